This design comes from an exercise in tuning for small area on the open sky130 flow, not from production work.
In this exercise RTL edits were held to simulation tests only and were not proved equivalent to the original.
Order is by start time. A run may have started before the one above it ended, and the first run may already hold edits.
Some runs may be left out. An edit can pass the tests and still lose a function that they never use.
Power figures rest on the tool's default switching activity, not on a simulated workload.

`flow/design.v`:
```
`timescale 1ns/1ns
package decodePkg;
	typedef struct packed {
		logic [5:0]				opcode;
		logic [5-1:0]	rd;
		logic [5-1:0]	rs1;
		logic [5-1:0]	rs2;
		logic [5:0]				unused;
		logic [5-1:0]	shamt;
	} regView;
	typedef struct packed {
		logic [5:0]		opcode;
		logic [2:0]		cond;
		logic [22:0]	offsetLow;
	} branchView;
	typedef union packed {
		regView		r;
		branchView	b;
	} instrWord;
	typedef enum logic [1:0] {
		EXU_ALU	= 2'b00,
		EXU_MDU	= 2'b01,
		EXU_FPU	= 2'b10
	} exuSel;
	typedef enum logic [2:0] {
		B_NEQ, B_EQ, B_GT, B_LT, B_GTE, B_LTE, B_OVFL, B_UNCON
	} branchCond;
endpackage
`timescale 1ns/1ns
module instrDecoder (
	input	decodePkg::instrWord		instr,
	output	logic [5-1:0]		readAddr0,
	output	logic						readEn0,
	output	logic [5-1:0]		readAddr1,
	output	logic						readEn1,
	output	logic [5-1:0]		writeAddr,
	output	logic						writeEn,
	output	decodePkg::exuSel			exu,
	output	logic [3:0]					aluOp,
	output	logic [2:0]					fpuOp,
	output	logic						mduOp,
	output	decodePkg::branchCond		branchOp,
	output	logic [5-1:0]		shiftAmt,
	output	logic [26-1:0]		offset,
	output	logic						memValid,
	output	logic						memWrite,
	output	logic						memToReg,
	output	logic						flagEn,
	output	logic						branchCmd,
	output	logic						jumpCmd,
	output	logic						callCmd,
	output	logic						retCmd,
	output	logic						loadCmd,
	output	logic						storeCmd,
	output	logic						aluCmd,
	output	logic						cacheFlush,
	output	logic						halt,
	output	logic						npuCfg,
	output	logic						npuEnq,
	output	logic						npuDeq
);
	logic [5:0]	op;
	logic		isLink;
	logic		isMem;
	logic		isShift;
	logic		isFpu;
	logic		isMdu;
	assign op		= instr.r.opcode;
	assign isLink	= (op == 6'b01_0001) || (op == 6'b01_0010);
	assign isMem	= (op == 6'b01_0100) || (op == 6'b01_0101);
	assign isShift	= (op == 6'b00_1000) || (op == 6'b00_1001) || (op == 6'b00_1010);
	assign isFpu	= (op >= 6'b01_1000) && (op <= 6'b01_1110);
	assign isMdu	= (op == 6'b01_0110) || (op == 6'b01_0111);
	assign writeEn		= !((op == 6'b00_1100) || (op == 6'b01_0000) || (op == 6'b01_0101) ||
							(op == 6'b01_1111) || (op == 6'b10_0000) || (op == 6'b10_0100));
	assign writeAddr	= isLink ? 5'd1 : instr.r.rd;
	assign readEn0		= !((op == 6'b00_0011) || (op == 6'b00_1100) || (op == 6'b01_0000) ||
							(op == 6'b01_1111) || (op == 6'b10_0000) || (op == 6'b10_0101));
	assign readAddr0	= ((op == 6'b00_0010) || (op == 6'b10_0100)) ? instr.r.rd :
							(isLink ? 5'd1 : instr.r.rs1);
	assign readEn1		= !((op == 6'b00_0010) || (op == 6'b00_0011) || (op == 6'b00_0111) || isShift ||
							(op == 6'b00_1100) || (op == 6'b01_0000) || (op == 6'b01_0001) ||
							(op == 6'b01_1100) || (op == 6'b01_1101) || (op == 6'b01_1110) ||
							(op == 6'b01_1111) || (op == 6'b10_0000) || (op == 6'b10_0100) ||
							(op == 6'b10_0101));
	assign readAddr1	= (op == 6'b01_0101) ? instr.r.rd :
							((op == 6'b01_0100) ? instr.r.rs1 :
							((op == 6'b01_0010) ? '0 : instr.r.rs2));
	assign flagEn		= !((op == 6'b00_0010) || (op == 6'b00_0011) || (op == 6'b00_1100) ||
							(op == 6'b01_0000) || isLink || isMem || (op == 6'b01_1111) ||
							(op == 6'b10_0000) || (op == 6'b10_0100) || (op == 6'b10_0101));
	assign memToReg		= (op == 6'b01_0100);
	assign memValid		= isMem || isLink;
	assign memWrite		= (op == 6'b01_0101) || (op == 6'b01_0001);
	assign exu			= isFpu ? decodePkg::EXU_FPU :
							(isMdu ? decodePkg::EXU_MDU : decodePkg::EXU_ALU);
	assign aluOp		= (isMem || isLink) ? 4'b0000 : op[3:0];
	assign fpuOp		= op[2:0];
	assign mduOp		= op[0];
	assign shiftAmt		= isShift ? instr.r.shamt : '0;
	assign branchOp		= decodePkg::branchCond'(instr.b.cond);
	assign offset		= {instr.b.cond, instr.b.offsetLow};
	assign branchCmd	= (op == 6'b01_0000);
	assign jumpCmd		= (op == 6'b01_0001);
	assign callCmd		= (op == 6'b01_0001);
	assign retCmd		= (op == 6'b01_0010);
	assign loadCmd		= (op == 6'b00_0010);
	assign storeCmd		= (op == 6'b01_0101);
	assign aluCmd		= (op == 6'b00_0010) || (op == 6'b00_0011) || isMem;
	assign cacheFlush	= (op == 6'b00_1100);
	assign halt			= (op == 6'b01_1111);
	assign npuCfg		= (op == 6'b10_0000);
	assign npuEnq		= (op == 6'b10_0100);
	assign npuDeq		= (op == 6'b10_0101);
endmodule
`timescale 1ns/1ns
module regFile (
	input	logic						clk,
	input	logic [5-1:0]		readAddr0,
	input	logic						readEn0,
	input	logic [5-1:0]		readAddr1,
	input	logic						readEn1,
	input	logic						wbEn,
	input	logic [5-1:0]		wbAddr,
	input	logic [32-1:0]			wbData,
	output	logic [32-1:0]			readData0,
	output	logic [32-1:0]			readData1
);
	logic [32-1:0]	regs [32];
	always_ff @(posedge clk) begin
		if (wbEn && wbAddr != 5'd0)
			regs[wbAddr] <= wbData;
	end
	always_comb begin
		if (!readEn0 || readAddr0 == 5'd0)
			readData0 = 32'd0;
		else if (wbEn && wbAddr == readAddr0)
			readData0 = wbData;
		else
			readData0 = regs[readAddr0];
		if (!readEn1 || readAddr1 == 5'd0)
			readData1 = 32'd0;
		else if (wbEn && wbAddr == readAddr1)
			readData1 = wbData;
		else
			readData1 = regs[readAddr1];
	end
endmodule
`timescale 1ns/1ns
module issueRegister (
	input	logic						clk,
	input	logic						arstN,
	input	logic						instValid,
	input	logic [32-1:0]			readData0,
	input	logic [32-1:0]			readData1,
	input	logic [5-1:0]		decWriteAddr,
	input	logic						decWriteEn,
	input	decodePkg::exuSel			decExu,
	input	logic [3:0]					decAluOp,
	input	logic [2:0]					decFpuOp,
	input	logic						decMduOp,
	input	decodePkg::branchCond		decBranchOp,
	input	logic [5-1:0]		decShiftAmt,
	input	logic [26-1:0]		decOffset,
	input	logic						decMemValid,
	input	logic						decMemWrite,
	input	logic						decMemToReg,
	input	logic						decFlagEn,
	input	logic						decBranchCmd,
	input	logic						decJumpCmd,
	input	logic						decCallCmd,
	input	logic						decRetCmd,
	input	logic						decLoadCmd,
	input	logic						decStoreCmd,
	input	logic						decAluCmd,
	input	logic						decCacheFlush,
	input	logic						decHalt,
	input	logic						decNpuCfg,
	input	logic						decNpuEnq,
	input	logic						decNpuDeq,
	output	logic						issueValid,
	output	logic [32-1:0]			operandA,
	output	logic [32-1:0]			operandB,
	output	logic [5-1:0]		writeAddr,
	output	logic						writeEn,
	output	decodePkg::exuSel			exu,
	output	logic [3:0]					aluOp,
	output	logic [2:0]					fpuOp,
	output	logic						mduOp,
	output	decodePkg::branchCond		branchOp,
	output	logic [5-1:0]		shiftAmt,
	output	logic [26-1:0]		offset,
	output	logic						memValid,
	output	logic						memWrite,
	output	logic						memToReg,
	output	logic						flagEn,
	output	logic						branchCmd,
	output	logic						jumpCmd,
	output	logic						callCmd,
	output	logic						retCmd,
	output	logic						loadCmd,
	output	logic						storeCmd,
	output	logic						aluCmd,
	output	logic						cacheFlush,
	output	logic						halt,
	output	logic						npuCfg,
	output	logic						npuEnq,
	output	logic						npuDeq
);
	localparam int CTRL_W = 16;
	logic [CTRL_W-1:0]	ctrlD;
	logic [CTRL_W-1:0]	ctrlQ;
	assign ctrlD = {decWriteEn, decMemValid, decMemWrite, decFlagEn,
					decBranchCmd, decJumpCmd, decCallCmd, decRetCmd,
					decLoadCmd, decStoreCmd, decAluCmd, decCacheFlush,
					decHalt, decNpuCfg, decNpuEnq, decNpuDeq};
	assign {writeEn, memValid, memWrite, flagEn,
			branchCmd, jumpCmd, callCmd, retCmd,
			loadCmd, storeCmd, aluCmd, cacheFlush,
			halt, npuCfg, npuEnq, npuDeq} = ctrlQ;
	always_ff @(posedge clk or negedge arstN) begin
		if (!arstN) begin
			issueValid	<= 1'b0;
			ctrlQ		<= '0;
		end else begin
			issueValid	<= instValid;
			ctrlQ		<= instValid ? ctrlD : '0;
		end
	end
	always_ff @(posedge clk) begin
		if (instValid) begin
			operandA	<= readData0;
			operandB	<= readData1;
			writeAddr	<= decWriteAddr;
			exu			<= decExu;
			aluOp		<= decAluOp;
			fpuOp		<= decFpuOp;
			mduOp		<= decMduOp;
			branchOp	<= decBranchOp;
			shiftAmt	<= decShiftAmt;
			offset		<= decOffset;
			memToReg	<= decMemToReg;
		end
	end
endmodule
`timescale 1ns/1ns
module decodeUnit (
	input	logic						clk,
	input	logic						arstN,
	input	logic						instValid,
	input	logic [32-1:0]		instr,
	input	logic						wbEn,
	input	logic [5-1:0]		wbAddr,
	input	logic [32-1:0]			wbData,
	output	logic						issueValid,
	output	logic [32-1:0]			operandA,
	output	logic [32-1:0]			operandB,
	output	logic [5-1:0]		writeAddr,
	output	logic						writeEn,
	output	logic [1:0]					exu,
	output	logic [3:0]					aluOp,
	output	logic [2:0]					fpuOp,
	output	logic						mduOp,
	output	logic [2:0]					branchOp,
	output	logic [5-1:0]		shiftAmt,
	output	logic [26-1:0]		offset,
	output	logic						memValid,
	output	logic						memWrite,
	output	logic						memToReg,
	output	logic						flagEn,
	output	logic						branchCmd,
	output	logic						jumpCmd,
	output	logic						callCmd,
	output	logic						retCmd,
	output	logic						loadCmd,
	output	logic						storeCmd,
	output	logic						aluCmd,
	output	logic						cacheFlush,
	output	logic						halt,
	output	logic						npuCfg,
	output	logic						npuEnq,
	output	logic						npuDeq
);
	logic [5-1:0]	readAddr0;
	logic [5-1:0]	readAddr1;
	logic					readEn0;
	logic					readEn1;
	logic [32-1:0]		readData0;
	logic [32-1:0]		readData1;
	logic [5-1:0]	decWriteAddr;
	logic					decWriteEn;
	decodePkg::exuSel		decExu;
	logic [3:0]				decAluOp;
	logic [2:0]				decFpuOp;
	logic					decMduOp;
	decodePkg::branchCond	decBranchOp;
	logic [5-1:0]	decShiftAmt;
	logic [26-1:0]	decOffset;
	logic					decMemValid;
	logic					decMemWrite;
	logic					decMemToReg;
	logic					decFlagEn;
	logic					decBranchCmd;
	logic					decJumpCmd;
	logic					decCallCmd;
	logic					decRetCmd;
	logic					decLoadCmd;
	logic					decStoreCmd;
	logic					decAluCmd;
	logic					decCacheFlush;
	logic					decHalt;
	logic					decNpuCfg;
	logic					decNpuEnq;
	logic					decNpuDeq;
	instrDecoder decoder (
		.instr		(instr),
		.readAddr0	(readAddr0),
		.readEn0	(readEn0),
		.readAddr1	(readAddr1),
		.readEn1	(readEn1),
		.writeAddr	(decWriteAddr),
		.writeEn	(decWriteEn),
		.exu		(decExu),
		.aluOp		(decAluOp),
		.fpuOp		(decFpuOp),
		.mduOp		(decMduOp),
		.branchOp	(decBranchOp),
		.shiftAmt	(decShiftAmt),
		.offset		(decOffset),
		.memValid	(decMemValid),
		.memWrite	(decMemWrite),
		.memToReg	(decMemToReg),
		.flagEn		(decFlagEn),
		.branchCmd	(decBranchCmd),
		.jumpCmd	(decJumpCmd),
		.callCmd	(decCallCmd),
		.retCmd		(decRetCmd),
		.loadCmd	(decLoadCmd),
		.storeCmd	(decStoreCmd),
		.aluCmd		(decAluCmd),
		.cacheFlush	(decCacheFlush),
		.halt		(decHalt),
		.npuCfg		(decNpuCfg),
		.npuEnq		(decNpuEnq),
		.npuDeq		(decNpuDeq)
	);
	regFile regs (.*);
	issueRegister issue (.*);
endmodule
```
`flow/run.sh`:
```
#!/bin/bash
# synth_recipe.tcl (not shown) runs the flow's synth.tcl, then flattens the netlist and writes it again
# the make line also repeats each setting of config.mk as NAME=value (left out here)
make -C /OpenROAD-flow-scripts/flow DESIGN_CONFIG=/design/flow/config.mk WORK_HOME=/design/flow/orfs CLKGATE_MAP_FILE= SYNTH_SCRIPT=/design/flow/synth_recipe.tcl finish
```
`flow/config.mk`:
```
export PLATFORM = sky130hd
export DESIGN_NAME = decodeUnit
export DESIGN_NICKNAME = decodeUnit
export VERILOG_FILES = /design/flow/design.v
export SDC_FILE = /design/flow/constraint.sdc
export NUM_CORES = 4
export LEC_CHECK = 0
export CAP_MARGIN = 20
export CORE_MARGIN = 2
export CORE_UTILIZATION = 40
export SLEW_MARGIN = 20
```
`flow/constraint.sdc`:
```
create_clock -name core_clock -period 6.0 [get_ports {clk}]
set_input_delay 1.2000 -clock core_clock [delete_from_list [all_inputs] [get_ports {clk}]]
set_output_delay 1.2000 -clock core_clock [all_outputs]
set_load 0.01 [all_outputs]
```
==> impl_metrics.py, run 1 <==
metrics = {
    "status": {
        "outcome": "no timing/DRC/antenna violations",
    },
    "power_and_ir_drop": {
        "power_density_mw_per_mm2": 302.4,
        "p_leak_nw": 21.39,
        "worst_ir_drop_vdd_uv": 236.2,
    },
    "timing": {
        "fmax_mhz": 199.0,
        "rsz0062_at_grt": "no",
        "relSlewSlack_pct": 19.34,
        "slew_viol_final": 0,
        "worstMarginPinSlew_ps": 1207,
        "hold_violations": 0,
        "fin_tns_setup_ps": 0,
        "finalWorstPathRequiredPeriod_ps": 5024,
        "clock-skew-final_ps": 43.51,
        "fin_crit_sh_pct": 83.74,
        "setup_violations": 0,
    },
    "yosys": {
        "muxShareOfSynthArea_pct": 7.207,
        "synthCells": 4419,
        "yosys_warnings": 2,
        "synth_common_cells": "nand2_1, edfxtp_1, a21oi_1, clkbuf_1, mux2i_1",
        "synth_fa_ha_area_share_pct": 0,
        "synth_comb_area_leader": "compound AO/OA/AOI/OAI gates",
        "netlist_top_cells_area": "edfxtp_1, nand2_1, mux2i_1",
        "syn_area_mm2": 0.05363,
        "yosysMostFrequentCell": "nand2_1",
        "ys_ff_latch": 1150,
        "synth_edf_count": 1134,
        "synth_top_cell_by_area": "edfxtp_1",
        "ys.flop_type": "edfxtp_1",
        "synth-xor-area-share_pct": 0.1937,
        "synth_compound_area_share_pct": 12.79,
        "synth_top_area_share_pct": 63.50,
        "syn_area_per_cell_um2": 12.14,
        "seq_area_frac_synth_pct": 64.25,
        "ys_types": 83,
        "synth-simple-area-share_pct": 12.49,
        "async_reset_ff_share_pct": 1.391,
    },
    "place": {
        "post-place-cells": 6297,
        "port_buffers": 203,
        "dpl.hpwl_mm": 122.7,
        "gp_congestion": 0.8870,
    },
    "worst_setup_path": {
        "ff2ff_setup_slack_ps": 3590,
        "crit_type": "input pin to flip-flop",
        "required_ps": 6500,
        "crit_path_end_kind": "flip-flop",
        "regToRegStartpoint": "regs.regs[7][23]$_DFFE_PP_",
        "cp_max_fo": 34,
        "cp_data_arrival_time_ps": 5530,
        "start_kind": "input pin",
        "reg2regPathDepth": 4,
        "timing.rr.end": "issue.operandB[23]$_SDFFCE_PP0P_",
    },
    "hold_path": {
        "hp-class": "flip-flop to flip-flop",
        "hold_path_end": "issue.operandA[16]$_SDFFCE_PP0P_",
        "min_from": "regs.regs[15][16]$_DFFE_PP_",
        "hold_path_depth": 3,
    },
    "cells_and_area": {
        "fillers": 11710,
        "instances_no_fill": 6527,
        "final-seq-area_mm2": 0.03445,
        "multi_input_area_mm2": 0.01817,
        "nets": 4726,
        "area_growth_pct": 18.19,
        "drive_gt1_share_pct": 13.12,
    },
    "cts": {
        "numCtsBuffers": 121,
        "ctsHtreeMaxLevel": 3,
        "clock_latency_ps": 770,
        "clock_sinks": 1150,
        "cts_tree": "done",
        "hold_buffers": 0,
        "cts_root_buf": "clkbuf_16",
        "cts_max_path_buffers": 3,
        "cts.reportedPaths.clkPinSlew_ps": 60,
        "postCtsSetupBuffers": 0,
        "cts_resized": 0,
    },
    "floorplanning": {
        "io_pins": 204,
        "placementRows": 134,
        "start_util_pct": 40.23,
        "coreArea_mm2": 0.1333,
        "die_area_mm2": 0.1370,
        "die_height_um": 370.1,
        "die_x_um": 370.1,
    },
    "routing": {
        "dr.pass1.iters": 6,
        "antenna_left": 0,
        "vias": 42120,
        "viasPerCell": 6.453,
        "wirelength_mm": 210.9,
        "route.detailed.drc": 0,
        "avgRoutedWirePerCell_um": 32.31,
        "first_iter_violations": 7240,
    },
    "grt": {
        "grt_max_degree": 101,
        "track_usage_pct": 30.03,
        "grt_pass1_wl_mm": 292.7,
        "grt_pass1_vias": 39440,
        "antenna_found_initial": 6,
        "overflow": 0,
    },
    "run": {
        "cap_violations": 0,
    },
}
-- cell usage in the layout (no fill, tap or decap), types with 17 or more instances in the layout --
| cell | count |
|---|---|
| nand4_1 | 65 |
| o221ai_1 | 24 |
| mux2i_1 | 199 |
| nand2_1 | 1202 |
| a2111oi_0 | 69 |
| clkbuf_16 | 126 |
| a21oi_1 | 385 |
| clkinv_2 | 17 |
| o211ai_1 | 73 |
| buf_12 | 63 |
| clkinv_1 | 36 |
| edfxtp_1 | 1134 |
| nand3_1 | 138 |
| a2bb2oi_1 | 31 |
| o21ai_1 | 38 |
| a22o_1 | 26 |
| mux4_2 | 64 |
| a31oi_1 | 66 |
| conb_1 | 32 |
| clkdlybuf4s50_1 | 191 |
| nor2_1 | 59 |
| o2111ai_1 | 34 |
| clkbuf_1 | 23 |
| a2111oi_2 | 24 |
| o21ai_0 | 30 |
| nor4_1 | 37 |
| o22ai_1 | 33 |
| a32oi_1 | 33 |
| mux2_2 | 34 |
| a32o_1 | 63 |
| nor2_4 | 37 |
| buf_4 | 168 |
-- power breakdown --
part,internal (mW),total (mW),switching (mW)
registers,9.04,9.17,0.123
logic,0.809,2.35,1.54
clock network,4.40,7.65,3.25
total,14.3,19.2,4.91
-- worst max-delay path, cell delays in order --
cell and delay (ps):
clkdlybuf4s50_1 670, nor4b_2 490, a21boi_1 230, o21ai_4 880
buf_12 350, mux4_2 530, a2111oi_0 640, o21ai_1 190
a32o_1 290
-- cell families (layout without fill, tap and decap cells) --
logic type	count (synthesis)	in the layout
xor gates and xnor gates	11	11
DFF	1150	1150
other	1	34
muxes	301	301
and+or+nand+nor	1607	1607
AOI/OAI and AO/OA	987	987
buffers and inverters	362	669
-- flip-flops by register name, summed over array words and instances (netlist names), 4 cells and up --
name,cells
issue.aluOp,4
issue.ctrlQ,15
issue.offset,23
issue.operandA,32
issue.operandB,32
issue.shiftAmt,5
issue.writeAddr,5
regs.regs,1024
-- area by class of cell --
class	count	area share, %
clock inverters	76	1.169
well taps	1768	3.490
clock buffers	151	5.155
flip-flops and latches	1150	54.36
multi-input cells	2938	28.67
repair buffers	434	7.101
inverters	8	0.04738
diodes	2	0.007897
-- routing by layer --
layer  GRT usage [%]  vias to the layer above  part of all wire, %
li1                -                    17290                    -
met2           45.34                     3340                   44
met5          0.2448                        -                0.046
met1           40.51                    20860                   38
met3           8.090                      630                   13
met4           13.48                       10                  5.1
-- metrics by stage --
step	setup WS [ps]	util [%]	total power, mW	cell area, um2	hold WS (ps)
6_report	975.8	47.55	19.16	63380	771.2
3_5_place_dp	264.8	44.57	11.61	59400	751.4
5_1_grt	766.6	47.54	19.61	63370	813.0
2_1_floorplan	2047	-	10.44	53740	696.5
3_3_place_gp	252.5	44.57	11.60	59410	748.5
4_1_cts	1052	47.57	19.16	63410	771.4
-- how the worst max path moves through the flow --
stage	depth (start not counted)	endpoint	slack [ps]	from
6_report	9	issue.operandB[18]$_SDFFCE_PP0P_	980	instr[26]
5_1_grt	12	issue.operandB[23]$_SDFFCE_PP0P_	770	instr[27]
4_1_cts	9	issue.operandB[18]$_SDFFCE_PP0P_	1050	instr[26]
3_5_place_dp	9	issue.operandB[18]$_SDFFCE_PP0P_	260	instr[26]
3_3_place_gp	9	issue.operandB[18]$_SDFFCE_PP0P_	250	instr[26]
2_1_floorplan	11	issue.operandB[10]$_SDFFCE_PP0P_	2050	instr[31]
==> run 2: changes to the inputs <==
--- a/flow/design.v
+++ b/flow/design.v
@@ -126,24 +126,24 @@
 	output	logic [32-1:0]			readData0,
 	output	logic [32-1:0]			readData1
 );
-	logic [32-1:0]	regs [32];
-	always_ff @(posedge clk) begin
-		if (wbEn && wbAddr != 5'd0)
-			regs[wbAddr] <= wbData;
+	logic [32-1:0]		regQ [1:32-1];
+	logic [32-1:1]	sel0;
+	logic [32-1:1]	sel1;
+	for (genvar i = 1; i < 32; i++) begin : g_reg
+		always_ff @(posedge clk) begin
+			if (wbEn && wbAddr == i)
+				regQ[i] <= wbData;
+		end
+		assign sel0[i] = readEn0 && readAddr0 == i;
+		assign sel1[i] = readEn1 && readAddr1 == i;
 	end
 	always_comb begin
-		if (!readEn0 || readAddr0 == 5'd0)
-			readData0 = 32'd0;
-		else if (wbEn && wbAddr == readAddr0)
-			readData0 = wbData;
-		else
-			readData0 = regs[readAddr0];
-		if (!readEn1 || readAddr1 == 5'd0)
-			readData1 = 32'd0;
-		else if (wbEn && wbAddr == readAddr1)
-			readData1 = wbData;
-		else
-			readData1 = regs[readAddr1];
+		readData0 = '0;
+		readData1 = '0;
+		for (int i = 1; i < 32; i++) begin
+			readData0 = readData0 | ({32{sel0[i]}} & regQ[i]);
+			readData1 = readData1 | ({32{sel1[i]}} & regQ[i]);
+		end
 	end
 endmodule
 `timescale 1ns/1ns
@@ -151,96 +151,18 @@
 	input	logic						clk,
 	input	logic						arstN,
 	input	logic						instValid,
-	input	logic [32-1:0]			readData0,
-	input	logic [32-1:0]			readData1,
-	input	logic [5-1:0]		decWriteAddr,
-	input	logic						decWriteEn,
-	input	decodePkg::exuSel			decExu,
-	input	logic [3:0]					decAluOp,
-	input	logic [2:0]					decFpuOp,
-	input	logic						decMduOp,
-	input	decodePkg::branchCond		decBranchOp,
-	input	logic [5-1:0]		decShiftAmt,
-	input	logic [26-1:0]		decOffset,
-	input	logic						decMemValid,
-	input	logic						decMemWrite,
-	input	logic						decMemToReg,
-	input	logic						decFlagEn,
-	input	logic						decBranchCmd,
-	input	logic						decJumpCmd,
-	input	logic						decCallCmd,
-	input	logic						decRetCmd,
-	input	logic						decLoadCmd,
-	input	logic						decStoreCmd,
-	input	logic						decAluCmd,
-	input	logic						decCacheFlush,
-	input	logic						decHalt,
-	input	logic						decNpuCfg,
-	input	logic						decNpuEnq,
-	input	logic						decNpuDeq,
+	input	logic [32-1:0]		instr,
 	output	logic						issueValid,
-	output	logic [32-1:0]			operandA,
-	output	logic [32-1:0]			operandB,
-	output	logic [5-1:0]		writeAddr,
-	output	logic						writeEn,
-	output	decodePkg::exuSel			exu,
-	output	logic [3:0]					aluOp,
-	output	logic [2:0]					fpuOp,
-	output	logic						mduOp,
-	output	decodePkg::branchCond		branchOp,
-	output	logic [5-1:0]		shiftAmt,
-	output	logic [26-1:0]		offset,
-	output	logic						memValid,
-	output	logic						memWrite,
-	output	logic						memToReg,
-	output	logic						flagEn,
-	output	logic						branchCmd,
-	output	logic						jumpCmd,
-	output	logic						callCmd,
-	output	logic						retCmd,
-	output	logic						loadCmd,
-	output	logic						storeCmd,
-	output	logic						aluCmd,
-	output	logic						cacheFlush,
-	output	logic						halt,
-	output	logic						npuCfg,
-	output	logic						npuEnq,
-	output	logic						npuDeq
+	output	logic [32-1:0]		instrQ
 );
-	localparam int CTRL_W = 16;
-	logic [CTRL_W-1:0]	ctrlD;
-	logic [CTRL_W-1:0]	ctrlQ;
-	assign ctrlD = {decWriteEn, decMemValid, decMemWrite, decFlagEn,
-					decBranchCmd, decJumpCmd, decCallCmd, decRetCmd,
-					decLoadCmd, decStoreCmd, decAluCmd, decCacheFlush,
-					decHalt, decNpuCfg, decNpuEnq, decNpuDeq};
-	assign {writeEn, memValid, memWrite, flagEn,
-			branchCmd, jumpCmd, callCmd, retCmd,
-			loadCmd, storeCmd, aluCmd, cacheFlush,
-			halt, npuCfg, npuEnq, npuDeq} = ctrlQ;
 	always_ff @(posedge clk or negedge arstN) begin
-		if (!arstN) begin
+		if (!arstN)
 			issueValid	<= 1'b0;
-			ctrlQ		<= '0;
-		end else begin
+		else
 			issueValid	<= instValid;
-			ctrlQ		<= instValid ? ctrlD : '0;
-		end
 	end
 	always_ff @(posedge clk) begin
-		if (instValid) begin
-			operandA	<= readData0;
-			operandB	<= readData1;
-			writeAddr	<= decWriteAddr;
-			exu			<= decExu;
-			aluOp		<= decAluOp;
-			fpuOp		<= decFpuOp;
-			mduOp		<= decMduOp;
-			branchOp	<= decBranchOp;
-			shiftAmt	<= decShiftAmt;
-			offset		<= decOffset;
-			memToReg	<= decMemToReg;
-		end
+		instrQ	<= instr;
 	end
 endmodule
 `timescale 1ns/1ns
@@ -281,24 +203,14 @@
 	output	logic						npuEnq,
 	output	logic						npuDeq
 );
+	logic [32-1:0]	instrQ;
 	logic [5-1:0]	readAddr0;
 	logic [5-1:0]	readAddr1;
 	logic					readEn0;
 	logic					readEn1;
-	logic [32-1:0]		readData0;
-	logic [32-1:0]		readData1;
-	logic [5-1:0]	decWriteAddr;
 	logic					decWriteEn;
-	decodePkg::exuSel		decExu;
-	logic [3:0]				decAluOp;
-	logic [2:0]				decFpuOp;
-	logic					decMduOp;
-	decodePkg::branchCond	decBranchOp;
-	logic [5-1:0]	decShiftAmt;
-	logic [26-1:0]	decOffset;
 	logic					decMemValid;
 	logic					decMemWrite;
-	logic					decMemToReg;
 	logic					decFlagEn;
 	logic					decBranchCmd;
 	logic					decJumpCmd;
@@ -312,24 +224,32 @@
 	logic					decNpuCfg;
 	logic					decNpuEnq;
 	logic					decNpuDeq;
-	instrDecoder decoder (
+	issueRegister issue (
+		.clk		(clk),
+		.arstN		(arstN),
+		.instValid	(instValid),
 		.instr		(instr),
+		.issueValid	(issueValid),
+		.instrQ		(instrQ)
+	);
+	instrDecoder decoder (
+		.instr		(instrQ),
 		.readAddr0	(readAddr0),
 		.readEn0	(readEn0),
 		.readAddr1	(readAddr1),
 		.readEn1	(readEn1),
-		.writeAddr	(decWriteAddr),
+		.writeAddr	(writeAddr),
 		.writeEn	(decWriteEn),
-		.exu		(decExu),
-		.aluOp		(decAluOp),
-		.fpuOp		(decFpuOp),
-		.mduOp		(decMduOp),
-		.branchOp	(decBranchOp),
-		.shiftAmt	(decShiftAmt),
-		.offset		(decOffset),
+		.exu		(exu),
+		.aluOp		(aluOp),
+		.fpuOp		(fpuOp),
+		.mduOp		(mduOp),
+		.branchOp	(branchOp),
+		.shiftAmt	(shiftAmt),
+		.offset		(offset),
 		.memValid	(decMemValid),
 		.memWrite	(decMemWrite),
-		.memToReg	(decMemToReg),
+		.memToReg	(memToReg),
 		.flagEn		(decFlagEn),
 		.branchCmd	(decBranchCmd),
 		.jumpCmd	(decJumpCmd),
@@ -344,6 +264,25 @@
 		.npuEnq		(decNpuEnq),
 		.npuDeq		(decNpuDeq)
 	);
-	regFile regs (.*);
-	issueRegister issue (.*);
+	regFile regs (
+		.clk		(clk),
+		.readAddr0	(readAddr0),
+		.readEn0	(readEn0),
+		.readAddr1	(readAddr1),
+		.readEn1	(readEn1),
+		.wbEn		(wbEn),
+		.wbAddr		(wbAddr),
+		.wbData		(wbData),
+		.readData0	(operandA),
+		.readData1	(operandB)
+	);
+	assign {writeEn, memValid, memWrite, flagEn,
+			branchCmd, jumpCmd, callCmd, retCmd,
+			loadCmd, storeCmd, aluCmd, cacheFlush,
+			halt, npuCfg, npuEnq, npuDeq} =
+			{16{issueValid}} &
+			{decWriteEn, decMemValid, decMemWrite, decFlagEn,
+			decBranchCmd, decJumpCmd, decCallCmd, decRetCmd,
+			decLoadCmd, decStoreCmd, decAluCmd, decCacheFlush,
+			decHalt, decNpuCfg, decNpuEnq, decNpuDeq};
 endmodule
==> run 2 against run 1 <==
  * The layout now fails its checks (negative setup slack)
  * Final cell count down 21%
  * Sequential power shrank 12%
  * Clock-buffer cell count is 9 lower
  * Largest power group unchanged
==> impl_metrics.py, run 2 <==
metrics = {
    "status": {
        "outcome": "failed layout checks",
        "failed_layout_checks": "negative setup slack",
    },
    "place": {
        "port_buffers": 203,
        "gp_congestion": 1.022,
        "dpl_worst_slack_ps": 140.4,
        "dpl.hpwl_mm": 162.2,
        "post_dp_cell_area_mm2": 0.05132,
    },
    "power_and_ir_drop": {
        "p_int_mw": 12.65,
        "p_leak_nw": 18.50,
        "seqPwrFrac_pct": 47.2,
        "p_comb_share_pct": 11.3,
        "worst_ir_drop_vdd_uv": 247.7,
        "switching_share_pct": 25.62,
        "power.clock.fraction_pct": 41.5,
        "power_mw": 17.01,
        "p_sw_mw": 4.359,
        "power_density_mw_per_mm2": 305.1,
    },
    "cts": {
        "clock_sinks": 1025,
        "cts_root_buf": "clkbuf_16",
        "cts_tree": "done",
        "numCtsBuffers": 111,
        "hold_buffers": 0,
        "ctsHtreeMaxLevel": 3,
        "cts.reportedPaths.clkPinSlew_ps": 60,
        "cts_max_path_buffers": 3,
    },
    "yosys": {
        "synth-xor-area-share_pct": 0.05793,
        "synth_top_area_share_pct": 65.68,
        "synth-simple-area-share_pct": 9.551,
        "ys_types": 86,
        "synth_edf_count": 992,
        "async_reset_ff_share_pct": 0.09756,
        "seq_area_frac_synth_pct": 67.15,
        "muxShareOfSynthArea_pct": 2.466,
        "ys.flop_type": "edfxtp_1",
        "netlist_top_cells_area": "edfxtp_1, a22oi_1, a22o_1",
        "ys_ff_latch": 1025,
        "synth_common_cells": "edfxtp_1, a22oi_1, clkbuf_1, nand2_1, a22o_1",
        "synth_compound_area_share_pct": 17.71,
        "synth_comb_area_leader": "compound AO/OA/AOI/OAI gates",
        "synth_top_cell_by_area": "edfxtp_1",
        "yosys_warnings": 3,
        "syn_area_mm2": 0.04535,
        "synthCells": 3203,
        "synth_fa_ha_area_share_pct": 0,
        "syn_area_per_cell_um2": 14.16,
        "yosysMostFrequentCell": "edfxtp_1",
    },
    "floorplanning": {
        "coreArea_mm2": 0.1125,
        "placementRows": 123,
        "die_height_um": 340.7,
        "die_area_mm2": 0.1161,
        "start_util_pct": 40.32,
        "io_pins": 204,
        "die_x_um": 340.7,
    },
    "routing": {
        "viasPerCell": 7.606,
        "antenna_left": 0,
        "first_iter_violations": 8527,
        "wirelength_mm": 250.5,
        "avgRoutedWirePerCell_um": 48.49,
        "vias": 39300,
        "route.detailed.drc": 0,
        "dr.pass1.iters": 10,
    },
    "timing": {
        "rsz0062_at_grt": "yes",
        "fmax_mhz": 166.6,
        "hold_violations": 0,
        "setup_ws_ps": -0.6279,
        "finalWorstPathRequiredPeriod_ps": 6001,
        "slew_viol_final": 0,
        "relSlewSlack_pct": 21.99,
        "fin_crit_sh_pct": 100.0,
        "setup_violations": 1,
        "worstMarginPinSlew_ps": 1167,
    },
    "grt": {
        "grt_pass1_vias": 36440,
        "antenna_found_initial": 14,
        "overflow": 0,
        "grt_pass1_wl_mm": 326.3,
        "grt_max_degree": 33,
        "track_usage_pct": 41.86,
    },
    "cells_and_area": {
        "largest_reg_flops": 992,
        "design_area_mm2": 0.05575,
        "fillers": 9606,
        "drive_gt1_share_pct": 19.41,
        "layout_commonest_cell": "edfxtp_1",
        "mostFrequentLayoutCells": "edfxtp_1, a22oi_1, buf_4",
        "area_growth_pct": 22.92,
        "top_register": "regs.regQ",
        "reg_top3": "regs.regQ: 992 flops, issue.instrQ: 32 flops, issue.issueValid: 1 flops",
        "nets": 3634,
    },
    "worst_setup_path": {
        "start_kind": "flip-flop",
        "crit_path_end_kind": "primary output",
        "cp_data_arrival_time_ps": 4800,
        "cp_max_fo": 13,
        "required_ps": 4800,
        "crit_type": "flip-flop to primary output",
    },
    "hold_path": {
        "hp-class": "input pin to async pin",
    },
    "run": {
        "cap_violations": 0,
    },
}
[run 2: changes by cell type in the layout (fill, tap and decap cells not counted), sizes merged, moves of 102 or more]
cell    before  now
a21oi      386   44
a221oi       2  104
a22o        26  133
a22oi        0  394
buf        243  346
edfxtp    1134  992
mux2i      202   96
nand2     1206  162
[run 2: stage by stage]
| step | cells | hold slack, ps | utilization (%) | TNS (ps) |
|---|---|---|---|---|
| after global routing | 5159 | 632.8 | 49.54 | -123.6 |
| after global placement | 4917 | 1349 | 45.54 | 0 |
| after CTS | 5144 | 592.9 | 49.26 | 0 |
| after detailed placement | 4921 | 1350 | 45.62 | 0 |
| after floorplan | 3203 | 904.4 | - | 0 |
| final | 5167 | 618.7 | 49.56 | -0.6279 |
[run 2: power by group through the flow]
stage	registers, mW	clock network (mW)	logic, mW
after floorplan	8.13	0	0.703
after global placement	8.18	0	1.77
after detailed placement	8.17	0	1.77
after CTS	8.03	7.07	1.81
after global routing	8.03	7.34	1.92
final	8.03	7.06	1.93
[run 2: cell families after synthesis]
family / count (synthesis)
AO/OA/AOI/OAI: 985
buffers and inverters: 303
multiplexers: 110
AND/OR/NAND/NOR: 777
XOR/XNOR: 3
flip-flops: 1025
[run 2: worst paths after layout]
kind,from,end,slack (ps)
setup / recovery,issue.instrQ[31]$_DFF_P_,operandA[25],-0.6
hold / removal,arstN,issue.issueValid$_DFF_PN0_,620
max in group asynchronous,arstN,issue.issueValid$_DFF_PN0_,5280
min in group core_clock,instValid,issue.issueValid$_DFF_PN0_,920
[run 2: routing by layer]
metal / track usage (%) / vias to the layer above / share of wire (%)
li1: - / 14250 / -
met1: 55.01 / 19540 / 35
met2: 57.76 / 4448 / 40
met3: 16.23 / 1047 / 16
met4: 26.32 / 16 / 7.5
met5: 0.4902 / - / 0.053
[run 2: timing repair]
item,4_1_cts,5_1_grt
setup endpoints to repair,64,57
gates resized for setup,86,62
setup buffers,13,13
cloned,0,1
pin swaps,9,11
[run 2: critical path, stage by stage, from the launching register on]
cell and delay [ps]:
dfxtp_4 390, buf_4 190, and3b_1 220, o21ai_4 200, buf_12 190, mux2_2 380, buf_4 240, and4_2 290
buf_4 250, buf_4 230, a221oi_1 380, nand3_1 190, a2111o_1 400, clkdlybuf4s50_1 500
[run 2: final cells by class]
| cell class | count | area [um2] | area share [%] |
|---|---|---|---|
| clock buffer | 142 | 2978 | 5.341 |
| multi-input combinational | 1875 | 14430 | 25.88 |
| timing repair buffer | 543 | 5254 | 9.424 |
| sequential | 1025 | 30470 | 54.65 |
| antenna | 9 | 22.52 | 0.04040 |
| inverter | 5 | 18.77 | 0.03366 |
| tap | 1500 | 1877 | 3.366 |
| clock inverter | 68 | 704.4 | 1.264 |
==> run 3: changes to the inputs <==
--- a/flow/design.v
+++ b/flow/design.v
@@ -27,12 +27,34 @@
 	} branchCond;
 endpackage
 `timescale 1ns/1ns
-module instrDecoder (
+module readDecoder (
 	input	decodePkg::instrWord		instr,
 	output	logic [5-1:0]		readAddr0,
-	output	logic						readEn0,
-	output	logic [5-1:0]		readAddr1,
-	output	logic						readEn1,
+	output	logic [5-1:0]		readAddr1
+);
+	logic [5:0]	op;
+	logic		isLink;
+	logic		readEn0;
+	logic		readEn1;
+	assign op		= instr.r.opcode;
+	assign isLink	= (op == 6'b01_0001) || (op == 6'b01_0010);
+	assign readEn0		= !((op == 6'b00_0011) || (op == 6'b00_1100) || (op == 6'b01_0000) ||
+							(op == 6'b01_1111) || (op == 6'b10_0000) || (op == 6'b10_0101));
+	assign readAddr0	= !readEn0 ? '0 :
+							((op == 6'b00_0010) || (op == 6'b10_0100)) ? instr.r.rd :
+							(isLink ? 5'd1 : instr.r.rs1);
+	assign readEn1		= !((op == 6'b00_0010) || (op == 6'b00_0011) || (op == 6'b00_0111) ||
+							(op == 6'b00_1000) || (op == 6'b00_1001) || (op == 6'b00_1010) ||
+							(op == 6'b00_1100) || (op == 6'b01_0000) || (op == 6'b01_0001) ||
+							(op == 6'b01_1100) || (op == 6'b01_1101) || (op == 6'b01_1110) ||
+							(op == 6'b01_1111) || (op == 6'b10_0000) || (op == 6'b10_0100) ||
+							(op == 6'b10_0101) || (op == 6'b01_0010));
+	assign readAddr1	= !readEn1 ? '0 :
+							(op == 6'b01_0101) ? instr.r.rd :
+							((op == 6'b01_0100) ? instr.r.rs1 : instr.r.rs2);
+endmodule
+module instrDecoder (
+	input	decodePkg::instrWord		instr,
 	output	logic [5-1:0]		writeAddr,
 	output	logic						writeEn,
 	output	decodePkg::exuSel			exu,
@@ -74,18 +96,6 @@
 	assign writeEn		= !((op == 6'b00_1100) || (op == 6'b01_0000) || (op == 6'b01_0101) ||
 							(op == 6'b01_1111) || (op == 6'b10_0000) || (op == 6'b10_0100));
 	assign writeAddr	= isLink ? 5'd1 : instr.r.rd;
-	assign readEn0		= !((op == 6'b00_0011) || (op == 6'b00_1100) || (op == 6'b01_0000) ||
-							(op == 6'b01_1111) || (op == 6'b10_0000) || (op == 6'b10_0101));
-	assign readAddr0	= ((op == 6'b00_0010) || (op == 6'b10_0100)) ? instr.r.rd :
-							(isLink ? 5'd1 : instr.r.rs1);
-	assign readEn1		= !((op == 6'b00_0010) || (op == 6'b00_0011) || (op == 6'b00_0111) || isShift ||
-							(op == 6'b00_1100) || (op == 6'b01_0000) || (op == 6'b01_0001) ||
-							(op == 6'b01_1100) || (op == 6'b01_1101) || (op == 6'b01_1110) ||
-							(op == 6'b01_1111) || (op == 6'b10_0000) || (op == 6'b10_0100) ||
-							(op == 6'b10_0101));
-	assign readAddr1	= (op == 6'b01_0101) ? instr.r.rd :
-							((op == 6'b01_0100) ? instr.r.rs1 :
-							((op == 6'b01_0010) ? '0 : instr.r.rs2));
 	assign flagEn		= !((op == 6'b00_0010) || (op == 6'b00_0011) || (op == 6'b00_1100) ||
 							(op == 6'b01_0000) || isLink || isMem || (op == 6'b01_1111) ||
 							(op == 6'b10_0000) || (op == 6'b10_0100) || (op == 6'b10_0101));
@@ -117,9 +127,7 @@
 module regFile (
 	input	logic						clk,
 	input	logic [5-1:0]		readAddr0,
-	input	logic						readEn0,
 	input	logic [5-1:0]		readAddr1,
-	input	logic						readEn1,
 	input	logic						wbEn,
 	input	logic [5-1:0]		wbAddr,
 	input	logic [32-1:0]			wbData,
@@ -130,21 +138,56 @@
 	logic [32-1:1]	sel0;
 	logic [32-1:1]	sel1;
 	for (genvar i = 1; i < 32; i++) begin : g_reg
+		logic				we;
+		logic				hold;
+		logic [32-1:0]	regD;
+		assign we	= wbEn && wbAddr == i;
+		assign hold	= !(wbEn && wbAddr == i);
+		for (genvar b = 0; b < 32; b++) begin : g_bit
+			holdCell hc (.q(regQ[i][b]), .hold(hold), .d(wbData[b]), .we(we), .next(regD[b]));
+		end
 		always_ff @(posedge clk) begin
-			if (wbEn && wbAddr == i)
-				regQ[i] <= wbData;
+			regQ[i] <= regD;
 		end
-		assign sel0[i] = readEn0 && readAddr0 == i;
-		assign sel1[i] = readEn1 && readAddr1 == i;
+		assign sel0[i] = readAddr0 == i;
+		assign sel1[i] = readAddr1 == i;
 	end
-	always_comb begin
-		readData0 = '0;
-		readData1 = '0;
-		for (int i = 1; i < 32; i++) begin
-			readData0 = readData0 | ({32{sel0[i]}} & regQ[i]);
-			readData1 = readData1 | ({32{sel1[i]}} & regQ[i]);
+	for (genvar b = 0; b < 32; b++) begin : g_bit
+		logic [32-1:1]	col;
+		for (genvar i = 1; i < 32; i++) begin : g_col
+			assign col[i] = regQ[i][b];
 		end
+		readSlice slice0 (.sel(sel0), .data(col), .out(readData0[b]));
+		readSlice slice1 (.sel(sel1), .data(col), .out(readData1[b]));
+	end
+endmodule
+module holdCell (
+	input	logic	q,
+	input	logic	hold,
+	input	logic	d,
+	input	logic	we,
+	output	logic	next
+);
+	assign next = (q && hold) || (d && we);
+endmodule
+module readSlice (
+	input	logic [32-1:1]	sel,
+	input	logic [32-1:1]	data,
+	output	logic					out
+);
+	logic [10:0]	groupN;
+	for (genvar g = 0; g < 10; g++) begin : g_grp
+		readGroup grp (.sel(sel[3*g+3:3*g+1]), .data(data[3*g+3:3*g+1]), .outN(groupN[g]));
 	end
+	assign groupN[10] = !(sel[31] && data[31]);
+	assign out = !(&groupN);
+endmodule
+module readGroup (
+	input	logic [2:0]	sel,
+	input	logic [2:0]	data,
+	output	logic		outN
+);
+	assign outN = !(|(sel & data));
 endmodule
 `timescale 1ns/1ns
 module issueRegister (
@@ -152,8 +195,12 @@
 	input	logic						arstN,
 	input	logic						instValid,
 	input	logic [32-1:0]		instr,
+	input	logic [5-1:0]		readAddr0,
+	input	logic [5-1:0]		readAddr1,
 	output	logic						issueValid,
-	output	logic [32-1:0]		instrQ
+	output	logic [32-1:0]		instrQ,
+	output	logic [5-1:0]		readAddr0Q,
+	output	logic [5-1:0]		readAddr1Q
 );
 	always_ff @(posedge clk or negedge arstN) begin
 		if (!arstN)
@@ -162,7 +209,9 @@
 			issueValid	<= instValid;
 	end
 	always_ff @(posedge clk) begin
-		instrQ	<= instr;
+		instrQ		<= instr;
+		readAddr0Q	<= readAddr0;
+		readAddr1Q	<= readAddr1;
 	end
 endmodule
 `timescale 1ns/1ns
@@ -206,8 +255,8 @@
 	logic [32-1:0]	instrQ;
 	logic [5-1:0]	readAddr0;
 	logic [5-1:0]	readAddr1;
-	logic					readEn0;
-	logic					readEn1;
+	logic [5-1:0]	readAddr0Q;
+	logic [5-1:0]	readAddr1Q;
 	logic					decWriteEn;
 	logic					decMemValid;
 	logic					decMemWrite;
@@ -224,20 +273,25 @@
 	logic					decNpuCfg;
 	logic					decNpuEnq;
 	logic					decNpuDeq;
+	readDecoder readDec (
+		.instr		(instr),
+		.readAddr0	(readAddr0),
+		.readAddr1	(readAddr1)
+	);
 	issueRegister issue (
 		.clk		(clk),
 		.arstN		(arstN),
 		.instValid	(instValid),
 		.instr		(instr),
+		.readAddr0	(readAddr0),
+		.readAddr1	(readAddr1),
 		.issueValid	(issueValid),
-		.instrQ		(instrQ)
+		.instrQ		(instrQ),
+		.readAddr0Q	(readAddr0Q),
+		.readAddr1Q	(readAddr1Q)
 	);
 	instrDecoder decoder (
 		.instr		(instrQ),
-		.readAddr0	(readAddr0),
-		.readEn0	(readEn0),
-		.readAddr1	(readAddr1),
-		.readEn1	(readEn1),
 		.writeAddr	(writeAddr),
 		.writeEn	(decWriteEn),
 		.exu		(exu),
@@ -266,10 +320,8 @@
 	);
 	regFile regs (
 		.clk		(clk),
-		.readAddr0	(readAddr0),
-		.readEn0	(readEn0),
-		.readAddr1	(readAddr1),
-		.readEn1	(readEn1),
+		.readAddr0	(readAddr0Q),
+		.readAddr1	(readAddr1Q),
 		.wbEn		(wbEn),
 		.wbAddr		(wbAddr),
 		.wbData		(wbData),
--- a/flow/config.mk
+++ b/flow/config.mk
@@ -9,3 +9,5 @@
 export CORE_MARGIN = 2
 export CORE_UTILIZATION = 40
 export SLEW_MARGIN = 20
+export SYNTH_HIERARCHICAL = 1
+export SYNTH_MINIMUM_KEEP_SIZE = 0
==> run 3 against run 2 <==
  * The run now finishes clean
  * Power increased by 12%
  * First-iteration DRC count up 18%
  * Design area is 13% lower
  * Global-route usage down 7.1 points
  * Area after synthesis fell by 12%
  * Utilization shrank 0.20 points
  * Synthesized cell count up 3.0%
  * Sequential share of layout area fell by 12 points
  * Via count up 0.64%
  * Clock-buffer cell count up 8
  * Sequential cell count grew 10
  * Critical path type unchanged
==> impl_metrics.py, run 3 <==
metrics = {
    "status": {
        "outcome": "no timing/DRC/antenna violations",
    },
    "timing": {
        "worstMarginPinSlew_ps": 1307,
        "clock-skew-final_ps": 0,
        "rsz0062_at_grt": "no",
        "fin_tns_setup_ps": 0,
        "fin_crit_sh_pct": 92.39,
        "slew_viol_final": 0,
        "fmax_mhz": 180.4,
        "relSlewSlack_pct": 12.63,
        "setup_violations": 0,
        "hold_violations": 0,
        "finalWorstPathRequiredPeriod_ps": 5544,
    },
    "yosys": {
        "yosysMostFrequentCell": "dfxtp_1",
        "syn_area_per_cell_um2": 12.06,
        "netlist_top_cells_area": "dfxtp_1, a22o_1, a222oi_1",
        "synthCells": 3299,
        "ys_types": 59,
        "synth_top_cell_by_area": "dfxtp_1",
        "synth_top_area_share_pct": 52.04,
        "ys.flop_type": "dfxtp_1",
        "syn_area_mm2": 0.03977,
        "synth_edf_count": 0,
        "yosys_warnings": 10,
        "synth_common_cells": "dfxtp_1, a22o_1, a222oi_1, nand4_1, nand2_1",
        "seq_area_frac_synth_pct": 52.11,
        "ys_ff_latch": 1035,
        "async_reset_ff_share_pct": 0.09662,
    },
    "routing": {
        "antenna_left": 0,
        "route.detailed.drc": 0,
        "first_iter_violations": 10030,
        "avgRoutedWirePerCell_um": 37.03,
        "viasPerCell": 7.807,
        "dr.pass1.iters": 13,
        "wirelength_mm": 187.6,
        "vias": 39550,
    },
    "cts": {
        "cts_tree": "done",
        "clock_latency_ps": 690,
        "hold_buffers": 0,
        "cts_root_buf": "clkbuf_16",
        "postCtsSetupBuffers": 0,
        "clock_sinks": 1035,
        "ctsHtreeMaxLevel": 3,
        "numCtsBuffers": 107,
        "cts.reportedPaths.clkPinSlew_ps": 60,
        "cts_max_path_buffers": 3,
        "cts_resized": 0,
    },
    "floorplanning": {
        "start_util_pct": 40.41,
        "io_pins": 204,
        "die_area_mm2": 0.1020,
        "die_height_um": 319.3,
        "placementRows": 115,
        "die_x_um": 319.3,
        "coreArea_mm2": 0.09842,
    },
    "worst_setup_path": {
        "crit_path_end_kind": "primary output",
        "cp_data_arrival_time_ps": 4340,
        "start_kind": "flip-flop",
        "required_ps": 4800,
        "startpoint": "issue.readAddr1Q[1]$_DFF_P_",
        "reg2regPathDepth": 1,
        "cp_max_fo": 22,
        "crit_type": "flip-flop to primary output",
        "regToRegStartpoint": "regs.regQ[31][29]$_DFF_P_",
    },
    "cells_and_area": {
        "layout_commonest_cell": "dfxtp_1",
        "drive_gt1_share_pct": 12.19,
        "reg_top3": "regs.regQ: 992 flops, issue.instrQ: 32 flops",
        "fillers": 8738,
        "top_register": "regs.regQ",
        "area_growth_pct": 22.14,
        "largest_reg_flops": 992,
        "mostFrequentLayoutCells": "dfxtp_1, a22o_1, a222oi_1",
        "instances_no_fill": 5066,
        "nets": 3763,
    },
    "grt": {
        "grt_pass1_wl_mm": 263.7,
        "track_usage_pct": 34.80,
        "antenna_found_initial": 7,
        "grt_pass1_vias": 36710,
        "grt_max_degree": 33,
        "overflow": 0,
    },
    "hold_path": {
        "hold_path_depth": 1,
        "hp-class": "flip-flop to flip-flop",
        "min_from": "regs.regQ[8][6]$_DFF_P_",
    },
    "place": {
        "post-place-cells": 4863,
        "gp_congestion": 0.8963,
        "dpl.hpwl_mm": 109.2,
        "port_buffers": 203,
    },
    "power_and_ir_drop": {
        "worst_ir_drop_vdd_uv": 258.8,
        "power_density_mw_per_mm2": 392.0,
        "p_leak_nw": 18.18,
    },
    "run": {
        "cap_violations": 0,
    },
}
==> run 3: cell types whose count changed after synthesis, moves of 83 or more <==
cell      previous run  this run
edfxtp_1           992         0
clkbuf_1           162        18
a221oi_1           104         0
a22oi_1            394         1
nand3_1            116        10
a22o_1             133       992
dfxtp_1             32      1034
mux2i_1             96         6
and3_1              83         0
a222oi_1            66       640
==> run 3: layer usage <==
layer	share of wire (%)	routed length (um)	GRT usage, %	vias up
met1	38	71520	46.03	19310
met3	16	29530	13.39	759
met5	0.015	28	0	-
met2	41	76320	49.64	3516
li1	-	-	-	15970
met4	5.4	10190	16.21	4
==> run 3: final timing paths <==
| path | endpoint | slack [ps] |
|---|---|---|
| max | operandB[14] | 460 |
| min | regs.regQ[8][6]$_DFF_P_ | 510 |
| max reg2reg | regs.regQ[31][29]$_DFF_P_ | 5270 |
| min reg2reg | regs.regQ[8][6]$_DFF_P_ | 510 |
| max in group asynchronous | issue.issueValid$_DFF_PN0_ | 5250 |
| min in group asynchronous | issue.issueValid$_DFF_PN0_ | 660 |
==> run 3: cell type report <==
cell class                 count  area [um2]  share of cell area, %
antenna                        5       12.51                0.02576
clock buffer                 150        3110                  6.403
clock inverter                43       462.9                 0.9529
inverter                       5       18.77                0.03863
multi-input combinational   2194       19360                  39.85
sequential                  1035       20720                  42.66
tap                         1287        1610                  3.315
timing repair buffer         347        3283                  6.758
==> run 3: kinds of logic (layout without fill, tap and decap cells) <==
group | count (synthesis) | in the layout | synth area share, %
multiplexers | 11 | 11 | 0.2926
XOR/XNOR | 4 | 4 | 0.08810
AO/OA/AOI/OAI | 1730 | 1730 | 40.42
AND/OR/NAND/NOR | 449 | 449 | 6.018
flip-flops | 1035 | 1035 | 52.11
buffers and inverters | 70 | 545 | 1.073
other | 0 | 5 | 0
==> run 3: through the flow <==
step	utilization [%]	cell area (um2)	hold slack (ps)	power, mW	worst slack (ps)
final	49.36	48580	508.4	19.05	456.5
after global routing	49.35	48570	520.7	19.60	433.7
after CTS	49.22	48440	509.3	18.91	616.2
after detailed placement	45.59	44870	492.8	12.16	1355
after global placement	45.45	44730	487.1	12.09	1401
after floorplan	-	39770	475.4	10.86	2371
==> run 3: where the power goes <==
group | leakage, nW | total, mW | switching, mW | internal (mW)
clock | 1.77 | 6.85 | 2.94 | 3.91
combinational | 7.79 | 2.89 | 1.27 | 1.63
sequential | 8.62 | 9.30 | 1.09 | 8.21
total | 18.2 | 19.0 | 5.29 | 13.8
==> run 3: worst max-delay path: stages, from the launching register on <==
cell,delay [ps]
dfxtp_1,370
nand2b_1,730
nor2_4,370
buf_4,320
a222oi_1,360
nand4_1,480
a2111o_1,510
clkdlybuf4s50_1,510
==> run 3: Yosys stat by module (local to each module, per instance) <==
| module | cell area, um2 | copies in the design | cells |
|---|---|---|---|
| readDecoder | 441.7 | 1 | 65 |
| instrDecoder | 715.7 | 1 | 106 |
| regFile | 20770 | 1 | 1180 |
| readSlice | 27.53 | 64 | 4 |
| holdCell | 8.758 | 992 | 1 |
| readGroup | 10.01 | 640 | 1 |
| issueRegister | 865.8 | 1 | 43 |
| decodeUnit | 126.4 | 1 | 17 |
==> run 4: changes to the inputs <==
--- a/flow/config.mk
+++ b/flow/config.mk
@@ -7,7 +7,10 @@
 export LEC_CHECK = 0
 export CAP_MARGIN = 20
 export CORE_MARGIN = 2
-export CORE_UTILIZATION = 40
+export CORE_UTILIZATION = 50
+export CTS_BUF_LIST = sky130_fd_sc_hd__clkbuf_16
+export CTS_CLUSTER_DIAMETER = 100
+export CTS_CLUSTER_SIZE = 20
 export SLEW_MARGIN = 20
 export SYNTH_HIERARCHICAL = 1
 export SYNTH_MINIMUM_KEEP_SIZE = 0
==> run 4 against run 3 <==
  * Clock-buffer cell count shrank 92
  * Worst hold slack gained 9.3 ps
  * Final cell count shrank 7.2%
==> impl_metrics.py, run 4 <==
metrics = {
    "status": {
        "outcome": "no timing/DRC/antenna violations",
    },
    "hold_path": {
        "hold_path_depth": 1,
        "min_from": "regs.regQ[29][26]$_DFF_P_",
        "hp-class": "flip-flop to flip-flop",
    },
    "cells_and_area": {
        "final_core_util_pct": 58.72,
        "fillers": 6520,
        "top_register": "regs.regQ",
        "reg_top3": "regs.regQ: 992 flops, issue.instrQ: 32 flops",
        "largest_reg_flops": 992,
        "layout_commonest_cell": "dfxtp_1",
        "final-seq-area_mm2": 0.02072,
        "multi_input_area_mm2": 0.01930,
        "area_growth_pct": 16.44,
        "nets": 3716,
        "drive_gt1_share_pct": 9.138,
        "mostFrequentLayoutCells": "dfxtp_1, a22o_1, a222oi_1",
    },
    "grt": {
        "overflow": 0,
        "antenna_found_initial": 12,
        "grt_max_degree": 33,
        "track_usage_pct": 46.26,
        "grt_pass1_wl_mm": 278.1,
        "grt_pass1_vias": 38800,
    },
    "timing": {
        "fmax_mhz": 179.7,
        "slew_viol_final": 0,
        "finalWorstPathRequiredPeriod_ps": 5565,
        "fin_crit_sh_pct": 92.76,
        "relSlewSlack_pct": 12.66,
        "clock-skew-final_ps": 0,
        "fin_tns_setup_ps": 0,
        "worstMarginPinSlew_ps": 1310,
        "setup_violations": 0,
        "hold_violations": 0,
        "rsz0062_at_grt": "no",
    },
    "place": {
        "dpl.hpwl_mm": 118.5,
        "port_buffers": 203,
        "gp_congestion": 0.9414,
    },
    "yosys": {
        "async_reset_ff_share_pct": 0.09662,
        "syn_area_mm2": 0.03977,
        "yosysMostFrequentCell": "dfxtp_1",
        "yosys_warnings": 10,
        "synth_edf_count": 0,
        "synthCells": 3299,
        "ys.flop_type": "dfxtp_1",
        "synth_top_cell_by_area": "dfxtp_1",
        "ys_types": 59,
        "seq_area_frac_synth_pct": 52.11,
        "syn_area_per_cell_um2": 12.06,
        "synth_top_area_share_pct": 52.04,
        "ys_ff_latch": 1035,
        "synth_common_cells": "dfxtp_1, a22o_1, a222oi_1, nand4_1, nand2_1",
        "netlist_top_cells_area": "dfxtp_1, a22o_1, a222oi_1",
    },
    "routing": {
        "first_iter_violations": 11010,
        "antenna_left": 0,
        "wirelength_mm": 198.2,
        "viasPerCell": 8.652,
        "dr.pass1.iters": 15,
        "route.detailed.drc": 0,
        "vias": 40680,
        "avgRoutedWirePerCell_um": 42.16,
    },
    "cts": {
        "cts_root_buf": "clkbuf_16",
        "cts_resized": 0,
        "clock_sinks": 1035,
        "cts_max_path_buffers": 3,
        "cts.reportedPaths.clkPinSlew_ps": 90,
        "hold_buffers": 0,
        "numCtsBuffers": 57,
        "clock_latency_ps": 680,
        "postCtsSetupBuffers": 0,
        "ctsHtreeMaxLevel": 2,
        "cts_tree": "done",
    },
    "floorplanning": {
        "die_area_mm2": 0.08182,
        "die_height_um": 286.0,
        "coreArea_mm2": 0.07887,
        "placementRows": 103,
        "io_pins": 204,
        "die_x_um": 286.0,
        "start_util_pct": 50.43,
    },
    "worst_setup_path": {
        "regToRegStartpoint": "regs.regQ[31][17]$_DFF_P_",
        "crit_path_end_kind": "primary output",
        "startpoint": "issue.readAddr1Q[1]$_DFF_P_",
        "ff2ff_setup_slack_ps": 5250,
        "reg2regPathDepth": 1,
        "required_ps": 4800,
        "start_kind": "flip-flop",
        "crit_type": "flip-flop to primary output",
        "cp_data_arrival_time_ps": 4370,
        "cp_max_fo": 32,
    },
    "power_and_ir_drop": {
        "power_density_mw_per_mm2": 353.9,
        "worst_ir_drop_vdd_uv": 240.8,
        "p_leak_nw": 17.14,
        "power_mw": 16.39,
    },
    "run": {
        "cap_violations": 0,
    },
}
-- run 4: cell counts after synthesis --
No cell type changed its count.
-- run 4: layer usage --
metal  wire length [um]  part of all wire (%)  up-vias  global-route usage (%)
met5                 85                 0.043        -                       0
met4              13090                   6.6       10                   25.41
met3              34660                    17      911                   20.86
met2              80510                    41     4131                   65.32
met1              69880                    35    19840                   58.57
li1                   -                     -    15790                       -
-- run 4: layout make-up --
class,count,share of cell area (%)
Timing Repair Buffer,350,7.473
Clock inverter,2,0.05133
Clock buffer,58,3.134
Multi-Input combinational cell,2194,41.67
Sequential cell,1035,44.75
Antenna cell,8,0.04323
Inverter,5,0.04052
Tap cell,1050,2.837
-- run 4: report_power, final --
group	internal (mW)	leakage [nW]	total [mW]	switching (mW)
Combinational	1.64	7.80	3.03	1.40
Clock	1.72	0.722	4.05	2.34
Sequential	8.20	8.62	9.31	1.10
-- run 4: kinds of logic after synthesis --
kind of cell	share of synthesized area, %
flip-flops	52.11
multiplexers	0.2926
buffers and inverters	1.073
AND/OR/NAND/NOR	6.018
AO/OA/AOI/OAI	40.42
XOR/XNOR	0.08810
-- run 4: worst paths after layout --
path / end
min reg2reg: regs.regQ[29][26]$_DFF_P_
max: operandB[9]
max reg2reg: regs.regQ[31][17]$_DFF_P_
min in group asynchronous: issue.issueValid$_DFF_PN0_
min: regs.regQ[29][26]$_DFF_P_
max in group asynchronous: issue.issueValid$_DFF_PN0_
-- run 4: critical path, cell delays in order, from the launching register on --
cell,delay (ps)
dfxtp_1,380
nand2b_1,700
nor2_4,410
a222oi_1,710
nand4_1,500
a2111o_1,460
clkdlybuf4s50_1,490
-- run 4: metrics by stage --
stage	cell area [um2]	hold slack (ps)	setup slack, ps	std cells
2_1_floorplan	39770	475.4	2371	3299
3_3_place_gp	44340	485.4	1343	4613
3_5_place_dp	44550	494.5	1301	4623
4_1_cts	46030	516.2	588.9	4683
5_1_grt	46290	527.0	419.1	4694
6_report	46310	517.6	434.7	4702
-- run 4: Yosys stat by module, one instance, submodules excluded --
module,cells,cell area [um2]
decodeUnit,17,126.4
holdCell,1,8.758
instrDecoder,106,715.7
issueRegister,43,865.8
readDecoder,65,441.7
readGroup,1,10.01
readSlice,4,27.53
regFile,1180,20770
==> run 5: changes to the inputs <==
==> flow/flow/run.sh (new file) <==
#!/bin/bash
# Standard layout with smaller port buffers, no CTS dummy loads, and area recovery
# on paths with positive slack after global routing. ORFS logs stay under orfs/logs.
set -euo pipefail
export BUFFER_PORTS_ARGS="-buffer_cell sky130_fd_sc_hd__buf_1"
export CTS_ARGS="-sink_clustering_enable -repair_clock_nets -dont_use_dummy_load -buf_list sky130_fd_sc_hd__clkbuf_16 -sink_clustering_size 20 -sink_clustering_max_diameter 100"
export RECOVER_POWER=100
bash standard.sh > standard.log 2>&1
==> flow/standard.sh (new file) <==
#!/bin/bash
# synth_recipe.tcl (not shown) runs the flow's synth.tcl, then flattens the netlist and writes it again
# the make line also repeats each setting of config.mk as NAME=value (left out here)
make -C /OpenROAD-flow-scripts/flow DESIGN_CONFIG=/design/flow/config.mk WORK_HOME=/design/flow/orfs CLKGATE_MAP_FILE= SYNTH_SCRIPT=/design/flow/synth_recipe.tcl "${@:-finish}"
removed: flow/run.sh
==> run 5 against run 4 <==
  * The layout now fails its checks (max-capacitance violations, max-slew violations)
  * Design area down 3.2%
  * Global-route usage up 0.063 points
  * Utilization down 1.9 points
  * Clock skew unchanged
  * Critical path depth unchanged
  * Combinational power down 6.9%
  * Power down 1.4%
  * Register-to-register slack about the same
  * Via count up 0.68%
  * Largest cell class unchanged
  * Largest power group unchanged
==> impl_metrics.py, run 5 <==
metrics = {
    "yosys": {
        "synth_fa_ha_area_share_pct": 0,
        "synth_comb_area_leader": "compound AO/OA/AOI/OAI gates",
        "synth_edf_count": 0,
        "muxShareOfSynthArea_pct": 0.2926,
        "netlist_top_cells_area": "dfxtp_1, a22o_1, a222oi_1",
        "synth-xor-area-share_pct": 0.08808,
        "async_reset_ff_share_pct": 0.09662,
        "syn_area_per_cell_um2": 12.06,
        "synth_top_area_share_pct": 52.04,
        "yosysMostFrequentCell": "dfxtp_1",
        "ys.flop_type": "dfxtp_1",
        "yosys_warnings": 10,
        "synth_compound_area_share_pct": 40.42,
        "synth_common_cells": "dfxtp_1, a22o_1, a222oi_1, nand4_1, nand2_1",
        "synthCells": 3299,
        "synth-simple-area-share_pct": 6.018,
        "seq_area_frac_synth_pct": 52.11,
        "ys_types": 59,
        "synth_top_cell_by_area": "dfxtp_1",
        "ys_ff_latch": 1035,
        "syn_area_mm2": 0.03977,
    },
    "timing": {
        "fin_crit_sh_pct": 97.29,
        "rsz0062_at_grt": "no",
        "clock-skew-final_ps": 0,
        "relSlewSlack_pct": -136.7,
        "worstMarginPinSlew_ps": 3538,
        "finalWorstPathRequiredPeriod_ps": 5838,
        "fmax_mhz": 171.3,
        "slew_viol_final": 834,
        "setup_ws_ps": 162.4,
        "fin_tns_setup_ps": 0,
        "setup_violations": 0,
        "hold_violations": 0,
    },
    "floorplanning": {
        "placementRows": 103,
        "die_area_mm2": 0.08182,
        "io_pins": 204,
        "coreArea_mm2": 0.07887,
        "die_x_um": 286.0,
        "start_util_pct": 50.43,
        "die_height_um": 286.0,
    },
    "routing": {
        "dr.pass1.iters": 15,
        "wirelength_mm": 199.5,
        "vias": 40960,
        "wl_met2_mm": 81.66,
        "drt-met1-wl_mm": 70.81,
        "route.detailed.drc": 0,
        "antenna_left": 0,
        "wl_met3_mm": 33.24,
        "first_iter_violations": 11450,
        "viasPerCell": 8.734,
        "top_layer": "met5",
        "avgRoutedWirePerCell_um": 42.55,
    },
    "cts": {
        "cts_max_path_buffers": 3,
        "cts_tree": "done",
        "ctsHtreeMaxLevel": 2,
        "cts_resized": 0,
        "cts.reportedPaths.clkPinSlew_ps": 80,
        "clock_sinks": 1035,
        "clock_latency_ps": 680,
        "postCtsSetupBuffers": 0,
        "hold_buffers": 0,
        "numCtsBuffers": 57,
        "cts_root_buf": "clkbuf_16",
    },
    "power_and_ir_drop": {
        "seqPwrFrac_pct": 57.7,
        "power_density_mw_per_mm2": 360.4,
        "power.clock.fraction_pct": 24.8,
        "worst_ir_drop_vdd_uv": 240.6,
        "p_sw_mw": 4.839,
        "p_int_mw": 11.31,
        "switching_share_pct": 29.96,
        "p_comb_share_pct": 17.5,
        "p_leak_nw": 16.52,
    },
    "status": {
        "failed_layout_checks": "max-capacitance violations, max-slew violations",
        "outcome": "failed layout checks",
    },
    "cells_and_area": {
        "largest_reg_flops": 992,
        "area_growth_pct": 12.67,
        "fillers": 6707,
        "drive_gt1_share_pct": 7.383,
        "top_register": "regs.regQ",
        "nets": 3705,
        "multi_input_area_mm2": 0.01909,
        "layout_commonest_cell": "dfxtp_1",
        "final-seq-area_mm2": 0.02072,
        "reg_top3": "regs.regQ: 992 flops, issue.instrQ: 32 flops",
        "mostFrequentLayoutCells": "dfxtp_1, a22o_1, a222oi_1",
    },
    "worst_setup_path": {
        "required_ps": 4800,
        "ff2ff_setup_slack_ps": 5260,
        "startpoint": "issue.readAddr0Q[4]$_DFF_P_",
        "regToRegStartpoint": "regs.regQ[12][14]$_DFF_P_",
        "timing.rr.end": "regs.regQ[12][14]$_DFF_P_",
        "crit_path_end_kind": "primary output",
        "start_kind": "flip-flop",
        "cp_data_arrival_time_ps": 4640,
        "crit_type": "flip-flop to primary output",
        "crit_path_end": "operandA[0]",
        "cp_max_fo": 32,
        "reg2regPathDepth": 1,
    },
    "place": {
        "dpl.hpwl_mm": 123.3,
        "dpl_worst_slack_ps": 1558,
        "port_buffers": 203,
        "gp_congestion": 0.9599,
    },
    "grt": {
        "grt_max_degree": 33,
        "antenna_found_initial": 13,
        "grt_pass1_vias": 38190,
        "grt_pass1_wl_mm": 278.6,
        "track_usage_pct": 46.32,
        "overflow": 0,
    },
    "hold_path": {
        "hp-class": "input pin to async pin",
    },
    "run": {
        "cap_violations": 36,
    },
}
run 5: cell counts after synthesis:
Identical to the previous run, type by type.
run 5: layer usage:
metal	up-vias	GRT usage [%]
met1	20030	58.78
met5	-	0
met3	995	19.17
met2	4137	67.17
met4	12	24.15
li1	15780	-
run 5: worst min-delay path by stage:
| stage | start | to | slack [ps] | cells past startpoint |
|---|---|---|---|---|
| floorplan | regs.regQ[10][0]$_DFF_P_ | regs.regQ[10][0]$_DFF_P_ | 480 | 1 |
| global placement | regs.regQ[19][3]$_DFF_P_ | regs.regQ[19][3]$_DFF_P_ | 490 | 1 |
| detailed placement | regs.regQ[11][9]$_DFF_P_ | regs.regQ[11][9]$_DFF_P_ | 500 | 1 |
| CTS | arstN | issue.issueValid$_DFF_PN0_ | 290 | 1 |
| global route | arstN | issue.issueValid$_DFF_PN0_ | 300 | 1 |
| finish | arstN | issue.issueValid$_DFF_PN0_ | 310 | 1 |
run 5: per-stage QoR:
step | cell area, um2 | total power, mW | std cells | hold slack, ps | utilization (%)
global route | 44800 | 16.58 | 4682 | 300.8 | 56.80
floorplan | 39770 | 10.86 | 3299 | 475.4 | -
CTS | 45180 | 15.93 | 4670 | 290.1 | 57.28
finish | 44810 | 16.15 | 4689 | 311.6 | 56.82
detailed placement | 43750 | 12.09 | 4613 | 495.1 | 55.48
global placement | 42830 | 11.89 | 4577 | 485.3 | 54.30
run 5: Yosys stat by module, one instance, submodules excluded:
module | cells inside | cell area [um2]
instrDecoder | 106 | 715.7
readDecoder | 65 | 441.7
readGroup | 1 | 10.01
holdCell | 1 | 8.758
readSlice | 4 | 27.53
issueRegister | 43 | 865.8
decodeUnit | 17 | 126.4
regFile | 1180 | 20770
run 5: final cells by class:
type                            count  area share (%)
Antenna cell                        9         0.05026
Clock buffer                       57           3.183
Inverter                            5         0.04188
Multi-Input combinational cell   2194           42.59
Sequential cell                  1035           46.25
Tap cell                         1050           2.932
Timing Repair Buffer              339           4.956
run 5: power by group through the flow:
| stage | sequential (mW) | combinational [mW] | clock, mW |
|---|---|---|---|
| floorplan | 9.07 | 1.79 | 0 |
| CTS | 9.25 | 2.71 | 3.97 |
| global placement | 9.29 | 2.59 | 0 |
| global route | 9.45 | 2.91 | 4.22 |
| finish | 9.33 | 2.82 | 4.01 |
| detailed placement | 9.39 | 2.70 | 0 |
run 5: cell families after synthesis:
logic type | count (synthesis)
AO/OA/AOI/OAI | 1730
flip-flops | 1035
AND/OR/NAND/NOR | 449
buffers and inverters | 70
multiplexers | 11
XOR/XNOR | 4
run 5: worst max-delay path: stages (launching register included):
cell      delay (ps)
dfxtp_1          440
or3b_2           590
nor2_2          1580
a222oi_1         430
nand4_1          450
a2111o_1         290
buf_1            180
==> run 6: changes to the inputs <==
==> flow/flow/run.sh (replaced) <==
#!/bin/bash
# Standard layout with smaller port buffers and no CTS dummy loads.
# ORFS logs stay under orfs/logs; make's own output goes to standard.log.
set -euo pipefail
export BUFFER_PORTS_ARGS="-buffer_cell sky130_fd_sc_hd__buf_1"
export CTS_ARGS="-sink_clustering_enable -repair_clock_nets -dont_use_dummy_load -buf_list sky130_fd_sc_hd__clkbuf_16 -sink_clustering_size 23 -sink_clustering_max_diameter 120"
bash standard.sh > standard.log 2>&1
==> flow/config.mk (replaced) <==
export PLATFORM = sky130hd
export DESIGN_NAME = decodeUnit
export DESIGN_NICKNAME = decodeUnit
export VERILOG_FILES = /design/flow/design.v
export SDC_FILE = /design/flow/constraint.sdc
export NUM_CORES = 4
export LEC_CHECK = 0
export CAP_MARGIN = 5
export CORE_MARGIN = 2
export CORE_UTILIZATION = 50
export CTS_BUF_LIST = sky130_fd_sc_hd__clkbuf_16
export CTS_CLUSTER_DIAMETER = 120
export CTS_CLUSTER_SIZE = 23
export SLEW_MARGIN = 5
export SYNTH_HIERARCHICAL = 1
export SYNTH_MINIMUM_KEEP_SIZE = 0
==> run 6 against run 5 <==
  * Still fails the layout checks on max-capacitance violations, max-slew violations
  * First-iteration DRC count decreased by 4.4%
  * Area after synthesis did not move
  * Worst setup slack improved by 590 ps
  * Critical path depth stayed put
  * Final cell count decreased by 1.1%
  * Fmax up 11%
  * Synthesized cell count is the same
  * Power down 1.8%
  * Clock-buffer cell count fell by 7
  * Wire length down 0.49%
  * Worst hold slack better by 11 ps
  * Critical path type unchanged
  * Largest cell class unchanged
==> impl_metrics.py, run 6 <==
metrics = {
    "status": {
        "outcome": "failed layout checks",
        "failed_layout_checks": "max-capacitance violations, max-slew violations",
    },
    "worst_setup_path": {
        "ff2ff_setup_slack_ps": 5270,
        "reg2regPathDepth": 1,
        "critPathBufInv": 1,
        "crit_type": "flip-flop to primary output",
        "slowest_stage": "nor2_4",
        "crit_path_end_kind": "primary output",
        "start_kind": "flip-flop",
        "regToRegStartpoint": "regs.regQ[1][14]$_DFF_P_",
        "required_ps": 4800,
        "crit_family": "simple AND/OR/NAND/NOR gates",
        "cp_max_fo": 32,
        "max_stage_delay_ps": 1150,
        "cp_data_arrival_time_ps": 4050,
        "path_cells": "or3b_1, nor2_4, a222oi_1, nand4_1, a2111o_1, buf_1",
        "timing.rr.end": "regs.regQ[1][14]$_DFF_P_",
    },
    "yosys": {
        "synth_edf_count": 0,
        "ys.flop_type": "dfxtp_1",
        "synth_common_cells": "dfxtp_1, a22o_1, a222oi_1, nand4_1, nand2_1",
        "synth_top_cell_by_area": "dfxtp_1",
        "ys_types": 59,
        "synthCells": 3299,
        "ys_ff_latch": 1035,
        "seq_area_frac_synth_pct": 52.11,
        "yosys_warnings": 10,
        "yosysMostFrequentCell": "dfxtp_1",
        "syn_area_mm2": 0.03977,
        "syn_area_per_cell_um2": 12.06,
        "async_reset_ff_share_pct": 0.09662,
        "synth_top_area_share_pct": 52.04,
        "netlist_top_cells_area": "dfxtp_1, a22o_1, a222oi_1",
    },
    "grt": {
        "overflow": 0,
        "grt_max_degree": 33,
        "grt_pass1_wl_mm": 276.6,
        "grt_pass1_vias": 38110,
        "antenna_found_initial": 18,
        "track_usage_pct": 46.00,
    },
    "timing": {
        "fmax_mhz": 190.5,
        "hold_violations": 0,
        "setup_violations": 0,
        "rsz0062_at_grt": "no",
        "slew_viol_final": 264,
        "clock-skew-final_ps": 0,
        "relSlewSlack_pct": -5.024,
        "finalWorstPathRequiredPeriod_ps": 5250,
        "setup_ws_ps": 749.8,
        "fin_tns_setup_ps": 0,
        "worstMarginPinSlew_ps": 1572,
        "fin_crit_sh_pct": 87.50,
    },
    "floorplanning": {
        "die_height_um": 286.0,
        "die_area_mm2": 0.08182,
        "io_pins": 204,
        "coreArea_mm2": 0.07887,
        "placementRows": 103,
        "start_util_pct": 50.43,
        "die_x_um": 286.0,
    },
    "routing": {
        "antenna_left": 0,
        "route.detailed.drc": 0,
        "dr.pass1.iters": 17,
        "avgRoutedWirePerCell_um": 42.81,
        "viasPerCell": 8.753,
        "wirelength_mm": 198.5,
        "vias": 40600,
        "first_iter_violations": 10940,
    },
    "place": {
        "gp_congestion": 0.9599,
        "dpl_worst_slack_ps": 1587,
        "port_buffers": 203,
        "dpl.hpwl_mm": 117.2,
        "post_dp_cell_area_mm2": 0.04283,
    },
    "cts": {
        "clock_latency_ps": 670,
        "ctsHtreeMaxLevel": 2,
        "cts_root_buf": "clkbuf_16",
        "cts_tree": "done",
        "hold_buffers": 0,
        "cts_resized": 0,
        "cts_max_path_buffers": 3,
        "postCtsSetupBuffers": 0,
        "cts.reportedPaths.clkPinSlew_ps": 90,
        "clock_sinks": 1035,
        "numCtsBuffers": 50,
    },
    "power_and_ir_drop": {
        "switching_share_pct": 30.03,
        "p_int_mw": 11.10,
        "power.clock.fraction_pct": 23.6,
        "power_density_mw_per_mm2": 359.4,
        "seqPwrFrac_pct": 58.7,
        "worst_ir_drop_vdd_uv": 267.2,
        "p_leak_nw": 16.20,
        "power_mw": 15.87,
        "p_sw_mw": 4.766,
        "p_comb_share_pct": 17.6,
    },
    "cells_and_area": {
        "largest_reg_flops": 992,
        "nets": 3655,
        "drive_gt1_share_pct": 7.905,
        "top_register": "regs.regQ",
        "area_growth_pct": 11.02,
        "layout_commonest_cell": "dfxtp_1",
        "fillers": 6750,
        "final_core_util_pct": 55.99,
        "reg_top3": "regs.regQ: 992 flops, issue.instrQ: 32 flops",
        "design_area_mm2": 0.04416,
        "mostFrequentLayoutCells": "dfxtp_1, a22o_1, a222oi_1",
    },
    "run": {
        "cap_violations": 10,
    },
    "hold_path": {
        "hp-class": "input pin to async pin",
    },
}
[run 6: worst max-delay path by stage]
stage / from / end / slack [ps] / cells past startpoint
4_1_cts: issue.readAddr0Q[2]$_DFF_P_ / operandA[10] / 890 / 6
6_report: issue.readAddr0Q[0]$_DFF_P_ / operandA[0] / 750 / 6
2_1_floorplan: issue.readAddr1Q[3]$_DFF_P_ / operandB[0] / 2370 / 5
5_1_grt: issue.readAddr1Q[1]$_DFF_P_ / operandB[10] / 790 / 6
3_3_place_gp: issue.readAddr0Q[2]$_DFF_P_ / operandA[10] / 1600 / 6
3_5_place_dp: issue.readAddr0Q[2]$_DFF_P_ / operandA[10] / 1590 / 6
[run 6: through the flow]
stage	std cells	hold WS, ps
6_report	4638	322.3
5_1_grt	4635	314.5
4_1_cts	4627	304.2
3_5_place_dp	4577	493.1
3_3_place_gp	4577	485.3
2_1_floorplan	3299	475.4
[run 6: cells by family (layout without fill, tap and decap cells)]
kind of cell | after synthesis | after routing | synth area share, %
other | 0 | 8 | 0
buffers and inverters | 70 | 351 | 1.073
flip-flops | 1035 | 1035 | 52.11
multiplexers | 11 | 11 | 0.2926
AND/OR/NAND/NOR | 449 | 449 | 6.018
AO/OA/AOI/OAI | 1730 | 1730 | 40.42
XOR/XNOR | 4 | 4 | 0.08810
[run 6: layer usage]
| layer | vias up | global-route usage, % | wire length [um] |
|---|---|---|---|
| met5 | - | 0.8721 | 220 |
| met4 | 18 | 26.53 | 14380 |
| met3 | 981 | 19.70 | 33270 |
| met2 | 4078 | 65.51 | 80040 |
| met1 | 19850 | 57.87 | 70640 |
| li1 | 15670 | - | - |
[run 6: cell type report]
| class | instances | area [um2] | area share (%) |
|---|---|---|---|
| multi-input combinational | 2194 | 19300 | 43.71 |
| sequential | 1035 | 20720 | 46.93 |
| tap | 1050 | 1314 | 2.975 |
| inverter | 5 | 18.77 | 0.04250 |
| timing repair buffer | 296 | 1529 | 3.463 |
| antenna | 8 | 20.02 | 0.04534 |
| clock buffer | 50 | 1251 | 2.834 |
[run 6: modules after synthesis, one instance, submodules excluded]
module	times used	flip-flops and latches	cells inside	cell area [um2]
decodeUnit	1	0	17	126.4
holdCell	992	0	1	8.758
instrDecoder	1	0	106	715.7
issueRegister	1	43	43	865.8
readDecoder	1	0	65	441.7
readGroup	640	0	1	10.01
readSlice	64	0	4	27.53
regFile	1	992	1180	20770
[run 6: power groups by stage]
| stage | Sequential, mW | Combinational [mW] | Clock (mW) |
|---|---|---|---|
| after floorplan | 9.07 | 1.79 | 0 |
| after global placement | 9.29 | 2.59 | 0 |
| after detailed placement | 9.39 | 2.68 | 0 |
| after CTS | 9.24 | 2.68 | 3.73 |
| after global routing | 9.45 | 2.89 | 3.96 |
| final | 9.32 | 2.80 | 3.75 |
==> run 7: changes to the inputs <==
--- a/flow/config.mk
+++ b/flow/config.mk
@@ -5,12 +5,12 @@
 export SDC_FILE = /design/flow/constraint.sdc
 export NUM_CORES = 4
 export LEC_CHECK = 0
-export CAP_MARGIN = 5
+export CAP_MARGIN = 20
 export CORE_MARGIN = 2
 export CORE_UTILIZATION = 50
 export CTS_BUF_LIST = sky130_fd_sc_hd__clkbuf_16
 export CTS_CLUSTER_DIAMETER = 120
 export CTS_CLUSTER_SIZE = 23
-export SLEW_MARGIN = 5
+export SLEW_MARGIN = 20
 export SYNTH_HIERARCHICAL = 1
 export SYNTH_MINIMUM_KEEP_SIZE = 0
==> run 7 against run 6 <==
  * The run now finishes clean
  * Clock power hardly changed
  * Sequential power about the same
  * Combinational power hardly changed
  * Worst hold slack got worse by 3.6 ps
  * Critical path depth unchanged
  * Register-to-register slack better by 20 ps
  * Clock skew unchanged
  * Utilization increased by 1.4 points
  * Final cell count rose by 0.82%
  * First-iteration DRC count increased by 2.7%
  * Fmax is 0.19% lower
  * Wire length about the same
==> impl_metrics.py, run 7 <==
metrics = {
    "status": {
        "outcome": "no timing/DRC/antenna violations",
    },
    "cells_and_area": {
        "area_growth_pct": 13.74,
        "nets": 3697,
        "layout_commonest_cell": "dfxtp_1",
        "drive_gt1_share_pct": 9.001,
        "mostFrequentLayoutCells": "dfxtp_1, a22o_1, a222oi_1",
        "largest_reg_flops": 992,
        "top_register": "regs.regQ",
        "reg_top3": "regs.regQ: 992 flops, issue.instrQ: 32 flops",
    },
    "cts": {
        "postCtsSetupBuffers": 0,
        "cts.reportedPaths.clkPinSlew_ps": 100,
        "cts_tree": "done",
        "cts_max_path_buffers": 3,
        "clock_latency_ps": 660,
        "ctsHtreeMaxLevel": 2,
        "cts_resized": 0,
        "cts_root_buf": "clkbuf_16",
        "hold_buffers": 0,
        "clock_sinks": 1035,
        "numCtsBuffers": 50,
    },
    "timing": {
        "hold_violations": 0,
        "fin_crit_sh_pct": 87.67,
        "finalWorstPathRequiredPeriod_ps": 5260,
        "setup_violations": 0,
        "slew_viol_final": 0,
        "worstMarginPinSlew_ps": 1334,
        "fmax_mhz": 190.1,
        "rsz0062_at_grt": "no",
        "fin_tns_setup_ps": 0,
        "clock-skew-final_ps": 0,
        "relSlewSlack_pct": 10.86,
    },
    "floorplanning": {
        "die_height_um": 286.0,
        "placementRows": 103,
        "io_pins": 204,
        "die_area_mm2": 0.08182,
        "coreArea_mm2": 0.07887,
        "start_util_pct": 50.43,
        "die_x_um": 286.0,
    },
    "yosys": {
        "syn_area_mm2": 0.03977,
        "seq_area_frac_synth_pct": 52.11,
        "synth_top_cell_by_area": "dfxtp_1",
        "ys.flop_type": "dfxtp_1",
        "synth_common_cells": "dfxtp_1, a22o_1, a222oi_1, nand4_1, nand2_1",
        "async_reset_ff_share_pct": 0.09662,
        "syn_area_per_cell_um2": 12.06,
        "synth-xor-area-share_pct": 0.08808,
        "yosys_warnings": 10,
        "synthCells": 3299,
        "muxShareOfSynthArea_pct": 0.2926,
        "ys_types": 59,
        "yosysMostFrequentCell": "dfxtp_1",
        "ys_ff_latch": 1035,
        "synth_edf_count": 0,
        "synth_comb_area_leader": "compound AO/OA/AOI/OAI gates",
        "synth_fa_ha_area_share_pct": 0,
        "synth_compound_area_share_pct": 40.42,
        "netlist_top_cells_area": "dfxtp_1, a22o_1, a222oi_1",
        "synth-simple-area-share_pct": 6.018,
        "synth_top_area_share_pct": 52.04,
    },
    "power_and_ir_drop": {
        "power_mw": 15.90,
        "p_leak_nw": 16.65,
        "power_density_mw_per_mm2": 351.5,
        "worst_ir_drop_vdd_uv": 251.1,
    },
    "worst_setup_path": {
        "crit_path_end_kind": "primary output",
        "crit_type": "flip-flop to primary output",
        "regToRegStartpoint": "regs.regQ[12][14]$_DFF_P_",
        "cp_max_fo": 32,
        "timing.rr.end": "regs.regQ[12][14]$_DFF_P_",
        "ff2ff_setup_slack_ps": 5290,
        "cp_data_arrival_time_ps": 4060,
        "start_kind": "flip-flop",
        "required_ps": 4800,
        "reg2regPathDepth": 1,
    },
    "routing": {
        "dr.pass1.iters": 14,
        "avgRoutedWirePerCell_um": 42.48,
        "wirelength_mm": 198.6,
        "vias": 40740,
        "first_iter_violations": 11240,
        "antenna_left": 0,
        "viasPerCell": 8.712,
        "route.detailed.drc": 0,
    },
    "run": {
        "cap_violations": 0,
    },
    "grt": {
        "overflow": 0,
        "track_usage_pct": 46.09,
        "grt_pass1_wl_mm": 277.3,
        "grt_pass1_vias": 38150,
        "grt_max_degree": 33,
        "antenna_found_initial": 13,
    },
    "place": {
        "gp_congestion": 0.9599,
        "port_buffers": 203,
        "dpl.hpwl_mm": 123.3,
    },
    "hold_path": {
        "hp-class": "input pin to async pin",
    },
}
==> run 7: area by class of cell <==
| cell class | instances | area (um2) |
|---|---|---|
| Inverter | 5 | 18.77 |
| Antenna cell | 4 | 10.01 |
| Multi-Input combinational cell | 2194 | 19300 |
| Timing Repair Buffer | 338 | 2618 |
| Tap cell | 1050 | 1314 |
| Sequential cell | 1035 | 20720 |
| Fill cell | 6613 | 33630 |
| Clock buffer | 50 | 1251 |
==> run 7: logic make-up (layout without fill, tap and decap cells) <==
logic type	count (synthesis)	in the layout
compound gates	1730	1730
xor+xnor	4	4
buf+inv	70	393
flops	1035	1035
mux	11	11
other cells	0	4
simple gates	449	449
==> run 7: worst max-delay path by stage <==
stage / slack (ps) / depth (start not counted) / endpoint / start
after floorplan: 2370 / 5 / operandB[0] / issue.readAddr1Q[3]$_DFF_P_
after global placement: 1600 / 6 / operandA[10] / issue.readAddr0Q[2]$_DFF_P_
after detailed placement: 1560 / 6 / operandA[10] / issue.readAddr0Q[2]$_DFF_P_
after CTS: 860 / 6 / operandA[10] / issue.readAddr0Q[2]$_DFF_P_
after global routing: 800 / 6 / operandA[10] / issue.readAddr0Q[2]$_DFF_P_
final: 740 / 6 / operandA[10] / issue.readAddr0Q[2]$_DFF_P_
==> run 7: modules after synthesis (local to each module, per instance) <==
module         flops+latches  times used  cell area, um2
decodeUnit                 0           1           126.4
holdCell                   0         992           8.758
instrDecoder               0           1           715.7
issueRegister             43           1           865.8
readDecoder                0           1           441.7
readGroup                  0         640           10.01
readSlice                  0          64           27.53
regFile                  992           1           20770
==> run 7: critical path, stage by stage (launching register included) <==
cell and delay [ps]:
dfxtp_1 370, nand2b_1 690, nor2_4 450, a222oi_1 780
nand4_1 470, a2111o_1 510, buf_1 160
==> run 7: stage by stage <==
stage	utilization, %	hold slack [ps]	cells	worst slack [ps]	cell area, um2
floorplan	-	475.4	3299	2371	39770
global placement	54.30	485.3	4577	1605	42830
detailed placement	55.48	495.1	4613	1558	43750
CTS	57.06	302.7	4663	860.7	45010
global route	57.35	319.9	4674	795.8	45230
finish	57.36	318.7	4676	739.6	45240
==> run 7: power breakdown <==
group | switching (mW) | internal (mW)
clock | 2.26 | 1.49
sequential | 1.12 | 8.20
combinational | 1.39 | 1.44
==> run 7: metal layers <==
metal	GRT usage [%]	share of wire, %	vias to the layer above
li1	-	-	15750
met1	58.50	35	19960
met2	66.58	41	4061
met3	18.98	17	960
met4	24.69	6.8	12
met5	0	0.041	-
==> run 8: changes to the inputs <==
==> flow/run.sh (new file) <==
#!/bin/bash
# synth_recipe.tcl (not shown) runs the flow's synth.tcl, then flattens the netlist and writes it again
# the make line also repeats each setting of config.mk as NAME=value (left out here)
make -C /OpenROAD-flow-scripts/flow DESIGN_CONFIG=/design/flow/config.mk WORK_HOME=/design/flow/orfs CLKGATE_MAP_FILE= SYNTH_SCRIPT=/design/flow/synth_recipe.tcl finish
removed: flow/flow/run.sh
removed: flow/standard.sh
==> run 8 against run 7 <==
  * Design area grew 1.9%
  * First-iteration DRC count decreased by 3.7%
  * Area after synthesis stayed put
  * Critical endpoint is now operandB[5]
  * Global-route usage about the same
  * Wire length is 0.32% lower
  * Still clean on timing, DRC and antenna
  * Die area unchanged
  * Highest routed layer unchanged
  * Worst setup slack got worse by 340 ps
==> impl_metrics.py, run 8 <==
metrics = {
    "yosys": {
        "muxShareOfSynthArea_pct": 0.2926,
        "synth_edf_count": 0,
        "ys_types": 59,
        "ys.flop_type": "dfxtp_1",
        "ys_ff_latch": 1035,
        "synth_fa_ha_area_share_pct": 0,
        "synth_comb_area_leader": "compound AO/OA/AOI/OAI gates",
        "yosys_warnings": 10,
        "synth_top_cell_by_area": "dfxtp_1",
        "synth_top_area_share_pct": 52.04,
        "async_reset_ff_share_pct": 0.09662,
        "synth-simple-area-share_pct": 6.018,
        "synth_common_cells": "dfxtp_1, a22o_1, a222oi_1, nand4_1, nand2_1",
        "netlist_top_cells_area": "dfxtp_1, a22o_1, a222oi_1",
        "synth-xor-area-share_pct": 0.08808,
        "seq_area_frac_synth_pct": 52.11,
        "synthCells": 3299,
        "synth_compound_area_share_pct": 40.42,
        "syn_area_per_cell_um2": 12.06,
        "syn_area_mm2": 0.03977,
        "yosysMostFrequentCell": "dfxtp_1",
    },
    "cells_and_area": {
        "reg_top3": "regs.regQ: 992 flops, issue.instrQ: 32 flops",
        "fillers": 6556,
        "mostFrequentLayoutCells": "dfxtp_1, a22o_1, a222oi_1",
        "drive_gt1_share_pct": 8.961,
        "nets": 3709,
        "final_core_util_pct": 58.46,
        "top_register": "regs.regQ",
        "layout_commonest_cell": "dfxtp_1",
        "area_growth_pct": 15.93,
        "largest_reg_flops": 992,
    },
    "routing": {
        "wirelength_mm": 198.0,
        "avgRoutedWirePerCell_um": 42.20,
        "first_iter_violations": 10830,
        "vias": 40750,
        "viasPerCell": 8.686,
        "route.detailed.drc": 0,
        "dr.pass1.iters": 22,
        "antenna_left": 0,
    },
    "cts": {
        "clock_latency_ps": 660,
        "cts_resized": 0,
        "cts.reportedPaths.clkPinSlew_ps": 100,
        "cts_root_buf": "clkbuf_16",
        "postCtsSetupBuffers": 0,
        "ctsHtreeMaxLevel": 2,
        "numCtsBuffers": 50,
        "cts_tree": "done",
        "clock_sinks": 1035,
        "cts_max_path_buffers": 3,
        "hold_buffers": 0,
    },
    "floorplanning": {
        "die_x_um": 286.0,
        "placementRows": 103,
        "coreArea_mm2": 0.07887,
        "die_height_um": 286.0,
        "io_pins": 204,
        "start_util_pct": 50.43,
        "die_area_mm2": 0.08182,
    },
    "grt": {
        "antenna_found_initial": 8,
        "track_usage_pct": 46.10,
        "grt_pass1_vias": 38740,
        "overflow": 0,
        "grt_pass1_wl_mm": 277.7,
        "grt_max_degree": 33,
    },
    "timing": {
        "setup_violations": 0,
        "fin_crit_sh_pct": 93.33,
        "clock-skew-final_ps": 0,
        "fin_tns_setup_ps": 0,
        "hold_violations": 0,
        "fmax_mhz": 178.6,
        "finalWorstPathRequiredPeriod_ps": 5600,
        "rsz0062_at_grt": "no",
        "worstMarginPinSlew_ps": 1314,
        "slew_viol_final": 0,
        "setup_ws_ps": 400.2,
        "relSlewSlack_pct": 12.21,
    },
    "power_and_ir_drop": {
        "worst_ir_drop_vdd_uv": 269.2,
        "power_density_mw_per_mm2": 349.9,
        "power_mw": 16.13,
        "p_leak_nw": 17.06,
    },
    "worst_setup_path": {
        "critPathBufInv": 2,
        "crit_family": "simple AND/OR/NAND/NOR gates",
        "max_stage_delay_ps": 700,
        "required_ps": 4800,
        "crit_path_end_kind": "primary output",
        "start_kind": "flip-flop",
        "crit_type": "flip-flop to primary output",
        "cp_max_fo": 20,
        "slowest_stage": "nand2b_1",
        "cp_data_arrival_time_ps": 4400,
        "path_cells": "nand2b_1, nor2_4, buf_4, a222oi_1, nand4_1, a2111o_1, clkdlybuf4s50_1",
    },
    "hold_path": {
        "hp-class": "flip-flop to flip-flop",
    },
    "place": {
        "port_buffers": 203,
        "dpl_worst_slack_ps": 1301,
        "gp_congestion": 0.9414,
        "dpl.hpwl_mm": 118.5,
    },
    "status": {
        "outcome": "no timing/DRC/antenna violations",
    },
    "run": {
        "cap_violations": 0,
    },
}
## run 8: cell counts after synthesis
Identical to the previous run, type by type.
## run 8: through the flow
step / hold slack [ps] / instances / area (um2)
after floorplan: 475.4 / 3299 / 39770
after global placement: 485.4 / 4613 / 44340
after detailed placement: 494.5 / 4623 / 44550
after CTS: 518.2 / 4677 / 45840
after global routing: 530.5 / 4688 / 46100
final: 520.5 / 4692 / 46110
## run 8: cell families (layout without fill, tap and decap cells)
family | after synthesis | count (layout)
AOI/OAI and AO/OA | 1730 | 1730
DFF | 1035 | 1035
and+or+nand+nor | 449 | 449
buffers and inverters | 70 | 409
muxes | 11 | 11
xor gates and xnor gates | 4 | 4
other | 0 | 4
## run 8: modules after synthesis (local to each module, per instance)
module | flops+latches | copies in the design | cells
regFile | 992 | 1 | 1180
issueRegister | 43 | 1 | 43
instrDecoder | 0 | 1 | 106
readDecoder | 0 | 1 | 65
decodeUnit | 0 | 1 | 17
readSlice | 0 | 64 | 4
readGroup | 0 | 640 | 1
holdCell | 0 | 992 | 1
## run 8: per-layer routing
metal  vias to the layer above  track usage [%]  share of wire, %
li1                      15790                -                 -
met1                     19800            58.67                35
met3                       949            20.00                18
met5                         -           0.3488             0.043
met4                        10            25.29               6.9
met2                      4207            65.31                40
## run 8: area by class of cell
type | instances | area (um2) | area share (%)
sequential | 1035 | 20720 | 44.95
multi-input combinational | 2194 | 19300 | 41.86
timing repair buffer | 350 | 3453 | 7.489
tap | 1050 | 1314 | 2.849
clock buffer | 50 | 1251 | 2.714
clock inverter | 4 | 37.54 | 0.08141
inverter | 5 | 18.77 | 0.04070
antenna | 4 | 10.01 | 0.02171
## run 8: power breakdown
| part | internal (mW) | switching (mW) |
|---|---|---|
| logic | 1.64 | 1.39 |
| registers | 8.20 | 1.10 |
| clock network | 1.50 | 2.30 |
| total | 11.3 | 4.80 |
## run 8: path summary, 6_finish.rpt
| kind | startpoint | cells after the start | slack [ps] | end |
|---|---|---|---|---|
| min in group asynchronous | arstN | 1 | 680 | issue.issueValid$_DFF_PN0_ |
| worst min-delay path | regs.regQ[26][12]$_DFF_P_ | 1 | 520 | regs.regQ[26][12]$_DFF_P_ |
| worst min register to register | regs.regQ[26][12]$_DFF_P_ | 1 | 520 | regs.regQ[26][12]$_DFF_P_ |
| worst max register to register | regs.regQ[31][17]$_DFF_P_ | 1 | 5250 | regs.regQ[31][17]$_DFF_P_ |
| max in group asynchronous | arstN | 1 | 5220 | issue.issueValid$_DFF_PN0_ |
| worst max-delay path | issue.readAddr1Q[1]$_DFF_P_ | 7 | 400 | operandB[5] |

[separate check: timing with driven ports]
No port has a modelled driver above. Below, the same layouts with a new extraction and two added sets of constraints.
Step 1 (the two cells are an assumption about what drives the block):
set clk [get_ports {clk}]
set_driving_cell -lib_cell sky130_fd_sc_hd__clkbuf_16 $clk
set_driving_cell -lib_cell sky130_fd_sc_hd__buf_2 [delete_from_list [all_inputs] $clk]
Step 2 moves the port delays by t, midway between the first and last clock arrival at a register: inputs arrive t later, outputs are due t later. That takes back most of the time a late clock gives input paths.
a / b / c = ideal ports / drivers / drivers and shift; a / b = the first two.
run | t, ns | setup slack, ns | worst register clock-pin slew, ns
run 1 | 0.815 | 0.976 / 1.016 / 0.201 | 0.07 / 0.07
run 2 | 0.800 | -0.001 / -0.079 / 0.722 | 0.07 / 0.07
run 3 | 0.766 | 0.456 / 0.381 / 1.147 | 0.07 / 0.07
run 4 | 0.749 | 0.435 / 0.357 / 1.106 | 0.09 / 0.09
run 5 | 0.739 | 0.162 / 0.090 / 0.177 | 0.10 / 0.10
run 6 | 0.722 | 0.750 / 0.676 / 1.398 | 0.10 / 0.10
run 7 | 0.718 | 0.740 / 0.669 / 1.387 | 0.10 / 0.10
run 8 | 0.720 | 0.400 / 0.334 / 1.054 | 0.10 / 0.10
The setup slack of run 1, which loses most, moves by +0.040 ns with the drivers and by -0.775 ns with both steps.
